Background: an optimization exercise with open tools, aiming at small area. Do not read the settings as production practice. The RTL was checked by simulation tests, not by an equivalence proof against the original design. Order is by start time. A run may have started before the one above it ended, and the first run may already hold edits. Some runs may be left out. An edit can pass the tests and still lose a function that they never use. No activity file was given, so power comes from the tool's default toggle rates.

**flow/design.v**
```verilog
`default_nettype none
package rs_pkg;
    localparam int SLOT_W = $clog2(4);   
    typedef logic [32-1:0] data_t;        
    typedef struct packed {
        logic              spare;   
        logic              bank;    
        logic [SLOT_W-1:0] slot;    
    } row_fields_t;
    typedef union packed {
        logic [4-1:0] raw;
        row_fields_t          f;
    } row_tag_u;
    localparam logic BANK_ADD = 1'b0;
    localparam logic BANK_MUL = 1'b1;
endpackage
`default_nettype wire
`timescale 1ns/1ps
`default_nettype none
module station_bank #(
    parameter logic BANK = rs_pkg::BANK_ADD   
) (
    input  wire                              clk,
    input  wire                              reset,
    input  wire                              dispatch_en,
    input  wire rs_pkg::data_t               src1_value,
    input  wire rs_pkg::row_tag_u            src1_tag,
    input  wire                              src1_ready,
    input  wire rs_pkg::data_t               src2_value,
    input  wire rs_pkg::row_tag_u            src2_tag,
    input  wire                              src2_ready,
    input  wire                              add_bc_valid,
    input  wire rs_pkg::row_tag_u            add_bc_tag,
    input  wire rs_pkg::data_t               add_bc_value,
    input  wire                              mul_bc_valid,
    input  wire rs_pkg::row_tag_u            mul_bc_tag,
    input  wire rs_pkg::data_t               mul_bc_value,
    input  wire                              free_valid,
    input  wire rs_pkg::row_tag_u            free_tag,
    input  wire [4-1:0]              grant,
    output rs_pkg::row_tag_u                 free_row,
    output logic                             full,
    output logic [4-1:0]             request,
    output rs_pkg::data_t [4-1:0]    op1_vals,
    output rs_pkg::data_t [4-1:0]    op2_vals
);
    logic [4-1:0]     busy;        
    logic [4-1:0]     issued;      
    logic [4-1:0]     op1_valid;
    logic [4-1:0]     op2_valid;
    logic [4-1:0][4-1:0] op1_tag;     
    logic [4-1:0][4-1:0] op2_tag;
    logic [rs_pkg::SLOT_W-1:0]        free_slot;
    logic [4-1:0]     alloc;       
    logic [4-1:0]     free_hit;
    logic [4-1:0]     add_hit1;    
    logic [4-1:0]     mul_hit1;
    logic [4-1:0]     add_hit2;
    logic [4-1:0]     mul_hit2;
    logic                     src1_add_hit;
    logic                     src1_mul_hit;
    logic                     src2_add_hit;
    logic                     src2_mul_hit;
    logic                     src1_now;    
    logic                     src2_now;
    rs_pkg::data_t                    src1_data;
    rs_pkg::data_t                    src2_data;
    function automatic logic tag_hit(input logic bc_valid, input logic [4-1:0] bc_tag,
                                     input logic [4-1:0] tag);
        tag_hit = bc_valid && (bc_tag == tag);
    endfunction
    always_comb begin
        free_slot = '0;
        for (int i = 4 - 1; i >= 0; i--) begin
            if (!busy[i]) begin
                free_slot = rs_pkg::SLOT_W'(i);
            end
        end
    end
    assign full = &busy;
    always_comb begin
        free_row.f.spare = 1'b0;
        free_row.f.bank  = BANK;
        free_row.f.slot  = free_slot;   
    end
    always_comb begin
        for (int i = 0; i < 4; i++) begin
            alloc[i]    = dispatch_en && !full && (free_slot == rs_pkg::SLOT_W'(i));
            free_hit[i] = free_valid && (free_tag.f.bank == BANK)
                          && (free_tag.f.slot == rs_pkg::SLOT_W'(i));
            add_hit1[i] = busy[i] && !op1_valid[i]
                          && tag_hit(add_bc_valid, add_bc_tag, op1_tag[i]);
            mul_hit1[i] = busy[i] && !op1_valid[i]
                          && tag_hit(mul_bc_valid, mul_bc_tag, op1_tag[i]);
            add_hit2[i] = busy[i] && !op2_valid[i]
                          && tag_hit(add_bc_valid, add_bc_tag, op2_tag[i]);
            mul_hit2[i] = busy[i] && !op2_valid[i]
                          && tag_hit(mul_bc_valid, mul_bc_tag, op2_tag[i]);
        end
    end
    assign src1_add_hit = tag_hit(add_bc_valid, add_bc_tag, src1_tag);
    assign src1_mul_hit = tag_hit(mul_bc_valid, mul_bc_tag, src1_tag);
    assign src2_add_hit = tag_hit(add_bc_valid, add_bc_tag, src2_tag);
    assign src2_mul_hit = tag_hit(mul_bc_valid, mul_bc_tag, src2_tag);
    assign src1_now  = src1_ready || src1_add_hit || src1_mul_hit;
    assign src2_now  = src2_ready || src2_add_hit || src2_mul_hit;
    assign src1_data = src1_ready ? src1_value : (src1_add_hit ? add_bc_value : mul_bc_value);
    assign src2_data = src2_ready ? src2_value : (src2_add_hit ? add_bc_value : mul_bc_value);
    assign request = busy & op1_valid & op2_valid & ~issued;   
    always_ff @(posedge clk) begin
        if (reset) begin
            busy      <= '0;
            issued    <= '0;
            op1_valid <= '0;
            op2_valid <= '0;
        end else begin
            for (int i = 0; i < 4; i++) begin
                if (alloc[i]) begin
                    busy[i]      <= 1'b1;
                    issued[i]    <= 1'b0;
                    op1_valid[i] <= src1_now;
                    op2_valid[i] <= src2_now;
                end else begin
                    if (add_hit1[i] || mul_hit1[i]) begin
                        op1_valid[i] <= 1'b1;
                    end
                    if (add_hit2[i] || mul_hit2[i]) begin
                        op2_valid[i] <= 1'b1;
                    end
                    if (grant[i]) begin
                        issued[i] <= 1'b1;
                    end
                end
                if (free_hit[i]) begin
                    busy[i]      <= 1'b0;
                    issued[i]    <= 1'b0;
                    op1_valid[i] <= 1'b0;
                    op2_valid[i] <= 1'b0;
                end
            end
        end
    end
    always_ff @(posedge clk) begin
        for (int i = 0; i < 4; i++) begin
            if (alloc[i]) begin
                op1_vals[i] <= src1_data;
                op2_vals[i] <= src2_data;
                op1_tag[i]  <= src1_tag;
                op2_tag[i]  <= src2_tag;
            end else begin
                if (add_hit1[i]) begin
                    op1_vals[i] <= add_bc_value;
                end else if (mul_hit1[i]) begin
                    op1_vals[i] <= mul_bc_value;
                end
                if (add_hit2[i]) begin
                    op2_vals[i] <= add_bc_value;
                end else if (mul_hit2[i]) begin
                    op2_vals[i] <= mul_bc_value;
                end
            end
        end
    end
endmodule
`default_nettype wire
`timescale 1ns/1ps
`default_nettype none
module issue_select (
    input  wire                              clk,
    input  wire                              reset,
    input  wire [4-1:0]              add_request,
    input  wire [4-1:0]              mul_request,
    input  wire rs_pkg::data_t [4-1:0] add_op1_vals,
    input  wire rs_pkg::data_t [4-1:0] add_op2_vals,
    input  wire rs_pkg::data_t [4-1:0] mul_op1_vals,
    input  wire rs_pkg::data_t [4-1:0] mul_op2_vals,
    output logic [4-1:0]             add_grant,
    output logic [4-1:0]             mul_grant,
    output rs_pkg::data_t                    rs1_val,
    output rs_pkg::data_t                    rs2_val,
    output rs_pkg::row_tag_u                 row,
    output logic                             calculate
);
    localparam int ROWS  = 2 * 4;
    localparam int ROW_W = $clog2(ROWS);
    logic [ROWS-1:0]   req_all;    
    logic [ROWS-1:0]   grant_oh;
    logic [ROW_W-1:0]  pick;       
    logic              any_req;
    rs_pkg::data_t [ROWS-1:0]  op1_all;
    rs_pkg::data_t [ROWS-1:0]  op2_all;
    rs_pkg::row_tag_u          pick_tag;
    assign req_all = {mul_request, add_request};
    assign op1_all = {mul_op1_vals, add_op1_vals};
    assign op2_all = {mul_op2_vals, add_op2_vals};
    assign any_req = |req_all;
    always_comb begin
        pick = '0;
        for (int i = ROWS - 1; i >= 0; i--) begin
            if (req_all[i]) begin
                pick = ROW_W'(i);
            end
        end
    end
    assign grant_oh  = any_req ? (ROWS'(1) << pick) : '0;
    assign add_grant = grant_oh[4-1:0];
    assign mul_grant = grant_oh[ROWS-1:4];
    always_comb begin
        pick_tag.f.spare = 1'b0;
        pick_tag.f.bank  = pick[rs_pkg::SLOT_W];    
        pick_tag.f.slot  = pick[rs_pkg::SLOT_W-1:0];
    end
    always_ff @(posedge clk) begin
        if (reset) begin
            calculate <= 1'b0;
            rs1_val   <= '0;
            rs2_val   <= '0;
            row       <= '0;
        end else begin
            calculate <= any_req;         
            if (any_req) begin
                rs1_val <= op1_all[pick];
                rs2_val <= op2_all[pick];
                row     <= pick_tag;      
            end
        end
    end
endmodule
`default_nettype wire
`timescale 1ns/1ps
`default_nettype none
module reservation_station (
    input  wire                      clk,
    input  wire                      reset,
    input  wire                      dispatch,
    input  wire                      dispatch_is_mul,
    input  wire rs_pkg::data_t       src1_value,
    input  wire rs_pkg::data_t       src2_value,
    input  wire rs_pkg::row_tag_u    src1_tag,
    input  wire rs_pkg::row_tag_u    src2_tag,
    input  wire                      src1_ready,
    input  wire                      src2_ready,
    input  wire                      add_bc_valid,
    input  wire rs_pkg::row_tag_u    add_bc_tag,
    input  wire rs_pkg::data_t       add_bc_value,
    input  wire                      mul_bc_valid,
    input  wire rs_pkg::row_tag_u    mul_bc_tag,
    input  wire rs_pkg::data_t       mul_bc_value,
    input  wire                      free_valid,
    input  wire rs_pkg::row_tag_u    free_tag,
    output rs_pkg::row_tag_u         available,
    output logic                     add_full,
    output logic                     mul_full,
    output rs_pkg::data_t            rs1_val,
    output rs_pkg::data_t            rs2_val,
    output rs_pkg::row_tag_u         row,
    output logic                     calculate
);
    logic                       add_dispatch_en;
    logic                       mul_dispatch_en;
    rs_pkg::row_tag_u                   add_free_row;   
    rs_pkg::row_tag_u                   mul_free_row;
    logic [4-1:0]       add_request;
    logic [4-1:0]       mul_request;
    logic [4-1:0]       add_grant;
    logic [4-1:0]       mul_grant;
    rs_pkg::data_t [4-1:0]      add_op1_vals;
    rs_pkg::data_t [4-1:0]      add_op2_vals;
    rs_pkg::data_t [4-1:0]      mul_op1_vals;
    rs_pkg::data_t [4-1:0]      mul_op2_vals;
    assign add_dispatch_en = dispatch && (dispatch_is_mul == rs_pkg::BANK_ADD);
    assign mul_dispatch_en = dispatch && (dispatch_is_mul == rs_pkg::BANK_MUL);
    assign available = (dispatch_is_mul == rs_pkg::BANK_MUL) ? mul_free_row : add_free_row;
    station_bank #(.BANK(rs_pkg::BANK_ADD)) u_add_bank (
        .clk          (clk),
        .reset        (reset),
        .dispatch_en  (add_dispatch_en),
        .src1_value   (src1_value),
        .src1_tag     (src1_tag),
        .src1_ready   (src1_ready),
        .src2_value   (src2_value),
        .src2_tag     (src2_tag),
        .src2_ready   (src2_ready),
        .add_bc_valid (add_bc_valid),
        .add_bc_tag   (add_bc_tag),
        .add_bc_value (add_bc_value),
        .mul_bc_valid (mul_bc_valid),
        .mul_bc_tag   (mul_bc_tag),
        .mul_bc_value (mul_bc_value),
        .free_valid   (free_valid),
        .free_tag     (free_tag),
        .grant        (add_grant),
        .free_row     (add_free_row),
        .full         (add_full),
        .request      (add_request),
        .op1_vals     (add_op1_vals),
        .op2_vals     (add_op2_vals)
    );
    station_bank #(.BANK(rs_pkg::BANK_MUL)) u_mul_bank (
        .clk          (clk),
        .reset        (reset),
        .dispatch_en  (mul_dispatch_en),
        .src1_value   (src1_value),
        .src1_tag     (src1_tag),
        .src1_ready   (src1_ready),
        .src2_value   (src2_value),
        .src2_tag     (src2_tag),
        .src2_ready   (src2_ready),
        .add_bc_valid (add_bc_valid),
        .add_bc_tag   (add_bc_tag),
        .add_bc_value (add_bc_value),
        .mul_bc_valid (mul_bc_valid),
        .mul_bc_tag   (mul_bc_tag),
        .mul_bc_value (mul_bc_value),
        .free_valid   (free_valid),
        .free_tag     (free_tag),
        .grant        (mul_grant),
        .free_row     (mul_free_row),
        .full         (mul_full),
        .request      (mul_request),
        .op1_vals     (mul_op1_vals),
        .op2_vals     (mul_op2_vals)
    );
    issue_select u_issue (
        .clk          (clk),
        .reset        (reset),
        .add_request  (add_request),
        .mul_request  (mul_request),
        .add_op1_vals (add_op1_vals),
        .add_op2_vals (add_op2_vals),
        .mul_op1_vals (mul_op1_vals),
        .mul_op2_vals (mul_op2_vals),
        .add_grant    (add_grant),
        .mul_grant    (mul_grant),
        .rs1_val      (rs1_val),
        .rs2_val      (rs2_val),
        .row          (row),
        .calculate    (calculate)
    );
endmodule
`default_nettype wire
```
**flow/run.sh**
```bash
#!/bin/bash
# synth_recipe.tcl (not shown) runs the flow's synth.tcl, then flattens the netlist and writes it again
# the make line also repeats each setting of config.mk as NAME=value (left out here)
make -C /OpenROAD-flow-scripts/flow DESIGN_CONFIG=/design/flow/config.mk WORK_HOME=/design/flow/orfs CLKGATE_MAP_FILE= SYNTH_SCRIPT=/design/flow/synth_recipe.tcl finish
```
**flow/config.mk**
```make
export PLATFORM = sky130hd
export DESIGN_NAME = reservation_station
export DESIGN_NICKNAME = reservation_station
export VERILOG_FILES = /design/flow/design.v
export SDC_FILE = /design/flow/constraint.sdc
export NUM_CORES = 4
export LEC_CHECK = 0
export CAP_MARGIN = 20
export CORE_MARGIN = 2
export CORE_UTILIZATION = 40
export SLEW_MARGIN = 20
```
**flow/constraint.sdc**
```tcl
create_clock -name core_clock -period 4.0 [get_ports {clk}]
set_input_delay 0.8000 -clock core_clock [delete_from_list [all_inputs] [get_ports {clk}]]
set_output_delay 0.8000 -clock core_clock [all_outputs]
set_load 0.01 [all_outputs]
```
==> notes.md, run 1 <==
run status=finished clean; CP max stage cell=and2_2; hold buffers post-CTS=0; multi-input logic area=roughly 18000 µm²; clk slew on worst S/H paths=about 0.06 ns; cts bufs inserted=75; die area=~100000 µm²; num ports=approximately 230; GRT Util Overall=31.0%; Chip Height=316 µm; routed len/inst=approximately 30 µm; DR WL met2=~70000 µm; critical path type=reg2reg; combinational power share=between 10% and 20%; met1 WL=approximately 62000 µm; routability cong.=slightly above 0.9; global route overflow=0; Worst path most repeated cell=buf_4; # setup viols final=0; max-slew violation count=0; max_cap viols=0; Final Cycle Share=about 85%; vias in the first global route=approximately 32000; sequential power share=a little under half; drt total wl=159000 µm; clock skew=0.0291 ns; worst path required time=~4.5 ns; Routed Antenna Nets=0; register-to-register setup slack=approximately 0.60 ns; initial antenna violation count=7; Resized cells post-CTS=0; Yosys reg bits=about 680; CTS tree=done; most frequent cells in the layout=o21ai_0 (623), edfxtp_1 (576), nand2_1 (569), mux2i_1 (512), clkdlybuf4s50_1 (227); CP peak stage delay=0.69 ns; CP Capture Type=flip-flop; Slew HR=approximately 31%; # clock sinks=between 600 and 700; switching fraction of total power=around a quarter; syn avg cell area=10.2 µm²; I/O Buffers=between 200 and 250; HPWL after DPL=about 100000 µm; Post-Syn Area=about 40000 µm²; Max VDD drop=0.285 mV; Synth Flop Type=edfxtp_1; Clock Path Buffers=3; share of cells above drive strength 1=a little under an eighth; worst-path fanout max=19; most common cell after layout, fill and taps aside=o21ai_0; final net count=~4000; vias per cell=6.28; highest routed layer=met5; placed cells=5118; Seq/Total Area, Yosys=49.4%; Synth Instances=between 3000 and 4000; TNS Setup=0 ns; number of flops mapped to enable cells by yosys=~580; register area=about 19000 µm²; global-route wire length before repair=~230000 µm; core region area=96700 µm²; Clock Latency Late Sink=about 0.64 ns; FILL cells=between 8000 and 9000; # Post-CTS Setup Buffers=0; Worst Hold Class=reg2reg; DRT iter0 DRCs=between 4000 and 5000; power per standard cell area=roughly 370 nW/µm²; NetSw=between 4 and 5 mW; Async SR Flop Fraction=0%; Synth cell types=63; H-tree depth=3; non-filler cells, final=approximately 5300; Critical Path, Cell by Cell=and4b_1 > buf_4 > a31o_4 > and2_2 > buf_4 > a222oi_1 > a211oi_1; Die X=roughly 320 µm; FMAX=about 290 MHz; worst slew pin tran=between 1 and 1.5 ns; area growth from synthesis to layout=17.9%; TritonRoute pass-1 iters=6; Int Power=between 10 and 15 mW; clock share of power=roughly 43%; met3 wire length=~19000 µm; Starting Density=between 40% and 50%; via count=33000; root buf cell=clkbuf_16; Cell Rows=between 100 and 150; leakage=~18 nW; CP Launch Type=flip-flop; DRC errors left=0; Final Hold Fails=0; Synth warnings=3; RSZ-0062 raised after global routing=no; Critical Path AT=approximately 3.9 ns; largest net degree at the start of global routing=slightly below 60; Final min period=approximately 3.4 ns
## final timing paths
path,start,to,cells past startpoint
max,u_add_bank.busy[0],u_issue.rs2_val[10],7
min,u_mul_bank.issued[3],u_mul_bank.issued[3],2
min reg2reg,u_mul_bank.issued[3],u_mul_bank.issued[3],2
max reg2reg,u_add_bank.busy[0],u_issue.rs2_val[10],7
## worst max-delay path: cells and delay by family (launching register included)
family	cells	cell delay (ns)
DFF	1	0.57
AOI/OAI and AO/OA	3	0.70
and+or+nand+nor	2	1.18
buffers and inverters	2	0.81
## cell usage after synthesis, drive strengths merged (10+ instances only)
| cell type | number | area (µm²) |
|---|---|---|
| o21ai | 661 | 3310 |
| edfxtp | 576 | 17300 |
| nand2 | 569 | 2140 |
| mux2i | 512 | 5120 |
| clkbuf | 260 | 976 |
| buf | 187 | 996 |
| nor2 | 122 | 470 |
| xnor2 | 106 | 928 |
| a211oi | 102 | 771 |
| dfxtp | 100 | 2000 |
| nand3 | 85 | 443 |
| a31oi | 64 | 776 |
| a221oi | 45 | 432 |
| nor3 | 45 | 236 |
| xor2 | 38 | 333 |
| a21oi | 37 | 189 |
| a22o | 36 | 315 |
| nand4 | 36 | 225 |
| and3 | 32 | 200 |
| a21o | 30 | 225 |
| a222oi | 28 | 280 |
| o21bai | 28 | 210 |
| a32o | 27 | 270 |
| o32ai | 27 | 236 |
| inv | 10 | 37.5 |
## area by class of cell
cell class	instances	share of cell area, %
flip-flops and latches	676	41.9
multi-input cells	2707	38.8
repair buffers	449	10.2
clock buffers	107	4.78
well taps	1276	3.47
clock inverters	28	0.698
inverters	10	0.114
diodes	1	0.00543
## through the flow
stage               power, mW  hold WS [ns]  utilization [%]  cell area [µm²]  setup WS, ns
floorplan                9.01         0.472                -            39100         0.993
global placement         9.79         0.487             45.0            43500         0.502
detailed placement       9.83         0.487             45.0            43500         0.466
finish                   17.0         0.500             47.6            46000         0.597
global route             17.4         0.526             47.6            46000         0.587
CTS                      17.0         0.498             47.6            46000         0.738
## cells by family after synthesis
kind of cell              Yosys count  synth area share (%)
muxes                             512                  13.1
buffers and inverters             457                  5.15
and+or+nand+nor                   933                  10.4
AOI/OAI and AO/OA                1116                  18.7
other                               1               0.00960
xor gates and xnor gates          144                  3.23
DFF                               676                  49.4
## state kept, by name, summed over array words and instances (netlist names), 4 cells and up
register	cells
u_add_bank.op2_valid	4
u_mul_bank.op1_vals	128
u_mul_bank.op2_vals	128
u_add_bank.op1_tag	16
u_mul_bank.op2_tag	16
u_issue.rs2_val	32
u_mul_bank.op1_valid	4
u_add_bank.op2_tag	16
u_add_bank.busy	4
u_issue.rs1_val	32
u_add_bank.op1_vals	128
u_mul_bank.issued	4
u_add_bank.op2_vals	128
u_add_bank.issued	4
u_mul_bank.op1_tag	16
u_add_bank.op1_valid	4
u_mul_bank.busy	4
u_mul_bank.op2_valid	4
## metal layers
layer / vias up / global-route usage (%)
li1: 14400 / -
met1: 16100 / 41.4
met2: 2075 / 47.9
met3: 405 / 7.97
met4: 6 / 12.9
met5: - / 0
## power by group through the flow
stage	sequential (mW)	combinational, mW	clock [mW]
floorplan	8.00	1.00	0
global placement	8.02	1.78	0
detailed placement	8.02	1.81	0
CTS	7.87	1.82	7.27
global route	7.88	1.98	7.54
finish	7.87	1.87	7.26
==> run 2: changes to the inputs <==
==> flow/design.v (replaced) <==
`default_nettype none
package rs_pkg;
    localparam int SLOT_W = $clog2(4);   
    typedef logic [32-1:0] data_t;        
    typedef struct packed {
        logic              spare;   
        logic              bank;    
        logic [SLOT_W-1:0] slot;    
    } row_fields_t;
    typedef union packed {
        logic [4-1:0] raw;
        row_fields_t          f;
    } row_tag_u;
    localparam logic BANK_ADD = 1'b0;
    localparam logic BANK_MUL = 1'b1;
endpackage
`default_nettype wire
`timescale 1ns/1ps
`default_nettype none
module reservation_station (
    input  wire         clk,
    input  wire         reset,
    input  wire         dispatch,
    input  wire         dispatch_is_mul,
    input  wire  [31:0] src1_value,
    input  wire  [31:0] src2_value,
    input  wire  [3:0]  src1_tag,
    input  wire  [3:0]  src2_tag,
    input  wire         src1_ready,
    input  wire         src2_ready,
    input  wire         add_bc_valid,
    input  wire  [3:0]  add_bc_tag,
    input  wire  [31:0] add_bc_value,
    input  wire         mul_bc_valid,
    input  wire  [3:0]  mul_bc_tag,
    input  wire  [31:0] mul_bc_value,
    input  wire         free_valid,
    input  wire  [3:0]  free_tag,
    output logic [3:0]  available,
    output logic        add_full,
    output logic        mul_full,
    output logic [31:0] rs1_val,
    output logic [31:0] rs2_val,
    output logic [3:0]  row,
    output logic        calculate
);
    localparam int ROWS = 8;
    logic [ROWS-1:0]        b;
    logic [ROWS-1:0]        v1;
    logic [ROWS-1:0]        v2;
    logic [ROWS-1:0][31:0]  d1;    
    logic [ROWS-1:0][31:0]  d2;
    assign d1 = ~d1n;
    assign d2 = ~d2n;
    logic [ROWS-1:0][31:0]  d1n;
    logic [ROWS-1:0][31:0]  d2n;
    logic [ROWS-1:0]        g;     
    logic [ROWS-1:0] used;
    logic [3:0]      add_free, mul_free;    
    logic [ROWS-1:0] al;                    
    logic [ROWS-1:0] fr;                    
    logic [ROWS-1:0] req, gnt;
    logic            av, mv;                
    assign used = b | v1;
    assign add_full = &used[3:0];
    assign mul_full = &used[7:4];
    assign add_free = ~used[3:0] & (used[3:0] + 4'd1);
    assign mul_free = ~used[7:4] & (used[7:4] + 4'd1);
    always_comb begin
        available[3] = 1'b0;
        available[2] = dispatch_is_mul;
        if (dispatch_is_mul) begin
            available[1:0] = !used[4] ? 2'd0 : !used[5] ? 2'd1 : !used[6] ? 2'd2 : 2'd3;
        end else begin
            available[1:0] = !used[0] ? 2'd0 : !used[1] ? 2'd1 : !used[2] ? 2'd2 : 2'd3;
        end
    end
    assign al = {mul_free & {4{dispatch && dispatch_is_mul}},
                 add_free & {4{dispatch && !dispatch_is_mul}}};
    always_comb begin
        for (int i = 0; i < ROWS; i++) begin
            fr[i] = free_valid && (free_tag[2:0] == 3'(i));
        end
    end
    assign av = add_bc_valid && !add_bc_tag[3];
    assign mv = mul_bc_valid && !mul_bc_tag[3];
    logic s1a, s1m, s2a, s2m;
    assign s1a = add_bc_valid && (add_bc_tag == src1_tag);
    assign s1m = mul_bc_valid && (mul_bc_tag == src1_tag);
    assign s2a = add_bc_valid && (add_bc_tag == src2_tag);
    assign s2m = mul_bc_valid && (mul_bc_tag == src2_tag);
    logic [31:0] w1, w2;    
    assign w1 = {src1_value[31:3], src1_ready ? src1_value[2:0] : src1_tag[2:0]};
    assign w2 = {src2_value[31:3], src2_ready ? src2_value[2:0] : src2_tag[2:0]};
    logic [ROWS-1:0] ah1, mh1, ah2, mh2;
    logic [ROWS-1:0] ss1, sa1, sm1, ss2, sa2, sm2;
    always_comb begin
        for (int i = 0; i < ROWS; i++) begin
            ah1[i] = b[i] && !v1[i] && av && (d1[i][2:0] == add_bc_tag[2:0]);
            mh1[i] = b[i] && !v1[i] && mv && (d1[i][2:0] == mul_bc_tag[2:0]);
            ah2[i] = b[i] && !v2[i] && av && (d2[i][2:0] == add_bc_tag[2:0]);
            mh2[i] = b[i] && !v2[i] && mv && (d2[i][2:0] == mul_bc_tag[2:0]);
            ss1[i] = al[i] && (src1_ready || !(s1a || s1m));
            sa1[i] = (al[i] && !src1_ready && s1a) || ah1[i];
            sm1[i] = (al[i] && !src1_ready && !s1a && s1m) || (mh1[i] && !ah1[i]);
            ss2[i] = al[i] && (src2_ready || !(s2a || s2m));
            sa2[i] = (al[i] && !src2_ready && s2a) || ah2[i];
            sm2[i] = (al[i] && !src2_ready && !s2a && s2m) || (mh2[i] && !ah2[i]);
        end
    end
    assign req = b & v1 & v2;
    assign gnt = req & ~(req - 8'd1);
    always_ff @(posedge clk) begin
        if (reset) begin
            b  <= '0;
            v1 <= '0;
            v2 <= '0;
            g  <= '0;
        end else begin
            g <= gnt;
            for (int i = 0; i < ROWS; i++) begin
                if (fr[i]) begin
                    b[i]  <= 1'b0;
                    v1[i] <= 1'b0;
                    v2[i] <= 1'b0;
                end else if (al[i]) begin
                    b[i]  <= 1'b1;
                    v1[i] <= src1_ready || s1a || s1m;
                    v2[i] <= src2_ready || s2a || s2m;
                end else begin
                    if (gnt[i]) b[i] <= 1'b0;
                    if (ah1[i] || mh1[i]) v1[i] <= 1'b1;
                    if (ah2[i] || mh2[i]) v2[i] <= 1'b1;
                end
            end
        end
    end
    always_ff @(posedge clk) begin
        for (int i = 0; i < ROWS; i++) begin
            d1n[i] <= ~(({32{ss1[i]}} & w1) | ({32{sa1[i]}} & add_bc_value)
                        | ({32{sm1[i]}} & mul_bc_value))
                      & ({32{ss1[i] || sa1[i] || sm1[i]}} | d1n[i]);
            d2n[i] <= ~(({32{ss2[i]}} & w2) | ({32{sa2[i]}} & add_bc_value)
                        | ({32{sm2[i]}} & mul_bc_value))
                      & ({32{ss2[i] || sa2[i] || sm2[i]}} | d2n[i]);
        end
    end
    always_comb begin
        rs1_val = '0;
        rs2_val = '0;
        for (int i = 0; i < ROWS; i++) begin
            rs1_val = rs1_val | ({32{g[i]}} & d1[i]);
            rs2_val = rs2_val | ({32{g[i]}} & d2[i]);
        end
    end
    assign calculate = |g;
    assign row = {1'b0, |g[7:4], g[2] | g[3] | g[6] | g[7], g[1] | g[3] | g[5] | g[7]};
endmodule
`default_nettype wire
==> notes.md, run 2 <==
# setup viols final=0 (unchanged); Final min period=3.77 ns (+0.371 ns); vias in the first global route=29400 (-7.1%); num ports=232 (unchanged); Regs by FF count=d1n (256), d2n (256); largest net degree at the start of global routing=68 (+15%); CP Capture Type=primary output; Final Hold Fails=0 (unchanged); worst path required time=3.20 ns (-1.33 ns); Cell Rows=96 (-16%); hold buffers post-CTS=0 (unchanged); Final Cycle Share=94.3% (+9.3 points); syn avg cell area=9.68 µm² (-4.8%); TritonRoute pass-1 iters=9 (+3); number of flops mapped to enable cells by yosys=0 (-100%); DRT iter0 DRCs=4912 (+17%); max-slew violation count=0 (unchanged); Hold Path End=d1n[7]; cts bufs inserted=58 (-23%); Async SR Flop Fraction=0% (unchanged); Yosys reg bits=544 (-20%); Post-Syn Area=27700 µm² (-29%); initial antenna violation count=5 (-2); register-to-register setup slack=1.04 ns (+0.44 ns); Synth Instances=2864 (-25%); FILL cells=6193 (-30%); critical path type=reg2out; placed cells=3695 (-28%); FMAX=265 MHz (-9.8%); GRT Util Overall=37.3% (+6.3 points); Routed Antenna Nets=0 (unchanged); RSZ-0062 raised after global routing=no; # clock sinks=544 (-20%); CTS tree=done; Worst Hold Class=reg2reg; final net count=2982 (-27%); Chip Height=267 µm (-16%); Resized cells post-CTS=0 (unchanged); Max VDD drop=0.366 mV (+28%); commonest cells in the netlist=dfxtp_1 (544), a221oi_1 (451), o2bb2ai_1 (447); area growth from synthesis to layout=21.0%; worst reg2reg endpoint=d2n[32]; root buf cell=clkbuf_16; leakage=11.8 nW (-35%); run status=finished clean; die area=71500 µm² (-29%); worst r2r path cells=6 (-1); Clock Latency Late Sink=0.65 ns (about the same); largest area contributor in the netlist=dfxtp_1; max_cap viols=0 (unchanged); top post-synthesis cells by area=dfxtp_1 (39%), a221oi_1 (14%), o2bb2ai_1 (14%); H-tree depth=2 (-1); WHS Path Cells=2 (unchanged); routed len/inst=36.3 µm (+20%); Yosys top cell area share=39.3% (-5.0 points); Critical Path AT=2.97 ns (-0.97 ns); routability cong.=0.970 (+6.1%); Slew HR=21.6% (-9.2 points); drt total wl=138000 µm (-13%); via count=29500 (-11%); most frequent cells in the layout=dfxtp_1 (544), a221oi_1 (451), o2bb2ai_1 (447), o22ai_1 (259), clkdlybuf4s50_1 (228); design area=33600 µm² (-27%); I/O Buffers=228 (unchanged); core region area=68600 µm² (-29%); min-delay src=d1n[7]; share of cells above drive strength 1=14.0% (+2.7 points); HPWL after DPL=83100 µm (-15%); vias per cell=7.74 (+23%); top-count cell post-synth=dfxtp_1; DRC errors left=0 (unchanged); non-filler cells, final=3806 (-28%); reg2reg start=v1[0]; TNS Setup=0 ns (unchanged); most common cell after layout, fill and taps aside=dfxtp_1; Starting Density=40.4% (+0.050 points); utilization after layout=48.9% (+1.3 points); power per standard cell area=512 nW/µm² (+39%); Clock Path Buffers=3 (unchanged); Synth Flop Type=dfxtp_1; Synth cell types=68 (+7.9%); worst-path fanout max=26 (+7); worst slew pin tran=1.18 ns (+0.141 ns); Die X=267 µm (-16%); global route overflow=0 (unchanged); Seq/Total Area, Yosys=39.3% (-10 points); CP Launch Type=flip-flop; # Post-CTS Setup Buffers=0 (unchanged); clock skew=0.0216 ns (-0.00751 ns); global-route wire length before repair=198000 µm (-12%); Hold Slack=0.468 ns (-0.0323 ns); DP Area=31600 µm² (-27%); Synth warnings=1 (-2); clk slew on worst S/H paths=0.06 ns (about the same)
-- run 2: cell types whose count changed in the layout (fill, tap and decap cells not counted), sizes merged, moves of 101 or more --
cell,previous run,this run
a211oi,102,1
a221oi,45,511
dfxtp,100,544
edfxtp,576,0
mux2i,512,1
nand2,569,7
nor2,122,20
o21ai,661,18
o22ai,9,259
o2bb2ai,1,448
-- run 2: critical path, stage by stage (launching register included) --
cell	delay [ns]
dfxtp_1	0.30
inv_2	0.37
buf_12	0.28
o22ai_1	0.12
or4_1	0.67
clkdlybuf4s50_1	0.55
-- run 2: power breakdown --
group | switching (mW) | total [mW] | leakage, nW | internal [mW]
clock | 2.41 | 5.60 | 0.951 | 3.20
sequential | 1.14 | 8.23 | 4.53 | 7.10
combinational | 1.71 | 3.34 | 6.33 | 1.63
total | 5.26 | 17.2 | 11.8 | 11.9
-- run 2: metal layers --
layer | track usage [%] | share of wire (%)
met1 | 47.6 | 37
met4 | 21.1 | 5.8
met3 | 12.0 | 14
met5 | 0.832 | 0.088
met2 | 55.2 | 43
-- run 2: layout make-up --
type | instances | area, µm² | share of cell area, %
multi-input combinational | 1759 | 15200 | 45.2
sequential | 544 | 10900 | 32.5
timing repair buffer | 387 | 4100 | 12.2
clock buffer | 95 | 1800 | 5.37
tap | 931 | 1160 | 3.47
inverter | 75 | 282 | 0.839
clock inverter | 12 | 148 | 0.440
antenna | 3 | 7.51 | 0.0224
-- run 2: worst max path at each step --
stage	depth (start not counted)	endpoint	from	slack [ns]
5_1_grt	5	rs1_val[31]	g[6]	0.23
2_1_floorplan	8	d2n[33]	dispatch_is_mul	1.36
3_3_place_gp	7	d1n[159]	add_bc_tag[2]	0.15
3_5_place_dp	8	d1n[216]	mul_bc_tag[1]	0.17
6_report	5	rs1_val[14]	g[2]	0.23
4_1_cts	5	rs1_val[15]	g[2]	0.29
-- run 2: stage by stage --
stage                     setup WS [ns]  power, mW
after floorplan                    1.36       10.4
after global placement            0.154       11.2
after detailed placement          0.171       11.5
after CTS                         0.286       17.0
after global routing              0.233       17.9
final                             0.226       17.2
-- run 2: kinds of logic after synthesis --
| kind of cell | share of synthesized area [%] |
|---|---|
| AOI/OAI and AO/OA | 42.5 |
| xor gates and xnor gates | 3.51 |
| buffers and inverters | 8.10 |
| DFF | 39.3 |
| muxes | 0.320 |
| other | 0.0135 |
| and+or+nand+nor | 6.29 |
==> run 3: changes to the inputs <==
==> flow/flow/run.sh (new file) <==
#!/bin/bash
# Standard layout, with the smallest buffer on the ports.
set -euo pipefail
export BUFFER_PORTS_ARGS="-buffer_cell sky130_fd_sc_hd__buf_1"
bash standard.sh > make_flow.log 2>&1
==> flow/standard.sh (new file) <==
#!/bin/bash
# synth_recipe.tcl (not shown) runs the flow's synth.tcl, then flattens the netlist and writes it again
# the make line also repeats each setting of config.mk as NAME=value (left out here)
make -C /OpenROAD-flow-scripts/flow DESIGN_CONFIG=/design/flow/config.mk WORK_HOME=/design/flow/orfs CLKGATE_MAP_FILE= SYNTH_SCRIPT=/design/flow/synth_recipe.tcl "${@:-finish}"
--- a/flow/config.mk
+++ b/flow/config.mk
@@ -8,4 +8,5 @@
 export CAP_MARGIN = 20
 export CORE_MARGIN = 2
 export CORE_UTILIZATION = 40
+export CTS_BUF_LIST = sky130_fd_sc_hd__clkbuf_4
 export SLEW_MARGIN = 20
removed: flow/run.sh
==> notes.md, run 3 <==
run status=finished clean; clock skew=0.0690 ns (+0.0474 ns); highest routed layer=met5; Async SR Flop Fraction=0% (unchanged); met1 WL=52100 µm (+1.0%); CP Capture Type=primary output; worst-path fanout max=54 (+110%); CTS tree=done; vias per cell=7.65 (-1.2%); number of flops mapped to enable cells by yosys=0 (unchanged); # clock sinks=544 (unchanged); Yosys top cell area share=39.3% (unchanged); worst path required time=3.20 ns (about the same); most frequent cells in the layout=dfxtp_1 (544), a221oi_1 (451), o2bb2ai_1 (447), o22ai_1 (259), buf_1 (228); DR WL met2=57800 µm (-2.1%); power per standard cell area=525 nW/µm² (+2.4%); root buf cell=clkbuf_4; largest family of logic cells by synthesized area=compound AO/OA/AOI/OAI gates; global route overflow=0 (unchanged); top-count cell post-synth=dfxtp_1; Synth Instances=2864 (unchanged); met3 wire length=19100 µm (-0.77%); Chip Height=267 µm (unchanged); worst reg2reg endpoint=d1n[94]; routed len/inst=34.9 µm (-3.7%); DRC errors left=0 (unchanged); xor-xnor portion of the synthesized cell area=3.51% (unchanged); Starting Density=40.4% (unchanged); Slew HR=12.8% (-8.8 points); drt total wl=138000 µm (-0.16%); TritonRoute pass-1 iters=9 (unchanged); max-slew violation count=0 (unchanged); Critical Path AT=3.16 ns (+0.19 ns); placed cells=3681 (-0.38%); Compound-Gate Fraction of Synth Area=42.5% (unchanged); clk slew on worst S/H paths=0.07 ns (about the same); Adder-Cell Fraction of Synth Area=0% (unchanged); DRT iter0 DRCs=4847 (-1.3%); worst r2r path cells=5 (-1); Seq/Total Area, Yosys=39.3% (unchanged); Clock Path Buffers=3 (unchanged); commonest cells in the netlist=dfxtp_1 (544), a221oi_1 (451), o2bb2ai_1 (447); CP Launch Type=flip-flop; Routed Antenna Nets=0 (unchanged); num ports=232 (unchanged); HPWL after DPL=82100 µm (-1.2%); Final Cycle Share=99.1% (+4.7 points); GRT Util Overall=37.3% (+0.057 points); # Post-CTS Setup Buffers=0 (unchanged); worst slew pin tran=1.30 ns (+0.127 ns); cts bufs inserted=146 (+150%); reg2reg start=v1[0]; register-to-register setup slack=0.76 ns (-0.28 ns); Regs by FF count=d1n (256), d2n (256); Synth Flop Type=dfxtp_1; WHS Path Cells=2 (unchanged); Synth warnings=1 (unchanged); Max VDD drop=0.206 mV (-44%); area growth from synthesis to layout=14.8%; initial antenna violation count=11 (+6); # setup viols final=0 (unchanged); I/O Buffers=228 (unchanged); final net count=3057 (+2.5%); Hold Path End=d2n[22]; most common cell after layout, fill and taps aside=dfxtp_1; FMAX=252 MHz (-4.8%); TNS Setup=0 ns (unchanged); leakage=11.3 nW (-4.4%); Cell Rows=96 (unchanged); largest area contributor in the netlist=dfxtp_1; Yosys reg bits=544 (unchanged); non-filler cells, final=3944 (+3.6%); Post-Syn Area=27700 µm² (unchanged); Final Hold Fails=0 (unchanged); mux contribution to synthesized area=0.320% (unchanged); H-tree depth=4 (+2); core region area=68600 µm² (unchanged); share of cells above drive strength 1=17.7% (+3.7 points); min-delay src=src2_value[22]; vias in the first global route=30100 (+2.3%); die area=71500 µm² (unchanged); critical path type=reg2out; DP Area=29900 µm² (-5.4%); largest net degree at the start of global routing=67 (-1.5%); via count=30200 (+2.4%); global-route wire length before repair=199000 µm (+0.37%); top post-synthesis cells by area=dfxtp_1 (39%), a221oi_1 (14%), o2bb2ai_1 (14%); max_cap viols=0 (unchanged); area share of and/or/nand/nor cells after synthesis=6.28% (unchanged); Pwr Total=16.7 mW (-2.8%); RSZ-0062 raised after global routing=no; syn avg cell area=9.68 µm² (unchanged); design area=31800 µm² (-5.2%); routability cong.=0.952 (-1.9%); Die X=267 µm (unchanged); Synth cell types=68 (unchanged); Clock Latency Late Sink=1.04 ns (+0.39 ns); Worst Hold Class=in2reg; Final min period=3.96 ns (+0.189 ns)
[run 3: changes by cell type in the layout (fill, tap and decap cells not counted), moves of 19 or more]
cell / delta
buf_1: +228
clkbuf_16: -60
clkbuf_4: +214
clkdlybuf4s50_1: -228
clkinv_1: +19
[run 3: stage by stage]
step           utilization [%]  hold WS, ns  worst slack, ns
3_5_place_dp              43.5        0.458            0.261
5_1_grt                   46.4        0.188           0.0141
3_3_place_gp              43.4        0.453            0.263
6_report                  46.4        0.202           0.0377
2_1_floorplan                -        0.440             1.36
4_1_cts                   46.3        0.137           0.0353
[run 3: critical path: stages, from the launching register on]
cell and delay [ns]:
dfxtp_1 0.35, inv_2 0.34, buf_12 0.39, o22ai_1 0.17
or4_1 0.68, buf_1 0.19
[run 3: final cells by class]
class	count	area, µm²
Timing Repair Buffer	374	2410
Fill cell	6505	36800
Clock buffer	214	1610
Clock inverter	35	279
Antenna cell	12	30.0
Tap cell	931	1160
Inverter	75	288
Multi-Input combinational cell	1759	15200
Sequential cell	544	10900
[run 3: worst max path at each step]
stage	from	slack (ns)	end
6_report	g[4]	0.04	rs1_val[31]
5_1_grt	g[4]	0.01	rs1_val[31]
4_1_cts	g[4]	0.04	rs1_val[31]
3_5_place_dp	mul_bc_tag[2]	0.26	d2n[32]
3_3_place_gp	src2_tag[0]	0.26	d2n[197]
2_1_floorplan	dispatch_is_mul	1.36	d2n[33]
[run 3: where the power goes]
| group | total (mW) | internal, mW | switching, mW |
|---|---|---|---|
| logic | 3.22 | 1.51 | 1.71 |
| clock network | 5.23 | 2.76 | 2.47 |
| registers | 8.24 | 7.10 | 1.14 |
| total | 16.7 | 11.4 | 5.32 |
[run 3: what timing repair did]
action	CTS	global route
endpoints found under the setup margin	1	0
gates resized for setup	1	0
hold buffers	0	0
[run 3: kinds of logic after synthesis]
group	Yosys count
AOI/OAI and AO/OA	1381
buffers and inverters	562
DFF	544
and+or+nand+nor	257
xor gates and xnor gates	111
muxes	8
other	1
[run 3: routing by layer]
layer,GRT usage [%],vias to the layer above
met4,24.1,8
li1,-,12000
met1,47.5,14800
met5,0.554,-
met2,53.6,2748
met3,12.7,622
==> run 4: changes to the inputs <==
==> flow/flow/run.sh (replaced) <==
#!/bin/bash
# Standard layout, with the smallest buffer on the ports and no CTS dummy loads.
set -euo pipefail
export BUFFER_PORTS_ARGS="-buffer_cell sky130_fd_sc_hd__buf_1"
export CTS_ARGS="-sink_clustering_enable -repair_clock_nets -dont_use_dummy_load"
bash standard.sh > make_flow.log 2>&1
--- a/flow/config.mk
+++ b/flow/config.mk
@@ -8,5 +8,4 @@
 export CAP_MARGIN = 20
 export CORE_MARGIN = 2
 export CORE_UTILIZATION = 40
-export CTS_BUF_LIST = sky130_fd_sc_hd__clkbuf_4
 export SLEW_MARGIN = 20
==> notes.md, run 4 <==
run status=finished clean; most common cell after layout, fill and taps aside=dfxtp_1; critical path type=reg2out; core region area=68600 µm² (unchanged); largest net degree at the start of global routing=67 (unchanged); Synth Instances=2864 (unchanged); drt total wl=137000 µm (-0.67%); worst-path fanout max=25 (-54%); number of flops mapped to enable cells by yosys=0 (unchanged); power per standard cell area=515 nW/µm² (-1.7%); reg2reg start=v1[0]; share of cells above drive strength 1=12.8% (-4.9 points); Routed Antenna Nets=0 (unchanged); DR WL met2=57500 µm (-0.57%); Cell Rows=96 (unchanged); met3 wire length=19300 µm (+1.1%); Hold Path End=d1n[6]; max_cap viols=0 (unchanged); Worst Hold Class=reg2reg; max-slew violation count=0 (unchanged); HPWL after DPL=82100 µm (unchanged); global route overflow=0 (unchanged); register-to-register setup slack=0.75 ns (about the same); routability cong.=0.952 (unchanged); via count=29500 (-2.3%); initial antenna violation count=12 (+1); area growth from synthesis to layout=13.2%; # Post-CTS Setup Buffers=0 (unchanged); FILL cells=6445 (-0.92%); TritonRoute pass-1 iters=7 (-2); Slew HR=19.1% (+6.3 points); Final min period=3.61 ns (-0.354 ns); vias in the first global route=29100 (-3.1%); met1 WL=51500 µm (-1.1%); Max VDD drop=0.342 mV (+66%); commonest cells in the netlist=dfxtp_1 (544), a221oi_1 (451), o2bb2ai_1 (447); Chip Height=267 µm (unchanged); H-tree depth=2 (-2); worst path required time=3.20 ns (about the same); # clock sinks=544 (unchanged); GRT Util Overall=36.8% (-0.54 points); # setup viols final=0 (unchanged); Seq/Total Area, Yosys=39.3% (unchanged); CP Launch Type=flip-flop; setup slack at placement=0.261 ns (unchanged); vias per cell=7.86 (+2.7%); Async SR Flop Fraction=0% (unchanged); Synth Flop Type=dfxtp_1; FMAX=277 MHz (+9.8%); Synth cell types=68 (unchanged); Final Hold Fails=0 (unchanged); clock skew=0.0793 ns (+0.0103 ns); largest area contributor in the netlist=dfxtp_1; RSZ-0062 raised after global routing=no; global-route wire length before repair=197000 µm (-0.97%); Final Worst Setup Slack=0.391 ns (+0.354 ns); min-delay src=d1n[6]; CTS tree=done; CP Capture Type=primary output; hold buffers post-CTS=0 (unchanged); routed len/inst=36.5 µm (+4.5%); Critical Path AT=2.81 ns (-0.35 ns); worst slew pin tran=1.21 ns (-0.0919 ns); top-count cell post-synth=dfxtp_1; Resized cells post-CTS=0 (-1); worst reg2reg endpoint=d1n[92]; Clock Path Buffers=3 (unchanged); highest routed layer=met5; Final Cycle Share=90.2% (-8.8 points); die area=71500 µm² (unchanged); Die X=267 µm (unchanged); Post-Syn Area=27700 µm² (unchanged); final net count=2970 (-2.8%); DRC errors left=0 (unchanged); Yosys top cell area share=39.3% (unchanged); Starting Density=40.4% (unchanged); num ports=232 (unchanged); syn avg cell area=9.68 µm² (unchanged); Regs by FF count=d1n (256), d2n (256); I/O Buffers=228 (unchanged); clk slew on worst S/H paths=0.06 ns (about the same); leakage=10.9 nW (-3.5%); cts bufs inserted=58 (-60%); DRT iter0 DRCs=4937 (+1.9%); WHS Path Cells=2 (unchanged); top post-synthesis cells by area=dfxtp_1 (39%), a221oi_1 (14%), o2bb2ai_1 (14%); Clock Latency Late Sink=0.66 ns (-0.38 ns); utilization after layout=45.8% (-0.61 points); Synth warnings=1 (unchanged); worst r2r path cells=5 (unchanged); TNS Setup=0 ns (unchanged); Yosys reg bits=544 (unchanged); root buf cell=clkbuf_16; most frequent cells in the layout=dfxtp_1 (544), a221oi_1 (451), o2bb2ai_1 (447), o22ai_1 (259), buf_1 (228)
==> run 4: cell counts after synthesis <==
Identical to the previous run, type by type.
==> run 4: final cells by class <==
| class | instances | area [µm²] | share of cell area (%) |
|---|---|---|---|
| multi-input combinational | 1759 | 15200 | 48.3 |
| sequential | 544 | 10900 | 34.7 |
| timing repair buffer | 375 | 2440 | 7.76 |
| clock buffer | 58 | 1450 | 4.62 |
| tap | 931 | 1160 | 3.71 |
| inverter | 75 | 285 | 0.908 |
| antenna | 7 | 17.5 | 0.0558 |
==> run 4: through the flow <==
stage               power, mW  hold WS, ns  instances  area (µm²)
CTS                      16.0        0.468       3739       31300
detailed placement       11.4        0.458       3681       29900
global placement         11.1        0.453       3676       29800
floorplan                10.4        0.440       2865       27700
global route             16.8        0.483       3745       31400
finish                   16.2        0.466       3749       31400
==> run 4: cells by family (layout without fill, tap and decap cells) <==
group,after synthesis,count (layout),share of synthesized area [%]
buffers and inverters,562,508,8.10
other,1,9,0.0135
flip-flops,544,544,39.3
XOR/XNOR,111,111,3.51
AND/OR/NAND/NOR,257,257,6.29
multiplexers,8,8,0.320
AO/OA/AOI/OAI,1381,1381,42.5
==> run 4: worst max path at each step <==
stage,from,to,slack (ns),cells after the start
2_1_floorplan,dispatch_is_mul,d2n[33],1.36,8
3_3_place_gp,src2_tag[0],d2n[197],0.26,8
3_5_place_dp,mul_bc_tag[2],d2n[32],0.26,9
4_1_cts,g[5],rs1_val[9],0.46,5
5_1_grt,g[5],rs1_val[19],0.42,5
6_report,g[5],rs1_val[9],0.39,5
==> run 4: report_power, final <==
part / switching (mW) / internal (mW)
Sequential: 1.15 / 7.10
Clock: 2.20 / 2.52
Combinational: 1.71 / 1.51
Total: 5.05 / 11.1
==> run 4: layer usage <==
layer	up-vias	global-route usage, %
met5	-	0
met1	14500	47.7
met3	586	11.4
met4	12	21.4
met2	2662	53.7
li1	11700	-
==> run 4: critical path, stage by stage, from the launching register on <==
cell,delay [ns]
dfxtp_1,0.30
inv_2,0.63
buf_4,0.38
o22ai_1,0.10
or4_1,0.61
buf_1,0.16
==> run 5: changes to the inputs <==
==> flow/flow/run.sh (replaced) <==
#!/bin/bash
# Standard layout, with the smallest buffer on the ports and a lighter clock tree.
set -euo pipefail
export BUFFER_PORTS_ARGS="-buffer_cell sky130_fd_sc_hd__buf_1"
export CTS_ARGS="-sink_clustering_enable -repair_clock_nets -dont_use_dummy_load -buf_list sky130_fd_sc_hd__clkbuf_8 -sink_clustering_size 16 -sink_clustering_max_diameter 60"
bash standard.sh > make_flow.log 2>&1
--- a/flow/config.mk
+++ b/flow/config.mk
@@ -7,5 +7,5 @@
 export LEC_CHECK = 0
 export CAP_MARGIN = 20
 export CORE_MARGIN = 2
-export CORE_UTILIZATION = 40
+export CORE_UTILIZATION = 55
 export SLEW_MARGIN = 20
==> notes.md, run 5 <==
routed len/inst=38.5 µm (+5.4%); Synth cell types=68 (unchanged); largest net degree at the start of global routing=67 (unchanged); initial antenna violation count=13 (+1); Clock Latency Late Sink=0.71 ns (+0.05 ns); Final Cycle Share=94.4% (+4.2 points); # Post-CTS Setup Buffers=0 (unchanged); die area=52200 µm² (-27%); Cell Rows=82 (-15%); Async SR Flop Fraction=0% (unchanged); worst path required time=3.20 ns (about the same); Resized cells post-CTS=0 (unchanged); I/O Buffers=228 (unchanged); leakage=10.5 nW (-3.3%); commonest cells in the netlist=dfxtp_1 (544), a221oi_1 (451), o2bb2ai_1 (447); CP Capture Type=primary output; Seq/Total Area, Yosys=39.3% (unchanged); Clock Path Buffers=3 (unchanged); root buf cell=clkbuf_8; num ports=232 (unchanged); CP peak stage delay=0.70 ns (+0.07 ns); Chip Height=229 µm (-15%); Synth Flop Type=dfxtp_1; Yosys reg bits=544 (unchanged); largest area contributor in the netlist=dfxtp_1; Regs by FF count=d1n (256), d2n (256); Synth warnings=1 (unchanged); Post-Syn Area=27700 µm² (unchanged); Die X=229 µm (-15%); syn avg cell area=9.68 µm² (unchanged); global-route wire length before repair=195000 µm (-0.96%); H-tree depth=2 (unchanged); final net count=2965 (-0.17%); # setup viols final=0 (unchanged); HPWL after DPL=79900 µm (-2.7%); Critical Path AT=2.97 ns (+0.16 ns); critical path type=reg2out; top post-synthesis cells by area=dfxtp_1 (39%), a221oi_1 (14%), o2bb2ai_1 (14%); FMAX=265 MHz (-4.4%); most common cell after layout, fill and taps aside=dfxtp_1; Synth Instances=2864 (unchanged); Final min period=3.77 ns (+0.166 ns); TNS Setup=0 ns (unchanged); most frequent cells in the layout=dfxtp_1 (544), a221oi_1 (451), o2bb2ai_1 (447), o22ai_1 (259), buf_1 (228); Yosys top cell area share=39.3% (unchanged); Slew HR=15.7% (-3.3 points); cts bufs inserted=48 (-17%); Starting Density=55.5% (+15 points); design area=30300 µm² (-3.4%); CP max stage cell=or4_1; CP bufs+invs=3 (unchanged); max_cap viols=0 (unchanged); GRT Util Overall=49.3% (+12 points); drt total wl=134000 µm (-2.0%); Routed Antenna Nets=0 (unchanged); via count=30100 (+2.0%); RSZ-0062 raised after global routing=no; hold buffers post-CTS=0 (unchanged); clock skew=0.0990 ns (+0.0198 ns); run status=finished clean; core region area=50000 µm² (-27%); Final Hold Fails=0 (unchanged); DRT iter0 DRCs=4636 (-6.1%); global route overflow=0 (unchanged); Worst Hold Class=reg2reg; delay-heaviest family, CP=buffers and inverters; Critical Path, Cell by Cell=inv_2 > buf_4 > o22ai_1 > or4_1 > buf_1; DP Area=29600 µm² (-0.80%); Max VDD drop=0.304 mV (-11%); DRC errors left=0 (unchanged); number of flops mapped to enable cells by yosys=0 (unchanged); TritonRoute pass-1 iters=7 (unchanged); worst-path fanout max=18 (-28%); # clock sinks=544 (unchanged); vias in the first global route=29200 (+0.28%); CP Launch Type=flip-flop; CTS tree=done; power per standard cell area=476 nW/µm² (-7.7%); share of cells above drive strength 1=12.7% (-0.19 points); routability cong.=0.984 (+3.4%); vias per cell=8.62 (+9.7%); clk slew on worst S/H paths=0.09 ns (+0.03 ns); area growth from synthesis to layout=9.40%; worst slew pin tran=1.26 ns (+0.0528 ns); top-count cell post-synth=dfxtp_1; max-slew violation count=0 (unchanged)
[run 5: cell count changes in the layout (fill, tap and decap cells not counted), sizes merged]
| cell | previous run | this run |
|---|---|---|
| buf | 375 | 380 |
| clkbuf | 58 | 48 |
| clkinv | 3 | 7 |
| diode | 7 | 8 |
| inv | 72 | 68 |
[run 5: metrics by stage]
stage | cells | power, mW | hold slack (ns) | setup slack [ns] | util (%)
final | 3486 | 14.4 | 0.469 | 0.225 | 60.7
after global routing | 3482 | 15.0 | 0.485 | 0.241 | 60.7
after CTS | 3477 | 14.3 | 0.471 | 0.341 | 60.6
after detailed placement | 3429 | 11.4 | 0.456 | 0.380 | 59.3
after global placement | 3429 | 11.1 | 0.450 | 0.435 | 59.3
after floorplan | 2865 | 10.4 | 0.440 | 1.36 | -
[run 5: final timing paths]
check	startpoint	to	slack [ns]	cells past startpoint
setup / recovery	g[0]	rs2_val[31]	0.23	5
hold / removal	d1n[5]	d1n[5]	0.47	2
setup reg to reg	b[6]	d1n[253]	0.69	7
hold reg to reg	d1n[5]	d1n[5]	0.47	2
[run 5: area by class of cell]
type                    count  area, µm²
diodes                      8       20.0
clock buffers              48        661
fillers                  4330      19600
inverters                  75        290
multi-input cells        1759      15200
flip-flops and latches    544      10900
well taps                 672        841
repair buffers            380       2470
[run 5: tightest hold or removal path: cells and delay by family, from the launching register on]
family	cells	cell delay (ns)
buffers and inverters	1	0.06
AO/OA/AOI/OAI	1	0.05
flip-flops	1	0.31
[run 5: kinds of logic (layout without fill, tap and decap cells)]
kind of cell	Yosys count	count (layout)	synth area share, %
AO/OA/AOI/OAI	1381	1381	42.5
multiplexers	8	8	0.320
buffers and inverters	562	503	8.10
flip-flops	544	544	39.3
AND/OR/NAND/NOR	257	257	6.29
other	1	10	0.0135
XOR/XNOR	111	111	3.51
[run 5: report_power, final]
part,internal [mW],total [mW],switching [mW]
sequential,7.09,8.22,1.13
combinational,1.51,3.23,1.72
clock,1.07,2.99,1.92
total,9.67,14.4,4.77
[run 5: metal layers]
| metal | share of wire [%] | track usage (%) |
|---|---|---|
| met3 | 16 | 18.5 |
| met5 | 0.057 | 0 |
| met2 | 40 | 69.6 |
| met4 | 7.5 | 31.1 |
| met1 | 36 | 63.1 |
==> run 6: changes to the inputs <==
==> flow/flow/run.sh (replaced) <==
#!/bin/bash
# Standard layout, with the smallest buffer on the ports and a lighter clock tree.
set -euo pipefail
export BUFFER_PORTS_ARGS="-buffer_cell sky130_fd_sc_hd__buf_1"
export CTS_ARGS="-sink_clustering_enable -repair_clock_nets -dont_use_dummy_load -buf_list sky130_fd_sc_hd__clkbuf_16 -sink_clustering_size 30 -sink_clustering_max_diameter 100"
bash standard.sh > make_flow.log 2>&1
--- a/flow/config.mk
+++ b/flow/config.mk
@@ -5,7 +5,7 @@
 export SDC_FILE = /design/flow/constraint.sdc
 export NUM_CORES = 4
 export LEC_CHECK = 0
-export CAP_MARGIN = 20
+export CAP_MARGIN = 0
 export CORE_MARGIN = 2
 export CORE_UTILIZATION = 55
-export SLEW_MARGIN = 20
+export SLEW_MARGIN = 0
==> notes.md, run 6 <==
Final Hold Fails=0 (unchanged); CP max stage cell=or4_1; max_cap viols=0 (unchanged); num ports=232 (unchanged); Critical Path, Cell by Cell=inv_2 > buf_4 > o22ai_1 > or4_1 > buf_1; hold buffers post-CTS=0 (unchanged); H-tree depth=1 (-1); clk slew on worst S/H paths=0.11 ns (+0.02 ns); largest net degree at the start of global routing=67 (unchanged); placed cells=3429 (unchanged); Yosys top cell area share=39.3% (unchanged); most frequent cells in the layout=dfxtp_1 (544), a221oi_1 (451), o2bb2ai_1 (447), o22ai_1 (259), buf_1 (228); critical path type=reg2out; utilization after layout=60.5% (-0.25 points); Max VDD drop=0.310 mV (+2.0%); Synth warnings=1 (unchanged); Cell Rows=82 (unchanged); Slew HR=6.86% (-8.9 points); # setup viols final=0 (unchanged); commonest cells in the netlist=dfxtp_1 (544), a221oi_1 (451), o2bb2ai_1 (447); final net count=2939 (-0.88%); CP Launch Type=flip-flop; CP bufs+invs=3 (unchanged); vias per cell=8.59 (-0.33%); DRT iter0 DRCs=4987 (+7.6%); Clock Latency Late Sink=0.63 ns (-0.08 ns); worst-path fanout max=18 (unchanged); # clock sinks=544 (unchanged); vias in the first global route=28700 (-1.6%); Final Worst Setup Slack=0.311 ns (+0.0855 ns); Resized cells post-CTS=0 (unchanged); # Post-CTS Setup Buffers=0 (unchanged); Synth cell types=68 (unchanged); number of flops mapped to enable cells by yosys=0 (unchanged); power per standard cell area=472 nW/µm² (-0.71%); Post-Syn Area=27700 µm² (unchanged); Synth Instances=2864 (unchanged); Die X=229 µm (unchanged); Final Cycle Share=92.2% (-2.1 points); leakage=10.5 nW (-0.60%); TNS Setup=0 ns (unchanged); Yosys reg bits=544 (unchanged); delay-heaviest family, CP=buffers and inverters; clock skew=0.0593 ns (-0.0397 ns); HPWL after DPL=80000 µm (about the same); most common cell after layout, fill and taps aside=dfxtp_1; Final min period=3.69 ns (-0.0855 ns); Critical Path AT=2.89 ns (-0.08 ns); RSZ-0062 raised after global routing=no; I/O Buffers=228 (unchanged); Hold Slack=0.472 ns (+0.00240 ns); max-slew violation count=0 (unchanged); core region area=50000 µm² (unchanged); routed len/inst=38.6 µm (+0.14%); top-count cell post-synth=dfxtp_1; non-filler cells, final=3462 (-0.69%); Seq/Total Area, Yosys=39.3% (unchanged); setup slack at placement=0.436 ns (+0.0554 ns); cts bufs inserted=23 (-52%); TritonRoute pass-1 iters=11 (+4); syn avg cell area=9.68 µm² (unchanged); routability cong.=0.984 (unchanged); global route overflow=0 (unchanged); global-route wire length before repair=194000 µm (-0.62%); CP Capture Type=primary output; area growth from synthesis to layout=8.95%; largest area contributor in the netlist=dfxtp_1; Regs by FF count=d1n (256), d2n (256); Starting Density=55.5% (unchanged); DRC errors left=0 (unchanged); via count=29800 (-1.0%); Clock Path Buffers=3 (unchanged); root buf cell=clkbuf_16; initial antenna violation count=13 (unchanged); Worst Hold Class=reg2reg; CP peak stage delay=0.70 ns (about the same); drt total wl=133000 µm (-0.55%); die area=52200 µm² (unchanged); GRT Util Overall=48.9% (-0.37 points); Routed Antenna Nets=0 (unchanged); Async SR Flop Fraction=0% (unchanged); Chip Height=229 µm (unchanged); FMAX=271 MHz (+2.3%); top post-synthesis cells by area=dfxtp_1 (39%), a221oi_1 (14%), o2bb2ai_1 (14%); worst path required time=3.20 ns (about the same); worst slew pin tran=1.39 ns (+0.125 ns); CTS tree=done; run status=finished clean; share of cells above drive strength 1=11.8% (-0.82 points); Synth Flop Type=dfxtp_1
==> run 6: changes by cell type in the layout (fill, tap and decap cells not counted) <==
cell	previous run	this run
buf_16	1	0
clkbuf_16	0	23
clkbuf_8	48	0
diode_2	8	10
nor3_2	4	7
nor3_4	3	0
==> run 6: worst reg2reg max path, stage by stage (launching register included) <==
cell and delay (ns):
dfxtp_1 0.65, nor2_1 0.11, or4_1 0.66, nor3_2 0.98, buf_4 0.59, a221oi_1 0.19
==> run 6: layout make-up <==
type	instances	area, µm²
fillers	4357	19800
inverters	75	290
diodes	10	25.0
clock buffers	23	576
well taps	672	841
flip-flops and latches	544	10900
repair buffers	379	2440
multi-input cells	1759	15200
==> run 6: per-layer routing <==
layer	global-route usage, %	wire length [µm]	share of wire [%]	vias up
met5	0	65	0.049	-
met4	28.7	9000	6.7	10
met3	18.1	21900	16	669
met2	69.6	54500	41	2955
met1	63.3	48100	36	14500
li1	-	-	-	11600
==> run 6: power breakdown <==
part           internal, mW  switching [mW]
Clock                  1.04            1.80
Combinational          1.51            1.70
Sequential             7.08            1.14
Total                  9.63            4.64
==> run 6: path summary, 6_finish.rpt <==
check	start	endpoint	slack, ns	depth (start not counted)
hold / removal	d1n[10]	d1n[10]	0.47	2
setup / recovery	g[0]	rs2_val[31]	0.31	5
hold reg to reg	d1n[10]	d1n[10]	0.47	2
setup reg to reg	v1[0]	d1n[61]	0.65	5
==> run 6: cells by family after synthesis <==
| kind of cell | synth area share, % |
|---|---|
| mux | 0.320 |
| buf+inv | 8.10 |
| compound gates | 42.5 |
| simple gates | 6.29 |
| xor+xnor | 3.51 |
| flops | 39.3 |
| other cells | 0.0135 |
==> run 6: through the flow <==
step	area [µm²]	power (mW)
6_report	30200	14.3
5_1_grt	30200	14.9
3_3_place_gp	29600	11.1
3_5_place_dp	29600	11.4
2_1_floorplan	27700	10.4
4_1_cts	30200	14.1
==> run 7: changes to the inputs <==
--- a/flow/design.v
+++ b/flow/design.v
@@ -54,7 +54,7 @@
     assign d2 = ~d2n;
     logic [ROWS-1:0][31:0]  d1n;
     logic [ROWS-1:0][31:0]  d2n;
-    logic [ROWS-1:0]        g;     
+    logic [ROWS-1:0]        gn;    
     logic [ROWS-1:0] used;
     logic [3:0]      add_free, mul_free;    
     logic [ROWS-1:0] al;                    
@@ -115,9 +115,9 @@
             b  <= '0;
             v1 <= '0;
             v2 <= '0;
-            g  <= '0;
+            gn <= '1;
         end else begin
-            g <= gnt;
+            gn <= ~gnt;
             for (int i = 0; i < ROWS; i++) begin
                 if (fr[i]) begin
                     b[i]  <= 1'b0;
@@ -149,11 +149,11 @@
         rs1_val = '0;
         rs2_val = '0;
         for (int i = 0; i < ROWS; i++) begin
-            rs1_val = rs1_val | ({32{g[i]}} & d1[i]);
-            rs2_val = rs2_val | ({32{g[i]}} & d2[i]);
+            rs1_val = rs1_val | ~({32{gn[i]}} | d1n[i]);
+            rs2_val = rs2_val | ~({32{gn[i]}} | d2n[i]);
         end
     end
-    assign calculate = |g;
-    assign row = {1'b0, |g[7:4], g[2] | g[3] | g[6] | g[7], g[1] | g[3] | g[5] | g[7]};
+    assign calculate = ~&gn;
+    assign row = {1'b0, ~&gn[7:4], ~(gn[2] & gn[3] & gn[6] & gn[7]), ~(gn[1] & gn[3] & gn[5] & gn[7])};
 endmodule
 `default_nettype wire
==> flow/flow/run.sh (replaced) <==
#!/bin/bash
# The standard layout (standard.sh), with these changes:
#  - synthesis maps logic with an area-oriented ABC script (flow/abc_area.script)
#    in place of ORFS's abc_speed.script; everything else in synthesis is the
#    standard one, so the registers are the standard synthesis's;
#  - ports buffered with the smallest buffer (buf_1) instead of clkdlybuf4s50_1;
#  - clock tree from clkbuf_8 with larger sink clusters and no dummy loads.
# Each make step writes its own log under orfs/logs; make's output goes to make_*.log.
set -euo pipefail
rm -rf scripts_own
cp -r "$FLOW_HOME/scripts" scripts_own
cp flow/abc_area.script scripts_own/abc_speed.script
export BUFFER_PORTS_ARGS="-buffer_cell sky130_fd_sc_hd__buf_1"
export CTS_ARGS="-sink_clustering_enable -repair_clock_nets -dont_use_dummy_load -buf_list sky130_fd_sc_hd__clkbuf_8 -sink_clustering_size 16 -sink_clustering_max_diameter 60"
SCRIPTS_DIR="$PWD/scripts_own" bash standard.sh synth > make_synth.log 2>&1
bash standard.sh > make_flow.log 2>&1
==> flow/flow/abc_area.script (new file) <==
strash
&get -n
&fraig -x
&put
dc2
dch -f
map -a
strash
dch -f
map -a
--- a/flow/config.mk
+++ b/flow/config.mk
@@ -5,7 +5,7 @@
 export SDC_FILE = /design/flow/constraint.sdc
 export NUM_CORES = 4
 export LEC_CHECK = 0
-export CAP_MARGIN = 0
+export CAP_MARGIN = 20
 export CORE_MARGIN = 2
 export CORE_UTILIZATION = 55
-export SLEW_MARGIN = 0
+export SLEW_MARGIN = 20
==> notes.md, run 7 <==
CTS tree=done; setup slack at placement=0.00415 ns (-0.431 ns); # Post-CTS Setup Buffers=0 (unchanged); drt total wl=147000 µm (+10%); Clock Latency Late Sink=0.75 ns (+0.12 ns); Pwr Total=15.5 mW (+8.9%); DRC errors left=0 (unchanged); CP Capture Type=primary output; Final Worst Setup Slack=0.138 ns (-0.173 ns); reg2reg start=v1[0]; Synth warnings=1 (unchanged); Compound-Gate Fraction of Synth Area=39.3% (-3.2 points); via count=33800 (+14%); Yosys reg bits=544 (unchanged); I/O Buffers=228 (unchanged); vias in the first global route=31300 (+9.1%); most frequent cells in the layout=o22ai_1 (983), dfxtp_1 (536), nor2_1 (346), clkinv_1 (272), a221oi_1 (253); Post-Syn Area=24600 µm² (-11%); max_cap viols=0 (unchanged); most common cell after layout, fill and taps aside=o22ai_1; initial antenna violation count=15 (+2); Die X=215 µm (-5.8%); Worst Hold Class=in2reg; FILL cells=3819 (-12%); utilization after layout=66.0% (+5.6 points); Resized cells post-CTS=0 (unchanged); Synth Flop Type=dfxtp_1; TNS Setup=0 ns (unchanged); worst slew pin tran=0.984 ns (-0.405 ns); GRT Util Overall=60.6% (+12 points); top-count cell post-synth=o22ai_1; Seq/Total Area, Yosys=44.3% (+5.1 points); area growth from synthesis to layout=18.7%; # setup viols final=0 (unchanged); Async SR Flop Fraction=0% (unchanged); placed cells=3917 (+14%); Hold Slack=0.275 ns (-0.197 ns); largest net degree at the start of global routing=64 (-4.5%); Final min period=3.86 ns (+0.173 ns); Yosys top cell area share=44.3% (+5.1 points); NetSw=5.42 mW (+17%); xor-xnor portion of the synthesized cell area=1.68% (-1.8 points); HPWL after DPL=87400 µm (+9.3%); mux contribution to synthesized area=0% (-0.32 points); Max VDD drop=0.477 mV (+54%); Routed Antenna Nets=0 (unchanged); Critical Path AT=3.06 ns (+0.17 ns); RSZ-0062 raised after global routing=no; Final Cycle Share=96.5% (+4.3 points); Critical Path, Cell by Cell=clkinv_1 > nor4_1 > clkinv_1 > buf_1; largest family of logic cells by synthesized area=compound AO/OA/AOI/OAI gates; worst path required time=3.20 ns (about the same); WHS Path Cells=2 (unchanged); commonest cells in the netlist=o22ai_1 (987), dfxtp_1 (544), nor2_1 (357); Starting Density=55.7% (+0.15 points); routed len/inst=36.9 µm (-4.2%); CP peak stage delay=0.91 ns (+0.21 ns); number of flops mapped to enable cells by yosys=0 (unchanged); final net count=3531 (+20%); Regs by FF count=d1n (256), d2n (256); clock share of power=19.3% (-0.6 points); root buf cell=clkbuf_8; hold buffers post-CTS=0 (unchanged); max-slew violation count=0 (unchanged); Int Power=10.1 mW (+5.2%); cts bufs inserted=47 (+100%); largest area contributor in the netlist=dfxtp_1; # clock sinks=544 (unchanged); Cell Rows=77 (-6.1%); routability cong.=1.08 (+9.5%); vias per cell=8.49 (-1.2%); DRT iter0 DRCs=8096 (+62%); core region area=44100 µm² (-12%); num ports=232 (unchanged); Hold Path End=d2n[247]; FMAX=259 MHz (-4.5%); Final Hold Fails=0 (unchanged); register-to-register setup slack=0.68 ns (+0.03 ns); global-route wire length before repair=209000 µm (+7.7%); combinational power share=24.3% (+1.8 points); CP Launch Type=flip-flop; area share of and/or/nand/nor cells after synthesis=10.4% (+4.1 points); DP Area=28500 µm² (-3.9%); Synth Instances=2893 (+1.0%); Adder-Cell Fraction of Synth Area=0% (unchanged); sequential power share=56.4% (-1.2 points); global route overflow=0 (unchanged); Worst path most repeated cell=clkinv_1; switching fraction of total power=34.8% (+2.3 points); top post-synthesis cells by area=dfxtp_1 (44%), o22ai_1 (25%), a221oi_1 (9.0%); clock skew=0.117 ns (+0.0574 ns); Slew HR=33.7% (+27 points); CP max stage cell=dfxtp_2; clk slew on worst S/H paths=0.10 ns (about the same); Synth cell types=31 (-54%); leakage=10.4 nW (-0.79%); non-filler cells, final=3980 (+15%); worst reg2reg endpoint=d1n[66]; min-delay src=add_bc_value[23]; Clock Path Buffers=3 (unchanged); syn avg cell area=8.49 µm² (-12%); Chip Height=215 µm (-5.8%); run status=finished clean; die area=46400 µm² (-11%); worst-path fanout max=16 (-2); power per standard cell area=533 nW/µm² (+13%); worst r2r path cells=15 (+10); share of cells above drive strength 1=10.2% (-1.6 points); design area=29100 µm² (-3.5%); H-tree depth=2 (+1); TritonRoute pass-1 iters=14 (+3); critical path type=reg2out
run 7: changes by cell type in the layout (fill, tap and decap cells not counted), sizes merged, moves of 55 or more:
cell / change
a221oi: -258
buf: +55
o2bb2ai: -448
nor2: +337
clkinv: +266
o22ai: +728
inv: -68
xor2: -78
nand2: +66
run 7: layout make-up:
class	instances	area, µm²	area share (%)
Antenna cell	16	40.0	0.137
Clock buffer	47	647	2.22
Inverter	273	1030	3.52
Multi-Input combinational cell	2074	13000	44.7
Sequential cell	544	10900	37.4
Tap cell	592	741	2.54
Timing Repair Buffer	434	2740	9.40
run 7: critical path, delay by kind of cell, from the launching register on:
kind                   cells  cell delay [ns]
flip-flops                 1             0.91
AND/OR/NAND/NOR            1             0.86
buffers and inverters      3             0.61
run 7: metal layers:
layer  wire length [µm]  track usage [%]
met2              53300             79.8
met4              16900             48.0
met3              29500             33.3
met1              47100             72.0
met5                105            0.208
run 7: cell families (layout without fill, tap and decap cells):
group | after synthesis | after routing
AOI/OAI and AO/OA | 1434 | 1434
and+or+nand+nor | 591 | 591
DFF | 544 | 544
buffers and inverters | 276 | 754
xor gates and xnor gates | 47 | 47
other | 1 | 18
run 7: worst max-delay path by stage:
stage             startpoint          end  slack [ns]  cells past startpoint
2_1_floorplan  add_bc_tag[0]        v2[4]       -0.57                      9
3_3_place_gp   add_bc_tag[0]     d1n[105]        0.05                     15
3_5_place_dp   add_bc_tag[0]      d1n[67]       0.004                     14
4_1_cts                gn[3]  rs1_val[30]        0.44                      5
5_1_grt                gn[3]    calculate        0.29                      4
6_report               gn[3]       row[0]        0.14                      4
run 7: power by group through the flow:
stage                     sequential [mW]  combinational [mW]  clock, mW
after floorplan                      8.36                2.57          0
after global placement               8.68                3.37          0
after detailed placement             8.75                3.57          0
after CTS                            8.66                3.58       2.88
after global routing                 8.91                4.05       3.06
final                                8.77                3.77       3.01
==> run 8: changes to the inputs <==
--- a/flow/config.mk
+++ b/flow/config.mk
@@ -7,5 +7,5 @@
 export LEC_CHECK = 0
 export CAP_MARGIN = 20
 export CORE_MARGIN = 2
-export CORE_UTILIZATION = 55
+export CORE_UTILIZATION = 42
 export SLEW_MARGIN = 20
==> notes.md, run 8 <==
run status=finished clean; # setup viols final=0 (unchanged); core region area=57800 µm² (+31%); I/O Buffers=228 (unchanged); Regs by FF count=d1n (256), d2n (256); Final Hold Fails=0 (unchanged); CTS tree=done; final net count=3534 (+0.085%); drt total wl=152000 µm (+3.5%); max-slew violation count=0 (unchanged); max_cap viols=0 (unchanged); # clock sinks=544 (unchanged); vias per cell=7.80 (-8.2%); clock skew=0.163 ns (+0.0468 ns); Die X=246 µm (+14%); worst reg2reg endpoint=v2[1]; Synth cell types=31 (unchanged); critical path type=reg2out; Clock Path Buffers=3 (unchanged); worst-path fanout max=20 (+4); TNS Setup=0 ns (unchanged); top post-synthesis cells by area=dfxtp_1 (44%), o22ai_1 (25%), a221oi_1 (9.0%); FMAX=267 MHz (+3.2%); Cell Rows=88 (+14%); syn avg cell area=8.49 µm² (unchanged); num ports=232 (unchanged); cts bufs inserted=48 (+2.1%); reg2reg start=v1[0]; hold buffers post-CTS=0 (unchanged); Int Power=10.1 mW (+0.20%); Resized cells post-CTS=0 (unchanged); Seq/Total Area, Yosys=44.3% (unchanged); CP Capture Type=primary output; H-tree depth=2 (unchanged); end point of the critical path=calculate; vias in the first global route=30400 (-3.1%); largest area contributor in the netlist=dfxtp_1; register-to-register setup slack=0.83 ns (+0.15 ns); placed cells=4092 (+4.5%); routed len/inst=36.7 µm (-0.67%); Final Cycle Share=93.6% (-3.0 points); top-count cell post-synth=o22ai_1; Pwr Total=15.5 mW (-0.41%); HPWL after DPL=92300 µm (+5.6%); Yosys reg bits=544 (unchanged); leakage=10.4 nW (+0.18%); area growth from synthesis to layout=19.5%; # Post-CTS Setup Buffers=0 (unchanged); global-route wire length before repair=213000 µm (+2.0%); Clock Latency Late Sink=0.74 ns (about the same); switching fraction of total power=34.4% (-0.40 points); commonest cells in the netlist=o22ai_1 (987), dfxtp_1 (544), nor2_1 (357); number of flops mapped to enable cells by yosys=0 (unchanged); routability cong.=0.984 (-8.7%); Routed Antenna Nets=0 (unchanged); initial antenna violation count=5 (-10); NetSw=5.33 mW (-1.5%); RSZ-0062 raised after global routing=no; sequential power share=56.2% (-0.2 points); DP Area=28700 µm² (+0.76%); Synth Flop Type=dfxtp_1; combinational power share=24.1% (-0.2 points); Slew HR=25.4% (-8.3 points); via count=32300 (-4.4%); DRT iter0 DRCs=5566 (-31%); clk slew on worst S/H paths=0.11 ns (about the same); worst r2r path cells=13 (-2); Final Worst Setup Slack=0.256 ns (+0.118 ns); Post-Syn Area=24600 µm² (unchanged); Critical Path AT=2.94 ns (-0.12 ns); global route overflow=0 (unchanged); utilization after layout=50.8% (-15 points); Synth warnings=1 (unchanged); Worst Hold Class=in2reg; worst path required time=3.20 ns (about the same); Synth Instances=2893 (unchanged); design area=29300 µm² (+0.69%); share of cells above drive strength 1=10.3% (+0.080 points); root buf cell=clkbuf_8; worst slew pin tran=1.11 ns (+0.123 ns); most common cell after layout, fill and taps aside=o22ai_1; DRC errors left=0 (unchanged); setup slack at placement=-0.0141 ns (-0.0183 ns); Chip Height=246 µm (+14%); most frequent cells in the layout=o22ai_1 (983), dfxtp_1 (536), nor2_1 (346), clkinv_1 (272), a221oi_1 (253); Max VDD drop=0.298 mV (-37%); Final min period=3.74 ns (-0.118 ns); die area=60400 µm² (+30%); largest net degree at the start of global routing=66 (+3.1%); non-filler cells, final=4145 (+4.1%); Hold Slack=0.301 ns (+0.0262 ns); FILL cells=5700 (+49%); power per standard cell area=528 nW/µm² (-1.1%); TritonRoute pass-1 iters=6 (-8); Yosys top cell area share=44.3% (unchanged); Async SR Flop Fraction=0% (unchanged); clock share of power=19.7% (+0.4 points); Starting Density=42.5% (-13 points); CP startpoint=gn[7]; CP Launch Type=flip-flop; GRT Util Overall=48.2% (-12 points)
==> run 8: layout make-up <==
class	instances	area (µm²)	area share [%]
clock buffers	48	661	2.25
inverters	273	1030	3.50
flip-flops and latches	544	10900	37.2
multi-input cells	2074	13100	44.5
repair buffers	436	2720	9.26
diodes	5	12.5	0.0426
well taps	765	957	3.26
==> run 8: worst max-delay path, stage by stage (launching register included) <==
cell      delay, ns
dfxtp_4        0.68
clkinv_1       0.43
nor4_1         0.83
nand4_1        0.17
buf_1          0.18
==> run 8: power groups by stage <==
stage          clock (mW)  sequential (mW)  combinational (mW)
5_1_grt              3.18             8.88                4.05
3_3_place_gp            0             8.68                3.42
6_report             3.04             8.70                3.74
3_5_place_dp            0             8.72                3.58
4_1_cts              2.98             8.63                3.60
2_1_floorplan           0             8.36                2.57
==> run 8: how the worst min path moves through the flow <==
stage,start,depth (start not counted),to,slack (ns)
finish,add_bc_value[23],2,d2n[247],0.30
global route,add_bc_value[23],2,d2n[247],0.33
CTS,add_bc_value[7],2,d2n[231],0.31
detailed placement,d1n[126],2,d1n[126],0.45
global placement,d1n[86],2,d1n[86],0.45
floorplan,d2n[243],2,d2n[243],0.44
==> run 8: logic make-up (layout without fill, tap and decap cells) <==
group / after synthesis / after routing / synth area share [%]
and+or+nand+nor: 591 / 591 / 10.4
DFF: 544 / 544 / 44.3
other: 1 / 7 / 0.0153
buffers and inverters: 276 / 757 / 4.26
AOI/OAI and AO/OA: 1434 / 1434 / 39.3
xor gates and xnor gates: 47 / 47 / 1.68
==> run 8: metal layers <==
layer,global-route usage [%],part of all wire [%],vias up
li1,-,-,12800
met1,59.5,35,15200
met2,68.5,40,3303
met3,19.3,16,967
met4,32.8,8.5,10
met5,0,0.044,-
==> run 9: changes to the inputs <==
--- a/flow/flow/run.sh
+++ b/flow/flow/run.sh
@@ -11,6 +11,6 @@
 cp -r "$FLOW_HOME/scripts" scripts_own
 cp flow/abc_area.script scripts_own/abc_speed.script
 export BUFFER_PORTS_ARGS="-buffer_cell sky130_fd_sc_hd__buf_1"
-export CTS_ARGS="-sink_clustering_enable -repair_clock_nets -dont_use_dummy_load -buf_list sky130_fd_sc_hd__clkbuf_8 -sink_clustering_size 16 -sink_clustering_max_diameter 60"
+export CTS_ARGS="-sink_clustering_enable -repair_clock_nets -dont_use_dummy_load -buf_list sky130_fd_sc_hd__clkbuf_8 -sink_clustering_size 12 -sink_clustering_max_diameter 50"
 SCRIPTS_DIR="$PWD/scripts_own" bash standard.sh synth > make_synth.log 2>&1
 bash standard.sh > make_flow.log 2>&1
==> notes.md, run 9 <==
core region area=57800 µm² (unchanged); power per standard cell area=541 nW/µm² (+2.6%); Async SR Flop Fraction=0% (unchanged); top-count cell post-synth=o22ai_1; Seq/Total Area, Yosys=44.3% (unchanged); H-tree depth=3 (+1); TNS Setup=0 ns (unchanged); Max VDD drop=0.317 mV (+6.5%); Critical Path AT=2.98 ns (+0.04 ns); Resized cells post-CTS=0 (unchanged); RSZ-0062 raised after global routing=no; Final min period=3.78 ns (+0.0366 ns); Regs by FF count=d1n (256), d2n (256); Slew HR=29.2% (+3.8 points); design area=29600 µm² (+0.87%); number of flops mapped to enable cells by yosys=0 (unchanged); # Post-CTS Setup Buffers=0 (unchanged); share of cells above drive strength 1=10.8% (+0.50 points); CP peak stage delay=0.83 ns (about the same); Clock Latency Late Sink=0.69 ns (-0.05 ns); most common cell after layout, fill and taps aside=o22ai_1; Synth Flop Type=dfxtp_1; DRC errors left=0 (unchanged); top post-synthesis cells by area=dfxtp_1 (44%), o22ai_1 (25%), a221oi_1 (9.0%); DRT iter0 DRCs=5019 (-9.8%); CTS tree=done; largest area contributor in the netlist=dfxtp_1; Die X=246 µm (unchanged); global-route wire length before repair=213000 µm (+0.17%); TritonRoute pass-1 iters=7 (+1); run status=finished clean; routed len/inst=36.6 µm (-0.15%); initial antenna violation count=4 (-1); vias per cell=7.79 (-0.13%); placed cells=4092 (unchanged); die area=60400 µm² (unchanged); Final Hold Fails=0 (unchanged); Synth Instances=2893 (unchanged); num ports=232 (unchanged); Post-Syn Area=24600 µm² (unchanged); Synth cell types=31 (unchanged); syn avg cell area=8.49 µm² (unchanged); GRT Util Overall=48.4% (+0.17 points); DP Area=28700 µm² (unchanged); CP max stage cell=nor4_1; CP Launch Type=flip-flop; max-slew violation count=0 (unchanged); # setup viols final=0 (unchanged); non-filler cells, final=4161 (+0.39%); Synth warnings=1 (unchanged); routability cong.=0.984 (unchanged); leakage=10.5 nW (+1.3%); Final Cycle Share=94.5% (+0.91 points); worst slew pin tran=1.06 ns (-0.0457 ns); commonest cells in the netlist=o22ai_1 (987), dfxtp_1 (544), nor2_1 (357); utilization after layout=51.2% (+0.44 points); drt total wl=152000 µm (+0.23%); Routed Antenna Nets=0 (unchanged); CP Capture Type=primary output; max_cap viols=0 (unchanged); Worst Hold Class=in2reg; HPWL after DPL=92300 µm (unchanged); hold buffers post-CTS=0 (unchanged); root buf cell=clkbuf_8; clk slew on worst S/H paths=0.09 ns (-0.02 ns); Yosys top cell area share=44.3% (unchanged); most frequent cells in the layout=o22ai_1 (983), dfxtp_1 (536), nor2_1 (346), clkinv_1 (272), a221oi_1 (253); Clock Path Buffers=3 (unchanged); I/O Buffers=228 (unchanged); worst path required time=3.20 ns (about the same); # clock sinks=544 (unchanged); Yosys reg bits=544 (unchanged); Cell Rows=88 (unchanged); clock skew=0.0773 ns (-0.0861 ns); global route overflow=0 (unchanged); FMAX=265 MHz (-0.97%); via count=32400 (+0.26%); area growth from synthesis to layout=20.5%; Chip Height=246 µm (unchanged); cts bufs inserted=67 (+40%); largest net degree at the start of global routing=66 (unchanged); final net count=3553 (+0.54%); critical path type=reg2out; vias in the first global route=30500 (+0.41%); Starting Density=42.5% (unchanged); Critical Path, Cell by Cell=clkinv_1 > nor4_1 > nand4_1 > buf_1; worst-path fanout max=20 (unchanged); Hold Slack=0.368 ns (+0.0676 ns)
run 9: cell counts after synthesis:
No cell type changed its count.
run 9: through the flow:
stage,total power [mW],setup slack [ns]
after floorplan,10.9,-0.566
after global placement,12.1,0.0466
after detailed placement,12.3,-0.0141
after CTS,15.8,0.402
after global routing,16.7,0.289
final,16.0,0.220
run 9: cell families after synthesis:
kind of cell	after synthesis	synth area share [%]
AOI/OAI and AO/OA	1434	39.3
and+or+nand+nor	591	10.4
DFF	544	44.3
buffers and inverters	276	4.26
xor gates and xnor gates	47	1.68
other	1	0.0153
run 9: routing by layer:
layer	track usage (%)	share of wire [%]	up-vias
li1	-	-	12900
met5	0	0.026	-
met1	59.8	35	15200
met4	33.5	8.3	6
met3	19.2	16	918
met2	68.5	40	3389
run 9: cell type report:
class                           count  area, µm²
Clock buffer                       67        922
Timing Repair Buffer              436       2720
Fill cell                        5690      28200
Sequential cell                   544      10900
Tap cell                          765        957
Inverter                          273       1030
Antenna cell                        2       5.00
Multi-Input combinational cell   2074      13100
run 9: final timing paths:
| check | start | end | slack (ns) | depth (start not counted) |
|---|---|---|---|---|
| worst max-delay path | gn[7] | calculate | 0.22 | 4 |
| worst min-delay path | src2_value[26] | d2n[218] | 0.37 | 2 |
| worst min register to register | d1n[86] | d1n[86] | 0.46 | 2 |
| worst max register to register | b[4] | d2n[245] | 0.79 | 14 |
run 9: report_power, final:
group          total, mW  internal [mW]  switching (mW)
clock               3.57           1.49            2.08
sequential          8.71           7.40            1.31
combinational       3.74           1.68            2.05
total               16.0           10.6            5.44
run 9: critical path: cells and delay by family (launching register included):
family | cells | cell delay (ns)
buffers and inverters | 2 | 0.62
flip-flops | 1 | 0.69
AND/OR/NAND/NOR | 2 | 1.00
==> run 10: changes to the inputs <==
--- a/flow/config.mk
+++ b/flow/config.mk
@@ -5,7 +5,7 @@
 export SDC_FILE = /design/flow/constraint.sdc
 export NUM_CORES = 4
 export LEC_CHECK = 0
-export CAP_MARGIN = 20
+export CAP_MARGIN = 10
 export CORE_MARGIN = 2
 export CORE_UTILIZATION = 42
-export SLEW_MARGIN = 20
+export SLEW_MARGIN = 10
==> notes.md, run 10 <==
run status=finished clean; GRT Util Overall=48.4% (unchanged); register area=10900 µm² (unchanged); Clock Latency Late Sink=0.69 ns (about the same); Slew HR=29.2% (unchanged); max-slew violation count=0 (unchanged); worst reg2reg endpoint=d2n[245]; largest area contributor in the netlist=dfxtp_1; clk slew on worst S/H paths=0.09 ns (about the same); number of flops mapped to enable cells by yosys=0 (unchanged); Post-Syn Area=24600 µm² (unchanged); num ports=232 (unchanged); Clock Path Buffers=3 (unchanged); clock share of power=22.3% (about the same); # Post-CTS Setup Buffers=0 (unchanged); clock skew=0.0773 ns (unchanged); FMAX=265 MHz (unchanged); core region area=57800 µm² (unchanged); Critical Path AT=2.98 ns (about the same); reg2reg start=b[4]; Yosys reg bits=544 (unchanged); worst slew pin tran=1.06 ns (unchanged); DP Area=28700 µm² (unchanged); die area=60400 µm² (unchanged); Routed Antenna Nets=0 (unchanged); Synth cell types=31 (unchanged); Yosys top cell area share=44.3% (unchanged); worst-path fanout max=20 (unchanged); Async SR Flop Fraction=0% (unchanged); H-tree depth=3 (unchanged); Seq/Total Area, Yosys=44.3% (unchanged); Regs by FF count=d1n (256), d2n (256); TNS Setup=0 ns (unchanged); critical path type=reg2out; Cell Rows=88 (unchanged); placed cells=4092 (unchanged); commonest cells in the netlist=o22ai_1 (987), dfxtp_1 (544), nor2_1 (357); top-count cell post-synth=o22ai_1; TritonRoute pass-1 iters=7 (unchanged); Synth warnings=1 (unchanged); Resized cells post-CTS=0 (unchanged); Starting Density=42.5% (unchanged); Final Hold Fails=0 (unchanged); most frequent cells in the layout=o22ai_1 (983), dfxtp_1 (536), nor2_1 (346), clkinv_1 (272), a221oi_1 (253); CP Capture Type=primary output; sequential power share=54.4% (about the same); multi-input logic area=13100 µm² (unchanged); final net count=3553 (unchanged); RSZ-0062 raised after global routing=no; DRC errors left=0 (unchanged); Synth Instances=2893 (unchanged); Chip Height=246 µm (unchanged); Synth Flop Type=dfxtp_1; drt total wl=152000 µm (unchanged); Final min period=3.78 ns (unchanged); top post-synthesis cells by area=dfxtp_1 (44%), o22ai_1 (25%), a221oi_1 (9.0%); most common cell after layout, fill and taps aside=o22ai_1; root buf cell=clkbuf_8; Final Cycle Share=94.5% (unchanged); global route overflow=0 (unchanged); design area=29600 µm² (unchanged); I/O Buffers=228 (unchanged); non-filler cells, final=4161 (unchanged); min-delay src=src2_value[26]; area growth from synthesis to layout=20.5% (unchanged); Die X=246 µm (unchanged); routability cong.=0.984 (unchanged); Worst Hold Class=in2reg; combinational power share=23.3% (about the same); CP startpoint=gn[7]; register-to-register setup slack=0.79 ns (about the same); DRT iter0 DRCs=5019 (unchanged); Pwr Total=16.0 mW (unchanged); end point of the critical path=calculate; # clock sinks=544 (unchanged); routed len/inst=36.6 µm (unchanged); cts bufs inserted=67 (unchanged); switching fraction of total power=34.0% (unchanged); vias per cell=7.79 (unchanged); Max VDD drop=0.317 mV (unchanged); worst r2r path cells=14 (unchanged); power per standard cell area=541 nW/µm² (unchanged); syn avg cell area=8.49 µm² (unchanged); share of cells above drive strength 1=10.8% (unchanged); initial antenna violation count=4 (unchanged); largest net degree at the start of global routing=66 (unchanged); vias in the first global route=30500 (unchanged); CP Launch Type=flip-flop; worst path required time=3.20 ns (about the same); utilization after layout=51.2% (unchanged); HPWL after DPL=92300 µm (unchanged); NetSw=5.44 mW (unchanged); CTS tree=done; via count=32400 (unchanged); global-route wire length before repair=213000 µm (unchanged); # setup viols final=0 (unchanged); leakage=10.5 nW (unchanged); FILL cells=5690 (unchanged); Int Power=10.6 mW (unchanged); hold buffers post-CTS=0 (unchanged); max_cap viols=0 (unchanged)
[run 10: cell counts in the layout (fill, tap and decap cells not counted)]
No cell type changed its count.
[run 10: metrics by stage]
stage | worst slack (ns) | hold WS (ns)
final | 0.220 | 0.368
after global routing | 0.289 | 0.380
after CTS | 0.402 | 0.340
after detailed placement | -0.0141 | 0.455
after global placement | 0.0466 | 0.449
after floorplan | -0.566 | 0.441
[run 10: logic make-up (layout without fill, tap and decap cells)]
family / count (synthesis) / after routing / share of synthesized area, %
other: 1 / 4 / 0.0153
flip-flops: 544 / 544 / 44.3
XOR/XNOR: 47 / 47 / 1.68
AND/OR/NAND/NOR: 591 / 591 / 10.4
AO/OA/AOI/OAI: 1434 / 1434 / 39.3
buffers and inverters: 276 / 776 / 4.26
[run 10: layer usage]
metal  routed length, µm  vias to the layer above  global-route usage, %
met1               53800                    15200                   59.8
li1                    -                    12900                      -
met2               60800                     3389                   68.5
met3               25100                      918                   19.2
met4               12600                        6                   33.5
met5                  40                        -                      0
[run 10: layout make-up]
cell class | count | area share (%)
multi-input combinational | 2074 | 44.1
sequential | 544 | 36.9
timing repair buffer | 436 | 9.18
inverter | 273 | 3.47
tap | 765 | 3.23
clock buffer | 67 | 3.12
antenna | 2 | 0.0169
[run 10: power groups by stage]
stage | logic [mW] | registers, mW | clock network, mW
after floorplan | 2.57 | 8.36 | 0
after global placement | 3.42 | 8.68 | 0
after detailed placement | 3.58 | 8.72 | 0
after CTS | 3.60 | 8.63 | 3.52
after global routing | 4.05 | 8.89 | 3.73
final | 3.74 | 8.71 | 3.57
[run 10: critical path, stage by stage (launching register included)]
cell and delay (ns):
dfxtp_4 0.69, clkinv_1 0.44, nor4_1 0.83, nand4_1 0.17
buf_1 0.18
[run 10: worst min-delay path by stage]
stage / endpoint / slack (ns) / cells past startpoint
2_1_floorplan: d2n[243] / 0.44 / 2
3_3_place_gp: d1n[86] / 0.45 / 2
3_5_place_dp: d1n[126] / 0.45 / 2
4_1_cts: d2n[218] / 0.34 / 2
5_1_grt: d2n[218] / 0.38 / 2
6_report: d2n[218] / 0.37 / 2
==> run 11: changes to the inputs <==
--- a/flow/flow/run.sh
+++ b/flow/flow/run.sh
@@ -11,6 +11,6 @@
 cp -r "$FLOW_HOME/scripts" scripts_own
 cp flow/abc_area.script scripts_own/abc_speed.script
 export BUFFER_PORTS_ARGS="-buffer_cell sky130_fd_sc_hd__buf_1"
-export CTS_ARGS="-sink_clustering_enable -repair_clock_nets -dont_use_dummy_load -buf_list sky130_fd_sc_hd__clkbuf_8 -sink_clustering_size 12 -sink_clustering_max_diameter 50"
+export CTS_ARGS="-sink_clustering_enable -repair_clock_nets -dont_use_dummy_load -buf_list sky130_fd_sc_hd__clkbuf_8 -sink_clustering_size 16 -sink_clustering_max_diameter 60"
 SCRIPTS_DIR="$PWD/scripts_own" bash standard.sh synth > make_synth.log 2>&1
 bash standard.sh > make_flow.log 2>&1
--- a/flow/config.mk
+++ b/flow/config.mk
@@ -5,7 +5,8 @@
 export SDC_FILE = /design/flow/constraint.sdc
 export NUM_CORES = 4
 export LEC_CHECK = 0
-export CAP_MARGIN = 10
+export CAP_MARGIN = 20
 export CORE_MARGIN = 2
 export CORE_UTILIZATION = 42
-export SLEW_MARGIN = 10
+export GPL_TIMING_DRIVEN = 0
+export SLEW_MARGIN = 20
==> notes.md, run 11 <==
run status=failed layout checks; Blocking Checks=negative setup slack; clk slew on worst S/H paths=0.10 ns (about the same); combinational power share=24.4% (+1.1 points); H-tree depth=2 (-1); met3 wire length=26300 µm (+4.5%); clock share of power=19.5% (-2.8 points); Seq/Total Area, Yosys=44.3% (unchanged); Synth warnings=1 (unchanged); largest area contributor in the netlist=dfxtp_1; Worst Hold Class=in2reg; Cell Rows=88 (unchanged); routability cong.=0.964 (-2.1%); # setup viols final=17 (+17); Post-Syn Area=24600 µm² (unchanged); Yosys reg bits=544 (unchanged); max-slew violation count=0 (unchanged); leakage=10.7 nW (+1.5%); worst slew pin tran=1.19 ns (+0.126 ns); switching fraction of total power=34.8% (+0.80 points); min-delay src=add_bc_value[23]; Chip Height=246 µm (unchanged); DRC errors left=0 (unchanged); register-to-register setup slack=0.10 ns (-0.69 ns); Int Power=10.1 mW (-4.4%); worst path required time=4.58 ns (+1.38 ns); routed len/inst=37.1 µm (+1.4%); share of cells above drive strength 1=9.88% (-0.93 points); most frequent cells in the layout=o22ai_1 (983), dfxtp_1 (536), nor2_1 (336), a221oi_1 (253), clkinv_1 (238); Final Hold Fails=0 (unchanged); num ports=232 (unchanged); Max VDD drop=0.257 mV (-19%); RSZ-0062 raised after global routing=no; DP Area=29100 µm² (+1.4%); syn avg cell area=8.49 µm² (unchanged); largest net degree at the start of global routing=43 (-35%); met1 WL=50900 µm (-5.5%); NetSw=5.39 mW (-0.94%); CTS tree=done; clock skew=0.101 ns (+0.0233 ns); number of flops mapped to enable cells by yosys=0 (unchanged); DR WL met2=59100 µm (-2.8%); I/O Buffers=228 (unchanged); CP Launch Type=primary input; Clock Path Buffers=3 (unchanged); Async SR Flop Fraction=0% (unchanged); most common cell after layout, fill and taps aside=o22ai_1; highest routed layer=met5; global route overflow=0 (unchanged); sequential power share=56.1% (+1.7 points); core region area=57800 µm² (unchanged); worst-path fanout max=24 (+20%); Regs by FF count=d1n (256), d2n (256); Clock Latency Late Sink=0.76 ns (+0.07 ns); CP Capture Type=flip-flop; die area=60400 µm² (unchanged); Hold Path End=d2n[247]; root buf cell=clkbuf_8; Final Cycle Share=103% (+8.7 points); FMAX=242 MHz (-8.4%); WHS Path Cells=2 (unchanged); setup slack at placement=-2.84 ns (-2.83 ns); Starting Density=42.5% (unchanged); commonest cells in the netlist=o22ai_1 (987), dfxtp_1 (544), nor2_1 (357); Synth Flop Type=dfxtp_1; DRT iter0 DRCs=5715 (+14%); vias per cell=7.99 (+2.6%); area growth from synthesis to layout=23.8%; Slew HR=20.0% (-9.2 points); Synth Instances=2893 (unchanged); # clock sinks=544 (unchanged); via count=32500 (+0.31%); global-route wire length before repair=212000 µm (-0.56%); Final Worst Setup Slack=-0.129 ns (-0.349 ns); Die X=246 µm (unchanged); Yosys top cell area share=44.3% (unchanged); design area=30400 µm² (+2.7%); GRT Util Overall=47.9% (-0.54 points); Synth cell types=31 (unchanged); critical path type=in2reg; initial antenna violation count=14 (+10); Pwr Total=15.5 mW (-3.2%); Critical Path AT=4.71 ns (+1.73 ns); drt total wl=151000 µm (-0.88%); reg2reg start=v1[0]; top post-synthesis cells by area=dfxtp_1 (44%), o22ai_1 (25%), a221oi_1 (9.0%); worst reg2reg endpoint=v1[0]; max_cap viols=0 (unchanged); HPWL after DPL=92500 µm (+0.25%); worst r2r path cells=13 (-1); Routed Antenna Nets=0 (unchanged); power per standard cell area=510 nW/µm² (-5.8%); TNS Setup=-0.730 ns (-0.730 ns); final net count=3447 (-3.0%); cts bufs inserted=46 (-31%); top-count cell post-synth=o22ai_1; TritonRoute pass-1 iters=10 (+3); vias in the first global route=30600 (+0.23%); Final min period=4.13 ns (+0.349 ns)
[run 11: cell counts after synthesis]
No cell type changed its count.
[run 11: area by class of cell]
cell class / instances / area [µm²]
fill: 5396 / 27400
tap: 765 / 957
antenna: 15 / 37.5
clock buffer: 46 / 633
timing repair buffer: 341 / 3210
sequential: 544 / 10900
multi-input combinational: 2080 / 13500
inverter: 273 / 1120
timing repair inverter: 1 / 5.00
buffer: 3 / 22.5
[run 11: worst max path at each step]
stage / cells past startpoint / startpoint / end / slack, ns
6_report: 14 / add_bc_tag[2] / v1[0] / -0.13
5_1_grt: 16 / add_bc_tag[2] / d1n[66] / 0.0001
4_1_cts: 10 / add_bc_tag[2] / d1n[96] / 0.004
3_5_place_dp: 15 / add_bc_tag[0] / d2n[235] / -2.84
3_3_place_gp: 10 / add_bc_tag[1] / d2n[225] / -8.10
2_1_floorplan: 9 / add_bc_tag[0] / v2[4] / -0.57
[run 11: critical path: stages]
cell,delay (ns)
buf_4,0.35
clkinv_2,0.32
o22ai_1,0.20
a21oi_1,0.06
o211ai_1,0.19
nor2_4,0.14
a21oi_4,0.28
buf_16,0.22
clkinv_1,0.58
nor3_1,0.54
clkinv_2,0.33
buf_12,0.28
o21ai_0,0.20
a21oi_1,0.12
[run 11: layer usage]
metal | GRT usage, % | vias up
li1 | - | 12700
met1 | 56.9 | 15200
met2 | 66.5 | 3494
met3 | 21.2 | 1103
met4 | 38.1 | 8
met5 | 0 | -
[run 11: cells by family after synthesis]
kind of cell,share of synthesized area (%)
compound gates,39.3
simple gates,10.4
flops,44.3
buf+inv,4.26
xor+xnor,1.68
other cells,0.0153
[run 11: power by group through the flow]
| stage | clock (mW) | sequential [mW] | combinational (mW) |
|---|---|---|---|
| after CTS | 2.94 | 8.60 | 3.62 |
| after detailed placement | 0 | 8.70 | 3.54 |
| final | 3.02 | 8.69 | 3.79 |
| after global routing | 3.14 | 8.86 | 4.11 |
| after global placement | 0 | 8.66 | 3.29 |
| after floorplan | 0 | 8.36 | 2.57 |
[run 11: what timing repair did]
item / in CTS / in global routing
gates resized for setup: 63 / 15
hold buffers: 0 / 0
setup endpoints to repair: 528 / 255
pin swaps: 14 / 6
setup buffers: 17 / 13
cloned: 7 / 0
[run 11: per-stage QoR]
stage | hold WS [ns] | instances | util [%]
2_1_floorplan | 0.441 | 2894 | -
5_1_grt | 0.300 | 4057 | 52.5
3_3_place_gp | 0.451 | 3887 | 45.8
3_5_place_dp | 0.455 | 3969 | 50.3
6_report | 0.277 | 4068 | 52.6
4_1_cts | 0.295 | 4039 | 52.2
==> run 12: changes to the inputs <==
--- a/flow/flow/run.sh
+++ b/flow/flow/run.sh
@@ -1,7 +1,7 @@
 #!/bin/bash
 # The standard layout (standard.sh), with these changes:
 #  - synthesis maps logic with an area-oriented ABC script (flow/abc_area.script)
-#    in place of ORFS's abc_speed.script; everything else in synthesis is the
+#    (with ABC buffering and sizing at the end) in place of ORFS's abc_speed.script; everything else in synthesis is the
 #    standard one, so the registers are the standard synthesis's;
 #  - ports buffered with the smallest buffer (buf_1) instead of clkdlybuf4s50_1;
 #  - clock tree from clkbuf_8 with larger sink clusters and no dummy loads.
==> flow/flow/abc_area.script (replaced) <==
strash
&get -n
&fraig -x
&put
dc2
dch -f
map -a
strash
dch -f
map -a
topo
stime -c
buffer -c
upsize -c
dnsize -c
--- a/flow/config.mk
+++ b/flow/config.mk
@@ -8,5 +8,4 @@
 export CAP_MARGIN = 20
 export CORE_MARGIN = 2
 export CORE_UTILIZATION = 42
-export GPL_TIMING_DRIVEN = 0
 export SLEW_MARGIN = 20
==> notes.md, run 12 <==
Starting Density=42.5% (+0.043 points); switching fraction of total power=34.9% (+0.13 points); initial antenna violation count=8 (-6); Regs by FF count=d1n (256), d2n (256); # setup viols final=0 (-17); Slew HR=30.4% (+10 points); worst-path fanout max=30 (+25%); worst r2r path cells=8 (-5); vias in the first global route=30600 (+0.065%); commonest cells in the netlist=o22ai_1 (985), dfxtp_1 (544), nor2_1 (344); power per standard cell area=529 nW/µm² (+3.7%); final net count=3501 (+1.6%); CP Capture Type=primary output; Yosys reg bits=544 (unchanged); sequential power share=55.8% (-0.3 points); largest area contributor in the netlist=dfxtp_1; RSZ-0062 raised after global routing=no; die area=64600 µm² (+6.9%); delay-heaviest family, CP=flip-flops; most common cell after layout, fill and taps aside=o22ai_1; CP peak stage delay=0.76 ns (+0.18 ns); reg2reg start=v1[2]; most frequent cells in the layout=o22ai_1 (983), dfxtp_1 (536), nor2_1 (338), buf_1 (228), inv_1 (223); global-route wire length before repair=216000 µm (+1.8%); TNS Setup=0 ns (+0.730 ns); combinational power share=24.5% (about the same); NetSw=5.46 mW (+1.3%); worst path required time=3.20 ns (-1.38 ns); Resized cells post-CTS=0 (-100%); via count=32300 (-0.53%); Final Cycle Share=93.8% (-9.4 points); H-tree depth=2 (unchanged); Final Worst Setup Slack=0.248 ns (+0.377 ns); core region area=61800 µm² (+7.0%); run status=finished clean; DRC errors left=0 (unchanged); vias per cell=7.73 (-3.3%); Async SR Flop Fraction=0% (unchanged); routed len/inst=36.8 µm (-0.83%); leakage=11.3 nW (+5.5%); FMAX=267 MHz (+10%); Cell Rows=91 (+3.4%); CP bufs+invs=2 (-4); clock skew=0.0868 ns (-0.0138 ns); Yosys top cell area share=41.4% (-2.9 points); min-delay src=add_bc_value[11]; number of flops mapped to enable cells by yosys=0 (unchanged); worst reg2reg endpoint=d2n[94]; top-count cell post-synth=o22ai_1; routability cong.=0.990 (+2.8%); critical path type=reg2out; non-filler cells, final=4183 (+2.8%); Synth cell types=54 (+74%); CP max stage cell=dfxtp_2; cts bufs inserted=48 (+4.3%); placed cells=4131 (+4.1%); Critical Path Stages=5 (-9); # Post-CTS Setup Buffers=0 (-17); GRT Util Overall=46.0% (-1.8 points); setup slack at placement=0.178 ns (+3.02 ns); HPWL after DPL=96400 µm (+4.2%); Chip Height=254 µm (+3.4%); num ports=232 (unchanged); # clock sinks=544 (unchanged); Clock Path Buffers=3 (unchanged); Post-Syn Area=26300 µm² (+7.1%); share of cells above drive strength 1=11.6% (+1.7 points); Die X=254 µm (+3.4%); Critical Path AT=2.95 ns (-1.76 ns); max-slew violation count=0 (unchanged); worst slew pin tran=1.04 ns (-0.143 ns); CP startpoint=gn[0]; area growth from synthesis to layout=12.5%; root buf cell=clkbuf_8; I/O Buffers=228 (unchanged); syn avg cell area=8.21 µm² (-3.3%); global route overflow=0 (unchanged); Clock Latency Late Sink=0.74 ns (-0.02 ns); TritonRoute pass-1 iters=9 (-1); top post-synthesis cells by area=dfxtp_1 (41%), o22ai_1 (23%), a221oi_1 (6.9%); drt total wl=154000 µm (+2.0%); Seq/Total Area, Yosys=41.4% (-2.9 points); WHS Path Cells=2 (unchanged); max_cap viols=0 (unchanged); Synth Flop Type=dfxtp_1; CTS tree=done; Max VDD drop=0.271 mV (+5.2%); CP Launch Type=flip-flop; Hold Path End=d2n[235]; largest net degree at the start of global routing=43 (unchanged); Critical Path, Cell by Cell=buf_12 > o22ai_1 > nor3_1 > o221ai_1 > buf_1; Synth warnings=1 (unchanged); register-to-register setup slack=0.51 ns (+0.41 ns); clk slew on worst S/H paths=0.09 ns (about the same); Final min period=3.75 ns (-0.377 ns); Synth Instances=3204 (+11%); Worst Hold Class=in2reg; Int Power=10.2 mW (+0.71%); Routed Antenna Nets=0 (unchanged); clock share of power=19.7% (+0.2 points); DRT iter0 DRCs=6012 (+5.2%); Final Hold Fails=0 (unchanged); hold buffers post-CTS=0 (unchanged)
==> run 12: changes by cell type after synthesis, moves of 46 or more <==
cell	delta
a221oi_1	-46
a221oi_2	+46
inv_1	+223
buf_1	+46
buf_2	+57
clkbuf_1	+197
clkinv_1	-251
==> run 12: routing by layer <==
metal | wire (µm) | global-route usage (%)
met5 | 58 | 0
met4 | 13200 | 31.4
met3 | 25500 | 16.5
met2 | 61600 | 65.5
met1 | 53600 | 58.1
==> run 12: worst max path at each step <==
| stage | endpoint | slack, ns |
|---|---|---|
| 5_1_grt | rs1_val[26] | 0.25 |
| 3_3_place_gp | d2n[82] | 0.23 |
| 6_report | rs1_val[26] | 0.25 |
| 3_5_place_dp | d1n[61] | 0.18 |
| 4_1_cts | rs2_val[1] | 0.45 |
| 2_1_floorplan | d2n[10] | 1.23 |
==> run 12: kinds of logic (layout without fill, tap and decap cells) <==
family          count (synthesis)  in the layout  synth area share (%)
compound gates               1434           1434                  38.1
simple gates                  591            591                  10.0
buf+inv                       587            724                  8.86
flops                         544            544                  41.4
xor+xnor                       47             47                  1.57
other cells                     1              6                0.0143
==> run 12: power groups by stage <==
stage	clock network [mW]	registers [mW]	logic [mW]
6_report	3.08	8.72	3.84
5_1_grt	3.22	8.88	4.16
2_1_floorplan	0	8.35	2.76
3_5_place_dp	0	8.74	3.68
3_3_place_gp	0	8.68	3.51
4_1_cts	3.03	8.64	3.70
==> run 12: layout make-up <==
cell class / count / area [µm²]
diodes: 4 / 10.0
clock buffers: 48 / 661
fillers: 6076 / 32200
inverters: 273 / 1030
multi-input cells: 2074 / 13500
flip-flops and latches: 544 / 10900
well taps: 837 / 1050
repair buffers: 403 / 2460
==> run 12: per-stage QoR <==
| stage | total power [mW] | util [%] | hold WS, ns | instance area, µm² |
|---|---|---|---|---|
| final | 15.6 | 47.9 | 0.330 | 29600 |
| after floorplan | 11.1 | - | 0.447 | 26300 |
| after detailed placement | 12.4 | 46.8 | 0.469 | 28900 |
| after global placement | 12.2 | 46.7 | 0.461 | 28900 |
| after CTS | 15.4 | 47.8 | 0.309 | 29600 |
| after global routing | 16.3 | 47.8 | 0.342 | 29600 |
==> run 13: changes to the inputs <==
--- a/flow/flow/run.sh
+++ b/flow/flow/run.sh
@@ -1,7 +1,7 @@
 #!/bin/bash
 # The standard layout (standard.sh), with these changes:
 #  - synthesis maps logic with an area-oriented ABC script (flow/abc_area.script)
-#    (with ABC buffering and sizing at the end) in place of ORFS's abc_speed.script; everything else in synthesis is the
+#    in place of ORFS's abc_speed.script; everything else in synthesis is the
 #    standard one, so the registers are the standard synthesis's;
 #  - ports buffered with the smallest buffer (buf_1) instead of clkdlybuf4s50_1;
 #  - clock tree from clkbuf_8 with larger sink clusters and no dummy loads.
==> flow/flow/abc_area.script (replaced) <==
strash
&get -n
&fraig -x
&put
dc2
dch -f
map -a
strash
dch -f
map -a
strash
dch -f
map -a
==> notes.md, run 13 <==
hold buffers post-CTS=0 (unchanged); Worst Hold Class=in2reg; clock skew=0.122 ns (+0.0355 ns); most frequent cells in the layout=o22ai_1 (958), dfxtp_1 (536), nor2_1 (328), clkinv_1 (269), a221oi_1 (269); CP startpoint=gn[0]; Clock Latency Late Sink=0.74 ns (about the same); placed cells=4056 (-1.8%); Post-Syn Area=24500 µm² (-6.8%); routed len/inst=37.3 µm (+1.4%); end point of the critical path=rs1_val[30]; CTS tree=done; register-to-register setup slack=0.46 ns (-0.05 ns); die area=60300 µm² (-6.7%); worst path required time=3.20 ns (about the same); reg2reg start=b[4]; max-slew violation count=0 (unchanged); Synth Flop Type=dfxtp_1; clk slew on worst S/H paths=0.11 ns (+0.02 ns); DRC errors left=0 (unchanged); Routed Antenna Nets=0 (unchanged); Slew HR=16.3% (-14 points); num ports=232 (unchanged); global route overflow=0 (unchanged); syn avg cell area=8.57 µm² (+4.5%); Seq/Total Area, Yosys=44.5% (+3.0 points); critical path type=reg2out; Synth warnings=1 (unchanged); Resized cells post-CTS=0 (unchanged); # setup viols final=0 (unchanged); largest net degree at the start of global routing=34 (-21%); Chip Height=245 µm (-3.4%); worst slew pin tran=1.26 ns (+0.212 ns); GRT Util Overall=48.8% (+2.7 points); Critical Path AT=2.87 ns (-0.08 ns); Clock Path Buffers=3 (unchanged); # clock sinks=544 (unchanged); Starting Density=42.4% (-0.076 points); power per standard cell area=529 nW/µm² (about the same); RSZ-0062 raised after global routing=no; I/O Buffers=228 (unchanged); DRT iter0 DRCs=5517 (-8.2%); root buf cell=clkbuf_8; cts bufs inserted=47 (-2.1%); final net count=3497 (-0.11%); share of cells above drive strength 1=9.92% (-1.7 points); via count=32300 (+0.071%); initial antenna violation count=5 (-3); Synth cell types=34 (-37%); largest area contributor in the netlist=dfxtp_1; Final Cycle Share=91.8% (-2.0 points); worst r2r path cells=15 (+7); global-route wire length before repair=215000 µm (-0.30%); worst reg2reg endpoint=v1[7]; area growth from synthesis to layout=19.1%; Yosys reg bits=544 (unchanged); FMAX=272 MHz (+2.2%); top post-synthesis cells by area=dfxtp_1 (44%), o22ai_1 (25%), a221oi_1 (9.6%); number of flops mapped to enable cells by yosys=0 (unchanged); Yosys top cell area share=44.5% (+3.0 points); routability cong.=0.994 (+0.40%); Cell Rows=88 (-3.3%); Final min period=3.67 ns (-0.0808 ns); drt total wl=153000 µm (-0.49%); Die X=245 µm (-3.4%); TritonRoute pass-1 iters=7 (-2); # Post-CTS Setup Buffers=0 (unchanged); leakage=10.3 nW (-8.9%); core region area=57700 µm² (-6.7%); non-filler cells, final=4106 (-1.8%); vias in the first global route=30600 (+0.12%); top-count cell post-synth=o22ai_1; max_cap viols=0 (unchanged); Pwr Total=15.4 mW (-1.4%); Regs by FF count=d1n (256), d2n (256); Max VDD drop=0.290 mV (+7.2%); CP Launch Type=flip-flop; commonest cells in the netlist=o22ai_1 (962), dfxtp_1 (544), nor2_1 (340); vias per cell=7.88 (+1.9%); H-tree depth=2 (unchanged); Async SR Flop Fraction=0% (unchanged); HPWL after DPL=92800 µm (-3.7%); run status=finished clean; Synth Instances=2857 (-11%); utilization after layout=50.5% (+2.7 points); worst-path fanout max=30 (unchanged); Final Hold Fails=0 (unchanged); CP Capture Type=primary output; most common cell after layout, fill and taps aside=o22ai_1
==> run 13: changes by cell type in the layout (fill, tap and decap cells not counted), sizes merged, moves of 10 or more <==
cell    before  now
inv        251    0
o22ai      987  962
nor2       357  340
clkinv      22  269
or4         20   10
a211oi       6   21
buf        403  436
a221oi     253  269
==> run 13: power by group <==
group          total [mW]  switching [mW]  internal, mW
Clock                3.04            1.99          1.05
Sequential           8.70            1.33          7.37
Combinational        3.68            2.01          1.68
Total                15.4            5.33          10.1
==> run 13: metal layers <==
metal  share of wire (%)  vias up  GRT usage [%]
met4                 9.2        4           35.0
met3                  16     1005           17.7
li1                    -    12700              -
met1                  35    15200           60.1
met2                  40     3442           69.9
met5               0.015        -          0.654
==> run 13: final cells by class <==
| type | count | area, µm² |
|---|---|---|
| Fill cell | 5591 | 28500 |
| Multi-Input combinational cell | 2042 | 13000 |
| Sequential cell | 544 | 10900 |
| Timing Repair Buffer | 436 | 2660 |
| Inverter | 269 | 1010 |
| Tap cell | 765 | 957 |
| Clock buffer | 47 | 647 |
| Antenna cell | 3 | 7.51 |
==> run 13: through the flow <==
stage	hold WS (ns)	TNS, ns	instance area [µm²]	setup slack [ns]
after detailed placement	0.465	0	28500	0.249
after floorplan	0.439	-39.57	24600	-0.556
final	0.332	0	29200	0.329
after global placement	0.452	0	28500	0.282
after CTS	0.308	0	29100	0.461
after global routing	0.363	0	29100	0.255
==> run 13: logic make-up (layout without fill, tap and decap cells) <==
logic type	after synthesis	in the layout	share of synthesized area, %
buffers and inverters	272	752	4.21
flip-flops	544	544	44.5
multiplexers	1	1	0.0409
other	1	5	0.0153
XOR/XNOR	42	42	1.50
AO/OA/AOI/OAI	1444	1444	40.2
AND/OR/NAND/NOR	553	553	9.59
==> run 13: worst min-delay path by stage <==
stage,startpoint,to,slack (ns),cells past startpoint
finish,add_bc_value[7],d2n[231],0.33,2
floorplan,d1n[125],d1n[125],0.44,2
global placement,d1n[125],d1n[125],0.45,2
global route,src2_value[5],d2n[69],0.36,2
CTS,add_bc_value[19],d2n[243],0.31,2
detailed placement,d1n[125],d1n[125],0.47,2
==> run 13: worst max-delay path, cell delays in order, from the launching register on <==
cell and delay, ns:
dfxtp_4 0.82, buf_4 0.45, o22ai_1 0.14, nor3_1 0.24, o221ai_1 0.30, buf_1 0.22
==> run 14: changes to the inputs <==
--- a/flow/flow/run.sh
+++ b/flow/flow/run.sh
@@ -11,6 +11,6 @@
 cp -r "$FLOW_HOME/scripts" scripts_own
 cp flow/abc_area.script scripts_own/abc_speed.script
 export BUFFER_PORTS_ARGS="-buffer_cell sky130_fd_sc_hd__buf_1"
-export CTS_ARGS="-sink_clustering_enable -repair_clock_nets -dont_use_dummy_load -buf_list sky130_fd_sc_hd__clkbuf_8 -sink_clustering_size 16 -sink_clustering_max_diameter 60"
+export CTS_ARGS="-sink_clustering_enable -repair_clock_nets -dont_use_dummy_load -buf_list sky130_fd_sc_hd__clkbuf_8 -sink_clustering_size 14 -sink_clustering_max_diameter 55"
 SCRIPTS_DIR="$PWD/scripts_own" bash standard.sh synth > make_synth.log 2>&1
 bash standard.sh > make_flow.log 2>&1
==> flow/flow/abc_area.script (replaced) <==
strash
&get -n
&fraig -x
&put
dc2
dch -f
map -a
strash
dch -f
map -a
==> notes.md, run 14 <==
clk slew on worst S/H paths=0.09 ns (-0.02 ns); largest net degree at the start of global routing=66 (+94%); commonest cells in the netlist=o22ai_1 (987), dfxtp_1 (544), nor2_1 (357); Synth Instances=2893 (+1.3%); reg2reg start=b[4]; Routed Antenna Nets=0 (unchanged); Resized cells post-CTS=0 (unchanged); Slew HR=27.9% (+12 points); # setup viols final=0 (unchanged); number of flops mapped to enable cells by yosys=0 (unchanged); FMAX=263 MHz (-3.4%); mux contribution to synthesized area=0% (-0.041 points); Compound-Gate Fraction of Synth Area=39.3% (-0.86 points); root buf cell=clkbuf_8; Regs by FF count=d1n (256), d2n (256); global route overflow=0 (unchanged); Yosys top cell area share=44.3% (-0.12 points); area share of and/or/nand/nor cells after synthesis=10.4% (+0.79 points); hold buffers post-CTS=0 (unchanged); CTS tree=done; design area=29400 µm² (+0.92%); syn avg cell area=8.49 µm² (-0.98%); global-route wire length before repair=213000 µm (-0.99%); critical path type=reg2out; power per standard cell area=531 nW/µm² (+0.47%); share of cells above drive strength 1=10.5% (+0.55 points); routed len/inst=36.7 µm (-1.7%); max_cap viols=0 (unchanged); Worst Hold Class=in2reg; worst path required time=3.20 ns (about the same); GRT Util Overall=48.3% (-0.43 points); Clock Latency Late Sink=0.74 ns (about the same); H-tree depth=2 (unchanged); leakage=10.4 nW (+1.6%); initial antenna violation count=8 (+3); TritonRoute pass-1 iters=9 (+2); vias per cell=7.83 (-0.65%); most common cell after layout, fill and taps aside=o22ai_1; Final Cycle Share=95.0% (+3.2 points); vias in the first global route=30500 (-0.59%); largest family of logic cells by synthesized area=compound AO/OA/AOI/OAI gates; worst-path fanout max=20 (-33%); sequential power share=55.6% (-0.8 points); RSZ-0062 raised after global routing=no; xor-xnor portion of the synthesized cell area=1.68% (+0.17 points); clock share of power=20.5% (+0.8 points); # clock sinks=544 (unchanged); CP peak stage delay=0.83 ns (about the same); largest area contributor in the netlist=dfxtp_1; core region area=57800 µm² (+0.19%); Max VDD drop=0.308 mV (+6.2%); top-count cell post-synth=o22ai_1; CP startpoint=gn[7]; cts bufs inserted=54 (+15%); Critical Path, Cell by Cell=clkinv_1 > nor4_1 > nand4_1 > buf_1; DRC errors left=0 (unchanged); Critical Path AT=3.00 ns (+0.13 ns); combinational power share=23.9% (about the same); Chip Height=246 µm (+0.13%); Int Power=10.3 mW (+1.8%); FILL cells=5688 (+1.7%); DP Area=28700 µm² (+0.58%); I/O Buffers=228 (unchanged); Cell Rows=88 (unchanged); Synth warnings=1 (unchanged); register area=10900 µm² (unchanged); die area=60400 µm² (+0.27%); max-slew violation count=0 (unchanged); Async SR Flop Fraction=0% (unchanged); Starting Density=42.5% (about the same); CP Launch Type=flip-flop; top post-synthesis cells by area=dfxtp_1 (44%), o22ai_1 (25%), a221oi_1 (9.0%); num ports=232 (unchanged); most frequent cells in the layout=o22ai_1 (983), dfxtp_1 (536), nor2_1 (346), clkinv_1 (272), a221oi_1 (253); NetSw=5.36 mW (+0.60%); HPWL after DPL=92300 µm (-0.60%); clock skew=0.104 ns (-0.0180 ns); final net count=3540 (+1.2%); # Post-CTS Setup Buffers=0 (unchanged); CP max stage cell=nor4_1; multi-input logic area=13100 µm² (+0.68%); Clock Path Buffers=3 (unchanged); Synth cell types=31 (-8.8%); via count=32500 (+0.44%); Final Hold Fails=0 (unchanged); Adder-Cell Fraction of Synth Area=0% (unchanged); run status=finished clean; drt total wl=152000 µm (-0.63%); switching fraction of total power=34.3% (-0.27 points); routability cong.=0.984 (-1.0%); CP Capture Type=primary output; worst slew pin tran=1.08 ns (-0.174 ns); DRT iter0 DRCs=5502 (-0.27%); Synth Flop Type=dfxtp_1; min-delay src=add_bc_value[11]; Post-Syn Area=24600 µm² (+0.27%); Seq/Total Area, Yosys=44.3% (-0.12 points); area growth from synthesis to layout=19.8%; Pwr Total=15.6 mW (+1.4%); utilization after layout=50.9% (+0.37 points); Die X=246 µm (+0.13%); Final min period=3.80 ns (+0.128 ns); Yosys reg bits=544 (unchanged)
-- run 14: cell count changes after synthesis, moves of 4 or more --
cell      change
a211oi_1     -15
a21oi_1       +5
a221oi_1     -16
clkinv_1      +4
nand2_1       +8
nor2_1       +17
o21ai_0       +8
o221ai_1      -9
o22ai_1      +25
or2_2         +4
or4_2        +10
xnor2_1       +6
-- run 14: logic make-up after synthesis --
kind of cell           count (synthesis)
AO/OA/AOI/OAI                       1434
AND/OR/NAND/NOR                      591
flip-flops                           544
buffers and inverters                276
XOR/XNOR                              47
other                                  1
-- run 14: metal layers --
layer  global-route usage [%]  wire, µm
met1                     59.9     53400
met2                     68.0     60100
met3                     19.6     25500
met4                     33.2     13200
met5                        0        57
-- run 14: area by class of cell --
cell class	instances	area share (%)
timing repair buffer	436	9.24
tap	765	3.25
antenna	5	0.0425
multi-input combinational	2074	44.4
inverter	273	3.49
clock buffer	54	2.53
sequential	544	37.1
-- run 14: critical path: cells and delay by family, from the launching register on --
kind | cells | cell delay, ns
AND/OR/NAND/NOR | 2 | 1.00
flip-flops | 1 | 0.70
buffers and inverters | 2 | 0.60
-- run 14: power groups by stage --
stage	Clock (mW)	Sequential (mW)	Combinational [mW]
5_1_grt	3.34	8.88	4.05
3_3_place_gp	0	8.68	3.42
2_1_floorplan	0	8.36	2.57
4_1_cts	3.16	8.63	3.60
3_5_place_dp	0	8.72	3.58
6_report	3.21	8.70	3.73
-- run 14: stage by stage --
stage	TNS, ns	hold WS, ns	worst slack (ns)	instances
finish	0	0.314	0.201	4151
detailed placement	-0.0145	0.455	-0.0141	4092
CTS	0	0.305	0.369	4146
global route	0	0.307	0.214	4147
floorplan	-47.13	0.441	-0.566	2894
global placement	0	0.449	0.0466	4092
-- run 14: final timing paths --
kind	to	slack, ns	cells past startpoint
worst max-delay path	calculate	0.20	4
worst min-delay path	d2n[235]	0.31	2
worst max register to register	d2n[254]	0.80	14
worst min register to register	d1n[86]	0.47	2

static timing again, ports no longer ideal:
The results above use ideal ports. As a check the final layouts listed here were re-extracted and re-timed, cells and wires unchanged.
Step 1, drivers: a clkbuf_16 drives clk and a buf_2 each remaining input, both assumed.
Step 2 moves the port delays by t, midway between the first and last clock arrival at a register: inputs arrive t later, outputs are due t later. That takes back most of the time a late clock gives input paths.
a / b / c = no drivers / after step 1 / after step 2; a / b = the first two.
run | t (ns) | setup slack, ns | worst setup path at the end | worst register clock-pin slew, ns | cell pins on the clock port's net
run 1 | 0.695 | 0.597 / 0.597 / 0.376 | input to register | 0.07 / 0.07 | 1
run 2 | 0.712 | 0.226 / 0.158 / 0.069 | input to register | 0.07 / 0.07 | 1
run 3 | 1.073 | 0.038 / -0.026 / 0.071 | input to register | 0.08 / 0.08 | 1
run 4 | 0.687 | 0.391 / 0.324 / 0.145 | input to register | 0.06 / 0.06 | 1
run 5 | 0.726 | 0.225 / 0.161 / 0.179 | input to register | 0.11 / 0.11 | 1
run 6 | 0.662 | 0.311 / 0.245 / 0.197 | input to register | 0.12 / 0.12 | 1
run 7 | 0.749 | 0.138 / 0.077 / -0.278 | input to register | 0.11 / 0.11 | 1
run 8 | 0.721 | 0.256 / 0.195 / -0.174 | input to register | 0.12 / 0.12 | 1
run 9 | 0.709 | 0.220 / 0.159 / -0.199 | input to register | 0.09 / 0.09 | 1
run 10 | 0.709 | 0.220 / 0.159 / -0.199 | input to register | 0.09 / 0.09 | 1
run 11 | 0.774 | -0.129 / -0.130 / -0.869 | input to register | 0.11 / 0.11 | 1
run 12 | 0.754 | 0.248 / 0.189 / -0.153 | input to register | 0.11 / 0.11 | 1
run 13 | 0.748 | 0.329 / 0.264 / -0.028 | input to register | 0.11 / 0.11 | 1
run 14 | 0.749 | 0.201 / 0.141 / -0.166 | input to register | 0.10 / 0.10 | 1
Met with ideal ports but missed after step 2: setup timing in 7 of these runs. For run 11, which loses most, drivers alone change the setup slack by -0.001 ns; drivers and shift together by -0.740 ns.
